Background: an optimization exercise with open tools, aiming at a short achievable clock period and few clock cycles per item. Do not read the settings as production practice.
In this exercise RTL edits were held to simulation tests only and were not proved equivalent to the original.
The runs stand in the order in which they began. Some may have run side by side, so a run need not build on the results above it, and the first need not be the original design.
The series may have gaps, and a smaller design here may also do less where the tests do not look.
Power figures rest on the tool's default switching activity, not on a simulated workload.

==> design/flow/design.v <==
package rv_pkg;
    localparam int XLEN       = 32;   
    localparam int REG_ADDR_W = 5;
    localparam int NUM_REGS   = 32;
    localparam int PC_STEP    = 4;    
    localparam logic [31:0] NOP_INSTR = 32'h0000_0013;   
    typedef enum logic [6:0] {
        OPC_IMM   = 7'b0010011,
        OPC_REG   = 7'b0110011,
        OPC_LOAD  = 7'b0000011,
        OPC_STORE = 7'b0100011
    } opcode_e;
    localparam logic [2:0] F3_ADD_SUB = 3'b000;
    localparam logic [2:0] F3_SLL     = 3'b001;
    localparam logic [2:0] F3_LW      = 3'b010;   
    localparam logic [2:0] F3_XOR     = 3'b100;
    localparam logic [2:0] F3_SR      = 3'b101;   
    localparam logic [2:0] F3_OR      = 3'b110;
    localparam logic [2:0] F3_AND     = 3'b111;
    localparam logic [6:0] FUNCT7_ALT = 7'b0100000;   
    typedef enum logic [2:0] {
        ALU_ADD, ALU_SUB, ALU_SLL, ALU_SRL,
        ALU_SRA, ALU_XOR, ALU_OR, ALU_AND
    } alu_op_e;
endpackage
`timescale 1ns/1ps
module rv_alu (
    input  rv_pkg::alu_op_e         op,
    input  logic [rv_pkg::XLEN-1:0] a,
    input  logic [rv_pkg::XLEN-1:0] b,   
    output logic [rv_pkg::XLEN-1:0] y
);
    logic [4:0] shamt;
    assign shamt = b[4:0];   
    always_comb begin
        case (op)
            rv_pkg::ALU_ADD: y = a + b;
            rv_pkg::ALU_SUB: y = a - b;
            rv_pkg::ALU_SLL: y = a << shamt;
            rv_pkg::ALU_SRL: y = a >> shamt;
            rv_pkg::ALU_SRA: y = $unsigned($signed(a) >>> shamt);
            rv_pkg::ALU_XOR: y = a ^ b;
            rv_pkg::ALU_OR:  y = a | b;
            rv_pkg::ALU_AND: y = a & b;
            default:         y = '0;
        endcase
    end
endmodule
`timescale 1ns/1ps
module rv_fetch (
    input  logic                    clk,
    input  logic                    rst,
    input  logic                    stall,       
    input  logic [rv_pkg::XLEN-1:0] imem_data,   
    output logic [rv_pkg::XLEN-1:0] imem_addr,
    output logic [rv_pkg::XLEN-1:0] id_instr     
);
    logic [rv_pkg::XLEN-1:0] pc;
    always_ff @(posedge clk) begin
        if (rst) begin
            pc <= '0;
        end else if (!stall) begin
            pc <= pc + rv_pkg::XLEN'(rv_pkg::PC_STEP);   
        end
    end
    assign imem_addr = pc;
    always_ff @(posedge clk) begin
        if (rst) begin
            id_instr <= rv_pkg::NOP_INSTR;
        end else if (!stall) begin
            id_instr <= imem_data;
        end   
    end
endmodule
`timescale 1ns/1ps
module rv_decode (
    input  logic                          clk,
    input  logic                          rst,
    input  logic [rv_pkg::XLEN-1:0]       id_instr,
    input  logic                          wb_we,
    input  logic [rv_pkg::REG_ADDR_W-1:0] wb_rd,
    input  logic [rv_pkg::XLEN-1:0]       wb_data,
    output logic                          stall,
    output rv_pkg::alu_op_e               ex_alu_op,
    output logic                          ex_sel_imm,
    output logic [rv_pkg::XLEN-1:0]       ex_imm,
    output logic [rv_pkg::REG_ADDR_W-1:0] ex_rs1,
    output logic [rv_pkg::REG_ADDR_W-1:0] ex_rs2,
    output logic [rv_pkg::REG_ADDR_W-1:0] ex_rd,
    output logic [rv_pkg::XLEN-1:0]       ex_rs1_val,
    output logic [rv_pkg::XLEN-1:0]       ex_rs2_val,
    output logic                          ex_reg_we,
    output logic                          ex_load,
    output logic                          ex_store
);
    rv_pkg::opcode_e                 opcode;
    logic [2:0]                      funct3;
    logic [6:0]                      funct7;
    logic [rv_pkg::REG_ADDR_W-1:0]   rd, rs1, rs2;
    logic [rv_pkg::XLEN-1:0]         imm_i, imm_sh, imm_s;
    logic [rv_pkg::XLEN-1:0]         imm;
    rv_pkg::alu_op_e                 alu_op;
    logic                            valid, is_load, is_store, sel_imm, use_rs2;
    logic                            reg_we;
    logic [rv_pkg::XLEN-1:0]         regs [rv_pkg::NUM_REGS];
    logic [rv_pkg::XLEN-1:0]         rs1_val, rs2_val;
    assign opcode = rv_pkg::opcode_e'(id_instr[6:0]);
    assign rd     = id_instr[11:7];
    assign funct3 = id_instr[14:12];
    assign rs1    = id_instr[19:15];
    assign rs2    = id_instr[24:20];
    assign funct7 = id_instr[31:25];
    assign imm_i  = {{20{id_instr[31]}}, id_instr[31:20]};
    assign imm_sh = {27'b0, id_instr[24:20]};   
    assign imm_s  = {{20{id_instr[31]}}, id_instr[31:25], id_instr[11:7]};
    always_comb begin
        alu_op   = rv_pkg::ALU_ADD;   
        imm      = imm_i;
        sel_imm  = 1'b0;
        use_rs2  = 1'b0;
        is_load  = 1'b0;
        is_store = 1'b0;
        valid    = 1'b0;   
        case (opcode)
            rv_pkg::OPC_REG: begin
                use_rs2 = 1'b1;
                valid   = (funct7 == 7'b0);
                case (funct3)
                    rv_pkg::F3_ADD_SUB: begin
                        alu_op = (funct7 == rv_pkg::FUNCT7_ALT) ? rv_pkg::ALU_SUB
                                                                : rv_pkg::ALU_ADD;
                        valid  = valid || (funct7 == rv_pkg::FUNCT7_ALT);
                    end
                    rv_pkg::F3_SR: begin
                        alu_op = (funct7 == rv_pkg::FUNCT7_ALT) ? rv_pkg::ALU_SRA
                                                                : rv_pkg::ALU_SRL;
                        valid  = valid || (funct7 == rv_pkg::FUNCT7_ALT);
                    end
                    rv_pkg::F3_SLL: alu_op = rv_pkg::ALU_SLL;
                    rv_pkg::F3_XOR: alu_op = rv_pkg::ALU_XOR;
                    rv_pkg::F3_OR:  alu_op = rv_pkg::ALU_OR;
                    rv_pkg::F3_AND: alu_op = rv_pkg::ALU_AND;
                    default:        valid  = 1'b0;   
                endcase
            end
            rv_pkg::OPC_IMM: begin
                sel_imm = 1'b1;
                valid   = 1'b1;
                case (funct3)
                    rv_pkg::F3_ADD_SUB: alu_op = rv_pkg::ALU_ADD;
                    rv_pkg::F3_SLL: begin
                        alu_op = rv_pkg::ALU_SLL;
                        imm    = imm_sh;
                        valid  = (funct7 == 7'b0);
                    end
                    rv_pkg::F3_SR: begin
                        alu_op = (funct7 == rv_pkg::FUNCT7_ALT) ? rv_pkg::ALU_SRA
                                                                : rv_pkg::ALU_SRL;
                        imm    = imm_sh;
                        valid  = (funct7 == 7'b0) || (funct7 == rv_pkg::FUNCT7_ALT);
                    end
                    rv_pkg::F3_XOR: alu_op = rv_pkg::ALU_XOR;
                    rv_pkg::F3_OR:  alu_op = rv_pkg::ALU_OR;
                    rv_pkg::F3_AND: alu_op = rv_pkg::ALU_AND;
                    default:        valid  = 1'b0;
                endcase
            end
            rv_pkg::OPC_LOAD: begin
                sel_imm = 1'b1;
                is_load = 1'b1;
                valid   = (funct3 == rv_pkg::F3_LW);   
            end
            rv_pkg::OPC_STORE: begin
                sel_imm  = 1'b1;
                imm      = imm_s;
                use_rs2  = 1'b1;   
                is_store = 1'b1;
                valid    = (funct3 == rv_pkg::F3_LW);
            end
            default: valid = 1'b0;
        endcase
    end
    assign reg_we = valid && !is_store && (rd != '0);
    always_ff @(posedge clk) begin
        if (rst) begin
            for (int i = 0; i < rv_pkg::NUM_REGS; i++) begin
                regs[i] <= '0;
            end
        end else if (wb_we) begin
            regs[wb_rd] <= wb_data;
        end
    end
    assign rs1_val = (wb_we && wb_rd == rs1) ? wb_data : regs[rs1];
    assign rs2_val = (wb_we && wb_rd == rs2) ? wb_data : regs[rs2];
    assign stall = ex_load && ex_reg_we &&
                   ((ex_rd == rs1) || (use_rs2 && ex_rd == rs2));
    always_ff @(posedge clk) begin
        if (rst || stall) begin
            ex_reg_we <= 1'b0;   
            ex_load   <= 1'b0;
            ex_store  <= 1'b0;
        end else begin
            ex_reg_we <= reg_we;
            ex_load   <= valid && is_load;
            ex_store  <= valid && is_store;
        end
    end
    always_ff @(posedge clk) begin
        ex_alu_op  <= alu_op;
        ex_sel_imm <= sel_imm;
        ex_imm     <= imm;
        ex_rs1     <= rs1;
        ex_rs2     <= rs2;
        ex_rd      <= rd;
        ex_rs1_val <= rs1_val;
        ex_rs2_val <= rs2_val;
    end
endmodule
`timescale 1ns/1ps
module rv_execute (
    input  logic                          clk,
    input  logic                          rst,
    input  rv_pkg::alu_op_e               ex_alu_op,
    input  logic                          ex_sel_imm,
    input  logic [rv_pkg::XLEN-1:0]       ex_imm,
    input  logic [rv_pkg::REG_ADDR_W-1:0] ex_rs1,
    input  logic [rv_pkg::REG_ADDR_W-1:0] ex_rs2,
    input  logic [rv_pkg::REG_ADDR_W-1:0] ex_rd,
    input  logic [rv_pkg::XLEN-1:0]       ex_rs1_val,
    input  logic [rv_pkg::XLEN-1:0]       ex_rs2_val,
    input  logic                          ex_reg_we,
    input  logic                          ex_load,
    input  logic                          ex_store,
    input  logic [rv_pkg::XLEN-1:0]       dmem_rdata,
    output logic [rv_pkg::XLEN-1:0]       dmem_addr,
    output logic [rv_pkg::XLEN-1:0]       dmem_wdata,
    output logic                          dmem_wen,
    output logic                          dmem_ren,
    output logic                          wb_we,
    output logic [rv_pkg::REG_ADDR_W-1:0] wb_rd,
    output logic [rv_pkg::XLEN-1:0]       wb_data
);
    logic [rv_pkg::XLEN-1:0]       src_a, src_b, alu_b, alu_y;
    logic [rv_pkg::XLEN-1:0]       mem_alu_y, mem_wdata;
    logic [rv_pkg::REG_ADDR_W-1:0] mem_rd;
    logic                          mem_we, mem_load, mem_store;
    logic [rv_pkg::XLEN-1:0]       wb_alu_y, wb_rdata;
    logic                          wb_load;
    logic                          mem_fwd_ok;
    assign mem_fwd_ok = mem_we && !mem_load;
    assign src_a = (mem_fwd_ok && mem_rd == ex_rs1) ? mem_alu_y :
                   (wb_we && wb_rd == ex_rs1)       ? wb_data   : ex_rs1_val;
    assign src_b = (mem_fwd_ok && mem_rd == ex_rs2) ? mem_alu_y :
                   (wb_we && wb_rd == ex_rs2)       ? wb_data   : ex_rs2_val;
    assign alu_b = ex_sel_imm ? ex_imm : src_b;
    rv_alu alu_i (
        .op (ex_alu_op),
        .a  (src_a),
        .b  (alu_b),
        .y  (alu_y)
    );
    always_ff @(posedge clk) begin
        if (rst) begin
            mem_we    <= 1'b0;
            mem_load  <= 1'b0;
            mem_store <= 1'b0;
            wb_we     <= 1'b0;
            wb_load   <= 1'b0;
        end else begin
            mem_we    <= ex_reg_we;
            mem_load  <= ex_load;
            mem_store <= ex_store;
            wb_we     <= mem_we;
            wb_load   <= mem_load;
        end
    end
    always_ff @(posedge clk) begin
        mem_alu_y <= alu_y;   
        mem_wdata <= src_b;   
        mem_rd    <= ex_rd;
        wb_alu_y  <= mem_alu_y;
        wb_rdata  <= dmem_rdata;
        wb_rd     <= mem_rd;
    end
    assign dmem_addr  = mem_alu_y;
    assign dmem_wdata = mem_wdata;
    assign dmem_wen   = mem_store;
    assign dmem_ren   = mem_load;
    assign wb_data = wb_load ? wb_rdata : wb_alu_y;
endmodule
`timescale 1ns/1ps
module rv_core (
    input  logic                    clk,
    input  logic                    rst,
    input  logic [rv_pkg::XLEN-1:0] imem_data,
    output logic [rv_pkg::XLEN-1:0] imem_addr,
    input  logic [rv_pkg::XLEN-1:0] dmem_rdata,
    output logic [rv_pkg::XLEN-1:0] dmem_addr,
    output logic [rv_pkg::XLEN-1:0] dmem_wdata,
    output logic                    dmem_wen,
    output logic                    dmem_ren
);
    logic [rv_pkg::XLEN-1:0]       id_instr;
    logic                          stall;
    rv_pkg::alu_op_e               ex_alu_op;
    logic                          ex_sel_imm;
    logic [rv_pkg::XLEN-1:0]       ex_imm;
    logic [rv_pkg::REG_ADDR_W-1:0] ex_rs1, ex_rs2, ex_rd;
    logic [rv_pkg::XLEN-1:0]       ex_rs1_val, ex_rs2_val;
    logic                          ex_reg_we, ex_load, ex_store;
    logic                          wb_we;
    logic [rv_pkg::REG_ADDR_W-1:0] wb_rd;
    logic [rv_pkg::XLEN-1:0]       wb_data;
    rv_fetch fetch_i (
        .clk       (clk),
        .rst       (rst),
        .stall     (stall),
        .imem_data (imem_data),
        .imem_addr (imem_addr),
        .id_instr  (id_instr)
    );
    rv_decode decode_i (
        .clk (clk), .rst (rst), .id_instr (id_instr),
        .wb_we (wb_we), .wb_rd (wb_rd), .wb_data (wb_data), .stall (stall),
        .ex_alu_op (ex_alu_op), .ex_sel_imm (ex_sel_imm), .ex_imm (ex_imm),
        .ex_rs1 (ex_rs1), .ex_rs2 (ex_rs2), .ex_rd (ex_rd),
        .ex_rs1_val (ex_rs1_val), .ex_rs2_val (ex_rs2_val),
        .ex_reg_we (ex_reg_we), .ex_load (ex_load), .ex_store (ex_store)
    );
    rv_execute execute_i (
        .clk (clk), .rst (rst),
        .ex_alu_op (ex_alu_op), .ex_sel_imm (ex_sel_imm), .ex_imm (ex_imm),
        .ex_rs1 (ex_rs1), .ex_rs2 (ex_rs2), .ex_rd (ex_rd),
        .ex_rs1_val (ex_rs1_val), .ex_rs2_val (ex_rs2_val),
        .ex_reg_we (ex_reg_we), .ex_load (ex_load), .ex_store (ex_store),
        .dmem_rdata (dmem_rdata), .dmem_addr (dmem_addr), .dmem_wdata (dmem_wdata),
        .dmem_wen (dmem_wen), .dmem_ren (dmem_ren),
        .wb_we (wb_we), .wb_rd (wb_rd), .wb_data (wb_data)
    );
endmodule
==> design/flow/run.sh <==
#!/bin/bash
# synth_recipe.tcl (not shown) runs the flow's synth.tcl, then flattens the netlist and writes it again
# the make line also repeats each setting of config.mk as NAME=value (left out here)
make -C /OpenROAD-flow-scripts/flow DESIGN_CONFIG=/design/flow/config.mk WORK_HOME=/design/flow/orfs CLKGATE_MAP_FILE= SYNTH_SCRIPT=/design/flow/synth_recipe.tcl finish
==> design/flow/config.mk <==
export PLATFORM = sky130hd
export DESIGN_NAME = rv_core
export DESIGN_NICKNAME = rv_core
export VERILOG_FILES = /design/flow/design.v
export SDC_FILE = /design/flow/constraint.sdc
export NUM_CORES = 4
export LEC_CHECK = 0
export CAP_MARGIN = 20
export CORE_MARGIN = 2
export CORE_UTILIZATION = 40
export SLEW_MARGIN = 20
==> design/flow/constraint.sdc <==
create_clock -name core_clock -period 6.0 [get_ports {clk}]
set_input_delay 1.2000 -clock core_clock [delete_from_list [all_inputs] [get_ports {clk}]]
set_output_delay 1.2000 -clock core_clock [all_outputs]
set_load 0.01 [all_outputs]
==> summary.txt, run 1 <==
Setup path
  – Setup slack on the worst flop-to-flop path: 0.22 ns
  – Startpoint of the worst setup timing path: decode_i.ex_rs2[0]$_DFF_P_
  – Startpoint of the worst-slack reg-to-reg timing path: decode_i.ex_rs2[0]$_DFF_P_
  – Required arrival time at the worst endpoint: between 6 and 7 ns
  – Critical path start-end classification: reg2reg
  – Type of destination of the critical path: flip-flop
  – Largest fanout of any net on the critical path: 13
  – Startpoint types: flip-flop
  – Worst Reg-to-Reg Cells: 21
  – Data arrival time at the worst-slack endpoint: 6.54 ns
  – Last element of the critical path: execute_i.mem_alu_y[30]$_DFF_P_
  – Endpoint of the most critical register-to-register path: execute_i.mem_alu_y[30]$_DFF_P_

Status
  – Status: timing/DRC/antenna clean

Synth
  – Share of flip-flops with an asynchronous set or reset after synthesis: 0%
  – Mux cell area share after synthesis: approximately 22%
  – Number of synthesized flops with an enable pin: around 1k
  – Post-synthesis sequential area ratio: between 50 and 60%
  – Post-synthesis cell area: 71100 um^2
  – Post-synthesis adder-cell area fraction: 1.75%
  – Average cell area after synthesis: 12.5 um^2
  – Synthesized netlist cell count: 5686
  – Xor/xnor share of the synthesized area: under 10%
  – Top FF cell, synth: edfxtp_1
  – Distinct cell type count of the synthesized netlist: 90
  – Yosys warnings: 4
  – Share of the synthesized area in compound gates (AO/OA/AOI/OAI): roughly 8%
  – Number of flip-flops and latches in the synthesized netlist: 1337
  – Combinational family with the most area after synthesis: multiplexers
  – Area share of and/or/nand/nor cells after synthesis: between 10% and 20%

Clocking
  – Count of buffers added by post-CTS timing repair for setup: 0
  – TritonCTS clock tree: built
  – Clock latency on the worst-skew pair: 0.83 ns
  – Clock root buffer master: clkbuf_16
  – Clk pin slew, worst setup/hold paths: roughly 0.060 ns
  – CTS H-tree depth: 4
  – Buffers from clock root to sink, at most: 3
  – Number of clock sinks: about 1.3k
  – CTS Buf Count: roughly 150

Placement
  – Placed inst area: between 70000 and 80000 um^2
  – Global placement routability congestion: 1.05
  – Count of input and output buffers: 161
  – Post-DP HPWL: approximately 180 mm

Final layout
  – Number of fill cells: about 16k
  – Non-Filler Cell Area, Final: 81200 um^2
  – Area growth from synthesis to layout: 14.1%
  – Share of cells above drive strength 1: 22.2%
  – Footprint of the multi-input gates: around 32000 um^2
  – Sequential cell area in the final layout: between 30000 and 40000 um^2
  – Final net count: 5881

Floorplanning
  – Initial Util: between 40% and 50%
  – Area of the core region: between 150000 and 200000 um^2
  – Cell Rows: 154
  – Horizontal die dimension: 426 um
  – Overall die height: roughly 430 um
  – # IOs: approximately 160
  – DIE AREA: 181000 um^2

Global route
  – Via count of the first global-routing pass: about 52k
  – Antenna violations before repair: 12
  – Largest net degree at the start of global routing: 91
  – Overflow left after global routing: 0
  – Total GRT Usage: roughly 30%
  – Global-route wire length before repair: just under 400 mm

Timing
  – RSZ-0062 raised after global routing: true
  – Fin crit share: between 90% and 100%
  – Sum of negative setup slack: 0 ns
  – Final setup violation count: 0
  – Worst slew slack as a fraction of its limit: around 11%
  – Clock period minus worst slack: just under 6 ns
  – Actual transition at the worst max-transition pin: between 1 and 1.5 ns
  – Maximum clock frequency: 173 MHz
  – Final slew viol count: 0
  – Worst clock skew: 0.0313 ns
  – Hold Vio Cnt, Final: 0

Detailed routing
  – Drt drc: 0
  – Routed wire per std cell: around 34 um
  – Total wire length: around 280 mm
  – Iteration-0 DRC count of the detailed router: 7193
  – Vias per cell: 6.41
  – Post-detailed-route count of antenna-violating nets: 0
  – Overall via count from detail_route: 52.4k
  – Number of iterations in the first detailed-routing pass: 6

Hold path
  – Origin of the worst min-delay path: execute_i.mem_rd[4]$_DFF_P_
  – Classification of the worst-slack hold path: reg2reg

Flow run
  – Max Cap Viol: 0

Power and ir drop
  – Worst vdd ir: ~0.24 mV
  – Static Leak: 0.0289 uW
  – Pwr per Cell Area: approximately 340 nW/um^2
==> final cells by class <==
type	instances	area share (%)
diodes	2	0.00616
clock buffers	198	5.10
clock inverters	74	0.880
repair buffers	413	4.62
multi-input cells	3713	39.7
well taps	2340	3.61
inverters	100	0.462
flip-flops and latches	1337	45.6
==> synth_stat cells, drive strengths merged, types with 12 or more instances <==
| cell | number | area [um^2] |
|---|---|---|
| nand2b | 39 | 244 |
| or3 | 12 | 75.1 |
| buf | 117 | 567 |
| and3 | 62 | 393 |
| nor4 | 12 | 96.3 |
| a221oi | 18 | 158 |
| nor2b | 76 | 475 |
| xor2 | 55 | 482 |
| a22oi | 22 | 165 |
| nand2 | 179 | 672 |
| clkbuf | 420 | 1580 |
| inv | 99 | 372 |
| nor2 | 1234 | 4630 |
| a21o | 19 | 143 |
| nor3 | 134 | 706 |
| o211ai | 22 | 165 |
| o22ai | 16 | 100 |
| and2 | 25 | 156 |
| xnor2 | 64 | 568 |
| o32ai | 13 | 129 |
| edfxtp | 1024 | 30700 |
| ha | 98 | 1230 |
| o221ai | 13 | 114 |
| mux2i | 80 | 805 |
| a211oi | 115 | 868 |
| nand3 | 82 | 410 |
| a31oi | 27 | 169 |
| dfxtp | 313 | 6270 |
| a21oi | 273 | 1370 |
| nand4 | 23 | 144 |
| a22o | 23 | 201 |
| o21ai | 128 | 641 |
| o31ai | 73 | 676 |
| mux4 | 643 | 14500 |
==> worst max-delay path, cell delays in order (launching register included) <==
cell and delay, ns:
dfxtp_1 0.32, xnor2_1 0.21, and4_2 0.43, a21boi_0 0.22, o31ai_4 0.27, ha_1 0.25, o311ai_0 0.19, nor4_2 0.35
and2_1 0.22, nor2_1 0.06, xnor2_1 0.15, ha_1 0.39, nand4_1 0.18, nor4b_2 0.35, nor4_1 0.15, o31a_1 0.39
o211a_1 0.28, o31a_1 0.33, o21ai_1 0.28, a311oi_1 0.18, o311ai_0 0.34, a311o_1 0.16
==> registers in the layout, summed over array words and instances, names as in the netlist, 12 cells and up, named ones only <==
signal               flops
execute_i.wb_rdata      32
decode_i.regs         1024
execute_i.mem_alu_y     32
fetch_i.pc              30
decode_i.ex_imm         12
execute_i.wb_alu_y      32
fetch_i.id_instr        32
decode_i.ex_rs2_val     32
execute_i.mem_wdata     32
decode_i.ex_rs1_val     32
==> worst min-delay path by stage <==
stage	to	slack [ns]	cells past startpoint
after CTS	execute_i.wb_rd[4]$_DFF_P_	0.39	0
after detailed placement	execute_i.wb_rd[2]$_DFF_P_	0.38	0
final	execute_i.wb_rd[4]$_DFF_P_	0.39	0
after global routing	execute_i.wb_rd[2]$_DFF_P_	0.40	0
after global placement	execute_i.wb_rd[4]$_DFF_P_	0.38	0
after floorplan	decode_i.ex_rd[4]$_DFF_P_	0.36	0
==> cell families after synthesis <==
| kind of cell | Yosys count |
|---|---|
| AO/OA/AOI/OAI | 852 |
| XOR/XNOR | 119 |
| adder cells (fa/ha/maj) | 99 |
| buffers and inverters | 637 |
| flip-flops | 1337 |
| multiplexers | 729 |
| other | 1 |
| AND/OR/NAND/NOR | 1912 |
==> power by group <==
group          internal, uW  switching (uW)  total [uW]
Sequential            10500             780       11300
Combinational          2220            4840        7070
Clock                  5240            3980        9220
Total                 18000            9610       27600
==> cell usage in the layout (no fill, tap or decap), types with 13 or more instances in the layout <==
master | Yosys | final
and3_1 | 61 | 59
clkinv_1 | 1 | 21
nor2b_1 | 76 | 75
buf_12 | 0 | 19
and2_1 | 23 | 21
nor3_1 | 127 | 127
a21o_1 | 19 | 19
a21oi_1 | 273 | 273
a22oi_1 | 22 | 22
nor2_1 | 1233 | 1230
mux2i_4 | 0 | 32
o21ai_0 | 122 | 121
o22ai_1 | 16 | 16
a211oi_1 | 114 | 114
a22o_1 | 23 | 23
clkinv_2 | 0 | 25
a221oi_1 | 18 | 18
dfxtp_1 | 313 | 301
xnor2_1 | 63 | 63
nand2b_2 | 0 | 32
nand4_1 | 23 | 23
nand2_1 | 179 | 147
buf_4 | 17 | 231
mux4_2 | 643 | 643
clkdlybuf4s50_1 | 0 | 160
clkbuf_1 | 420 | 33
xor2_1 | 55 | 55
o211ai_1 | 22 | 22
edfxtp_1 | 1024 | 1024
ha_1 | 98 | 98
o31ai_2 | 20 | 21
inv_1 | 96 | 96
a31oi_1 | 27 | 27
nand2_2 | 0 | 32
mux2i_1 | 79 | 48
o31ai_1 | 51 | 49
nand3_1 | 82 | 82
clkbuf_16 | 0 | 155
o221ai_1 | 13 | 13
==> timing repair <==
| item | CTS | global route |
|---|---|---|
| endpoints found under the hold margin | 0 | 0 |
| gates resized for setup | 0 | 5 |
| endpoints found under the setup margin | 0 | 7 |
| hold buffers | 0 | 0 |
==> through the flow <==
| step | hold WS [ns] | setup WS [ns] | util, % | std cells | power [uW] |
|---|---|---|---|---|---|
| floorplan | 0.355 | 0.109 | - | 5687 | 14800 |
| global placement | 0.380 | 0.0544 | 43.2 | 7902 | 18300 |
| detailed placement | 0.382 | 0.0960 | 43.2 | 7903 | 18300 |
| CTS | 0.385 | 0.0439 | 46.0 | 8175 | 27400 |
| global route | 0.398 | -0.0620 | 46.0 | 8176 | 28300 |
| finish | 0.389 | 0.223 | 46.0 | 8177 | 27600 |
==> metal layers <==
metal | track usage (%) | wire length [um] | vias up
met1 | 38.4 | 99700 | 26609
met3 | 7.50 | 30800 | 717
li1 | - | - | 21638
met5 | 0 | 47 | -
met2 | 47.2 | 127000 | 3454
met4 | 17.1 | 18100 | 6
Testbench counts, summed over its fixed seeds: cycles 59,898, instrs 55,168.
==> run 2, diff against run 1 <==
==> design/flow/design.v (replaced) <==
package rv_pkg;
    localparam int XLEN       = 32;   
    localparam int REG_ADDR_W = 5;
    localparam int NUM_REGS   = 32;
    localparam int PC_STEP    = 4;    
    localparam logic [31:0] NOP_INSTR = 32'h0000_0013;   
    typedef enum logic [6:0] {
        OPC_IMM   = 7'b0010011,
        OPC_REG   = 7'b0110011,
        OPC_LOAD  = 7'b0000011,
        OPC_STORE = 7'b0100011
    } opcode_e;
    localparam logic [2:0] F3_ADD_SUB = 3'b000;
    localparam logic [2:0] F3_SLL     = 3'b001;
    localparam logic [2:0] F3_LW      = 3'b010;   
    localparam logic [2:0] F3_XOR     = 3'b100;
    localparam logic [2:0] F3_SR      = 3'b101;   
    localparam logic [2:0] F3_OR      = 3'b110;
    localparam logic [2:0] F3_AND     = 3'b111;
    localparam logic [6:0] FUNCT7_ALT = 7'b0100000;   
    typedef enum logic [2:0] {
        ALU_ADD, ALU_SUB, ALU_SLL, ALU_SRL,
        ALU_SRA, ALU_XOR, ALU_OR, ALU_AND
    } alu_op_e;
    function automatic logic [31:0] ks_add(input logic [31:0] x, input logic [31:0] z,
                                           input logic cin);
        logic [31:0] g, p, p0;
        g  = x & z;
        p  = x ^ z;
        p0 = p;
        g[0] = g[0] | (p[0] & cin);
        for (int d = 1; d < 32; d = d * 2) begin
            for (int i = 31; i >= d; i--) begin
                g[i] = g[i] | (p[i] & g[i-d]);
                p[i] = p[i] & p[i-d];
            end
        end
        ks_add = p0 ^ {g[30:0], cin};
    endfunction
endpackage
`timescale 1ns/1ps
module rv_alu (
    input  logic [31:0] a,       
    input  logic [31:0] b,       
    input  logic [31:0] as,      
    input  logic [3:0]  sh1,     
    input  logic [7:0]  sh4,     
    input  logic [31:0] al,      
    input  logic [31:0] bl,      
    input  logic        arith,   
    input  logic        sel_xor,
    input  logic        sel_or,
    input  logic        sel_and,
    output logic [31:0] sum,
    output logic [31:0] dif,
    output logic [31:0] shl,
    output logic [31:0] shr,
    output logic [31:0] lg       
);
    rv_add add_i (.a (a), .b (b), .y (sum));
    rv_add #(.SUB (1'b1)) sub_i (.a (a), .b (b), .y (dif));
    rv_shl shl_i (.a (as), .s1 (sh1), .s4 (sh4), .y (shl));
    rv_shr shr_i (.a (as), .s1 (sh1), .s4 (sh4), .arith (arith), .y (shr));
    rv_logic logic_i (.a (al), .b (bl), .sel_xor (sel_xor), .sel_or (sel_or),
                      .sel_and (sel_and), .y (lg));
endmodule
module rv_shl (
    input  logic [31:0] a,
    input  logic [3:0]  s1,
    input  logic [7:0]  s4,
    output logic [31:0] y
);
    logic [31:0] t;
    logic [31:0] a1, a2, a3, t4, t8, t12, t16, t20, t24, t28;
    assign a1  = {a[30:0], 1'b0};
    assign a2  = {a[29:0], 2'b0};
    assign a3  = {a[28:0], 3'b0};
    rv_ao4v st1 (.s (s1), .d0 (a), .d1 (a1), .d2 (a2), .d3 (a3), .y (t));
    assign t4  = {t[27:0], 4'b0};
    assign t8  = {t[23:0], 8'b0};
    assign t12 = {t[19:0], 12'b0};
    assign t16 = {t[15:0], 16'b0};
    assign t20 = {t[11:0], 20'b0};
    assign t24 = {t[7:0], 24'b0};
    assign t28 = {t[3:0], 28'b0};
    rv_ao8 st4 (.s (s4), .d0 (t), .d1 (t4), .d2 (t8), .d3 (t12), .d4 (t16), .d5 (t20),
                .d6 (t24), .d7 (t28), .y (y));
endmodule
module rv_shr (
    input  logic [31:0] a,
    input  logic [3:0]  s1,
    input  logic [7:0]  s4,
    input  logic        arith,
    output logic [31:0] y
);
    logic [31:0] t;
    logic [31:0] a1, a2, a3, t4, t8, t12, t16, t20, t24, t28;
    logic        f;
    assign f   = arith & a[31];
    assign a1  = {{1{f}}, a[31:1]};
    assign a2  = {{2{f}}, a[31:2]};
    assign a3  = {{3{f}}, a[31:3]};
    rv_ao4v st1 (.s (s1), .d0 (a), .d1 (a1), .d2 (a2), .d3 (a3), .y (t));
    assign t4  = {{4{f}}, t[31:4]};
    assign t8  = {{8{f}}, t[31:8]};
    assign t12 = {{12{f}}, t[31:12]};
    assign t16 = {{16{f}}, t[31:16]};
    assign t20 = {{20{f}}, t[31:20]};
    assign t24 = {{24{f}}, t[31:24]};
    assign t28 = {{28{f}}, t[31:28]};
    rv_ao8 st4 (.s (s4), .d0 (t), .d1 (t4), .d2 (t8), .d3 (t12), .d4 (t16), .d5 (t20),
                .d6 (t24), .d7 (t28), .y (y));
endmodule
module rv_ao4v (
    input  logic [3:0]  s,
    input  logic [31:0] d0, d1, d2, d3,
    output logic [31:0] y
);
    logic [31:0] p0, p1;
    rv_aoi22 g0 (.s0 (s[0]), .d0 (d0), .s1 (s[1]), .d1 (d1), .y (p0));
    rv_aoi22 g1 (.s0 (s[2]), .d0 (d2), .s1 (s[3]), .d1 (d3), .y (p1));
    assign y = ~(p0 & p1);
endmodule
module rv_logic (
    input  logic [31:0] a,
    input  logic [31:0] b,
    input  logic        sel_xor,
    input  logic        sel_or,
    input  logic        sel_and,
    output logic [31:0] y
);
    assign y = ({32{sel_xor}} & (a ^ b)) | ({32{sel_or}} & (a | b)) |
               ({32{sel_and}} & (a & b));
endmodule
module rv_add #(
    parameter bit SUB = 1'b0    
) (
    input  logic [31:0] a,
    input  logic [31:0] b,
    output logic [31:0] y
);
    logic [31:0] g0n, t0n, x;
    logic [31:0] g1, t1, g2n, t2n, g3, t3, g4n, t4n, g5, t5;
    rv_pg #(.SUB (SUB)) pg_i (.a (a), .b (b), .gn (g0n), .tn (t0n), .x (x));
    rv_ksl #(.D (1),  .IN_INV (1'b1)) l1 (.gi (g0n), .ti (t0n), .go (g1),  .to (t1));
    rv_ksl #(.D (2),  .IN_INV (1'b0)) l2 (.gi (g1),  .ti (t1),  .go (g2n), .to (t2n));
    rv_ksl #(.D (4),  .IN_INV (1'b1)) l3 (.gi (g2n), .ti (t2n), .go (g3),  .to (t3));
    rv_ksl #(.D (8),  .IN_INV (1'b0)) l4 (.gi (g3),  .ti (t3),  .go (g4n), .to (t4n));
    rv_ksl #(.D (16), .IN_INV (1'b1)) l5 (.gi (g4n), .ti (t4n), .go (g5),  .to (t5));
    rv_ksum #(.SUB (SUB)) sum_i (.x (x), .c (g5), .y (y));
endmodule
module rv_pg #(
    parameter bit SUB = 1'b0
) (
    input  logic [31:0] a,
    input  logic [31:0] b,
    output logic [31:0] gn,
    output logic [31:0] tn,
    output logic [31:0] x
);
    logic [31:0] bb;
    assign bb = SUB ? ~b : b;
    always_comb begin
        gn = ~(a & bb);
        tn = ~(a | bb);
        if (SUB) gn[0] = ~(a[0] | bb[0]);   
        x  = a ^ bb;
    end
endmodule
module rv_ksl #(
    parameter int D      = 1,
    parameter bit IN_INV = 1'b0
) (
    input  logic [31:0] gi,
    input  logic [31:0] ti,
    output logic [31:0] go,
    output logic [31:0] to
);
    always_comb begin
        for (int i = 0; i < 32; i++) begin
            if (i >= D) begin
                if (IN_INV) begin
                    go[i] = ~(gi[i] & (ti[i] | gi[i-D]));
                    to[i] = ~(ti[i] | ti[i-D]);
                end else begin
                    go[i] = ~(gi[i] | (ti[i] & gi[i-D]));
                    to[i] = ~(ti[i] & ti[i-D]);
                end
            end else begin
                go[i] = ~gi[i];
                to[i] = 1'b0;   
            end
        end
    end
endmodule
module rv_ksum #(
    parameter bit SUB = 1'b0
) (
    input  logic [31:0] x,
    input  logic [31:0] c,
    output logic [31:0] y
);
    assign y = x ^ {c[30:0], SUB};
endmodule
`timescale 1ns/1ps
module rv_inc4 (
    input  logic [31:0] a,
    output logic [31:0] y
);
    assign y = a + 32'd4;
endmodule
`timescale 1ns/1ps
module rv_decode (
    input  logic [31:0] instr,
    output logic [4:0]  rd,
    output logic [4:0]  rs1,
    output logic [4:0]  rs2,
    output logic [31:0] imm,
    output logic        sel_imm,    
    output logic        is_alu,     
    output logic        is_load,    
    output logic        is_store,   
    output logic        reg_we,     
    output logic        op_sub,     
    output logic        op_add,
    output logic        op_sll,
    output logic        op_sr,
    output logic        op_arith,
    output logic        op_xor,
    output logic        op_or,
    output logic        op_and
);
    logic [6:0] opcode, funct7;
    logic [2:0] funct3;
    logic       f7_zero, f7_alt, is_op, is_imm;
    assign opcode = instr[6:0];
    assign rd     = instr[11:7];
    assign funct3 = instr[14:12];
    assign rs1    = instr[19:15];
    assign rs2    = instr[24:20];
    assign funct7 = instr[31:25];
    assign f7_zero = (funct7 == 7'b0000000);
    assign f7_alt  = (funct7 == 7'b0100000);
    assign is_op  = (opcode == 7'b0110011);
    assign is_imm = (opcode == 7'b0010011);
    always_comb begin
        op_sub   = 1'b0;
        op_add   = 1'b0;
        op_sll   = 1'b0;
        op_sr    = 1'b0;
        op_arith = 1'b0;
        op_xor   = 1'b0;
        op_or    = 1'b0;
        op_and   = 1'b0;
        is_alu   = 1'b0;
        case (funct3)
            3'b000: begin
                op_sub = is_op && f7_alt;
                op_add = !op_sub;
                is_alu = is_imm || (is_op && (f7_zero || f7_alt));
            end
            3'b001: begin
                op_sll = 1'b1;
                is_alu = (is_op || is_imm) && f7_zero;
            end
            3'b101: begin
                op_sr    = 1'b1;
                op_arith = f7_alt;
                is_alu   = (is_op || is_imm) && (f7_zero || f7_alt);
            end
            3'b100: begin
                op_xor = 1'b1;
                is_alu = is_imm || (is_op && f7_zero);
            end
            3'b110: begin
                op_or  = 1'b1;
                is_alu = is_imm || (is_op && f7_zero);
            end
            3'b111: begin
                op_and = 1'b1;
                is_alu = is_imm || (is_op && f7_zero);
            end
            default: is_alu = 1'b0;   
        endcase
        is_load  = (opcode == 7'b0000011) && (funct3 == 3'b010);
        is_store = (opcode == 7'b0100011) && (funct3 == 3'b010);
        if (is_load || is_store) begin
            op_add = 1'b1;
            op_sub = 1'b0;
            op_sll = 1'b0;
            op_sr  = 1'b0;
            op_xor = 1'b0;
            op_or  = 1'b0;
            op_and = 1'b0;
        end
    end
    assign sel_imm = !is_op;
    assign imm     = is_store ? {{20{instr[31]}}, instr[31:25], instr[11:7]}
                              : {{20{instr[31]}}, instr[31:20]};
    assign reg_we  = (is_alu || is_load) && (rd != 5'd0);
endmodule
`timescale 1ns/1ps
module rv_ao7 (
    input  logic [6:0]  s,
    input  logic [31:0] d0, d1, d2, d3, d4, d5, d6,
    output logic [31:0] y
);
    logic [31:0] p0, p1, p2, p3;
    rv_aoi22 g0 (.s0 (s[0]), .d0 (d0), .s1 (s[1]), .d1 (d1), .y (p0));
    rv_aoi22 g1 (.s0 (s[2]), .d0 (d2), .s1 (s[3]), .d1 (d3), .y (p1));
    rv_aoi22 g2 (.s0 (s[4]), .d0 (d4), .s1 (s[5]), .d1 (d5), .y (p2));
    rv_nand2s g3 (.s (s[6]), .d (d6), .y (p3));
    rv_nand4 g4 (.a (p0), .b (p1), .c (p2), .d (p3), .y (y));
endmodule
module rv_ao8 (
    input  logic [7:0]  s,
    input  logic [31:0] d0, d1, d2, d3, d4, d5, d6, d7,
    output logic [31:0] y
);
    logic [31:0] p0, p1, p2, p3;
    rv_aoi22 g0 (.s0 (s[0]), .d0 (d0), .s1 (s[1]), .d1 (d1), .y (p0));
    rv_aoi22 g1 (.s0 (s[2]), .d0 (d2), .s1 (s[3]), .d1 (d3), .y (p1));
    rv_aoi22 g2 (.s0 (s[4]), .d0 (d4), .s1 (s[5]), .d1 (d5), .y (p2));
    rv_aoi22 g3 (.s0 (s[6]), .d0 (d6), .s1 (s[7]), .d1 (d7), .y (p3));
    rv_nand4 g4 (.a (p0), .b (p1), .c (p2), .d (p3), .y (y));
endmodule
module rv_aoi22 (
    input  logic        s0,
    input  logic [31:0] d0,
    input  logic        s1,
    input  logic [31:0] d1,
    output logic [31:0] y
);
    assign y = ~(({32{s0}} & d0) | ({32{s1}} & d1));
endmodule
module rv_nand2s (
    input  logic        s,
    input  logic [31:0] d,
    output logic [31:0] y
);
    assign y = ~({32{s}} & d);
endmodule
module rv_nand4 (
    input  logic [31:0] a,
    input  logic [31:0] b,
    input  logic [31:0] c,
    input  logic [31:0] d,
    output logic [31:0] y
);
    assign y = ~(a & b & c & d);
endmodule
module rv_rfread (
    input  logic [31:1]        oh,
    input  logic               sw,
    input  logic               sv,
    input  logic               si,
    input  logic [31*32-1:0]   r,
    input  logic [31:0]        w,
    input  logic [31:0]        v,
    input  logic [31:0]        imm,
    output logic [31:0]        y
);
    always_comb begin
        y = ({32{sw}} & w) | ({32{sv}} & v) | ({32{si}} & imm);
        for (int i = 1; i < 32; i++) begin
            y = y | ({32{oh[i]}} & r[(i-1)*32 +: 32]);
        end
    end
endmodule
`timescale 1ns/1ps
module rv_core (
    input  logic                    clk,
    input  logic                    rst,
    input  logic [rv_pkg::XLEN-1:0] imem_data,
    output logic [rv_pkg::XLEN-1:0] imem_addr,
    input  logic [rv_pkg::XLEN-1:0] dmem_rdata,
    output logic [rv_pkg::XLEN-1:0] dmem_addr,
    output logic [rv_pkg::XLEN-1:0] dmem_wdata,
    output logic                    dmem_wen,
    output logic                    dmem_ren
);
    function automatic logic [3:0] dec4(input logic [1:0] v);
        dec4 = 4'b0001 << v;
    endfunction
    function automatic logic [7:0] dec8(input logic [2:0] v);
        dec8 = 8'b0000_0001 << v;
    endfunction
    logic [31:0] pc;
    logic        stall;
    logic [31:0] pc4;
    logic [31:0] pc8;
    rv_inc4 inc_i (.a (pc4), .y (pc8));
    always_ff @(posedge clk) begin
        if (rst) begin
            pc  <= '0;
            pc4 <= 32'd4;
        end else if (!stall) begin
            pc  <= pc4;
            pc4 <= pc8;
        end
    end
    assign imem_addr = pc;
    logic [31:0] e_a, e_b, e_as, e_sd, e_imm;
    logic [3:0]  e_sh1;
    logic [7:0]  e_sh4;
    logic        e_add, e_sub, e_sll, e_sr, e_arith, e_xor, e_or, e_and;
    logic        e_we, e_load, e_store, e_late;
    logic        e_la1, e_la2, e_lb1, e_lb2, e_s1, e_s2;
    logic [4:0]  e_rd;
    logic [31:0] m_res, m_addr, m_wdata;
    logic [31:0] m_a, m_b, m_as;
    logic [3:0]  m_sh1;
    logic [7:0]  m_sh4;
    logic        m_add, m_sub, m_sll, m_sr, m_arith, m_xor, m_or, m_and;
    logic        m_we, m_load, m_store, m_early, m_late;
    logic        m_ld;    
    logic [4:0]  m_rd;
    logic [31:0] wb_val, wb2_val;
    logic        wb_we, wb2_we;
    logic [4:0]  wb_rd, wb2_rd;
    logic [31:0] regs [1:31];
    logic [4:0]  dn_rd, dn_rs1, dn_rs2;
    logic [31:0] dn_imm;
    logic        dn_sel_imm, dn_alu, dn_load, dn_store, dn_we;
    logic        dn_sub, dn_add, dn_sll, dn_sr, dn_arith, dn_xor, dn_or, dn_and;
    rv_decode dec_i (
        .instr (imem_data), .rd (dn_rd), .rs1 (dn_rs1), .rs2 (dn_rs2), .imm (dn_imm),
        .sel_imm (dn_sel_imm), .is_alu (dn_alu), .is_load (dn_load), .is_store (dn_store),
        .reg_we (dn_we), .op_sub (dn_sub), .op_add (dn_add), .op_sll (dn_sll),
        .op_sr (dn_sr), .op_arith (dn_arith), .op_xor (dn_xor), .op_or (dn_or),
        .op_and (dn_and)
    );
    logic [4:0]  d_rd, d_rs1, d_rs2;
    logic [31:0] d_imm;
    logic        d_sel_imm, d_alu, d_load, d_store, d_we;
    logic        d_sub, d_add, d_sll, d_sr, d_arith, d_xor, d_or, d_and;
    logic        d_shift, d_logic, d_arith_op;
    logic [31:1] id_oh1, id_oh2;    
    always_ff @(posedge clk) begin
        if (rst) begin
            d_alu      <= 1'b0;
            d_load     <= 1'b0;
            d_store    <= 1'b0;
            d_we       <= 1'b0;
            d_shift    <= 1'b0;
            d_logic    <= 1'b0;
            d_arith_op <= 1'b1;
        end else if (!stall) begin
            d_alu      <= dn_alu;
            d_load     <= dn_load;
            d_store    <= dn_store;
            d_we       <= dn_we;
            d_shift    <= dn_alu && (dn_sll || dn_sr);
            d_logic    <= dn_alu && (dn_xor || dn_or || dn_and);
            d_arith_op <= !(dn_alu && (dn_sll || dn_sr || dn_xor || dn_or || dn_and));
        end
    end
    always_ff @(posedge clk) begin
        if (!stall) begin
            d_rd      <= dn_rd;
            d_rs1     <= dn_rs1;
            d_rs2     <= dn_rs2;
            d_imm     <= dn_imm;
            d_sel_imm <= dn_sel_imm;
            d_sub     <= dn_sub;
            d_add     <= dn_add;
            d_sll     <= dn_sll;
            d_sr      <= dn_sr;
            d_arith   <= dn_arith;
            d_xor     <= dn_xor;
            d_or      <= dn_or;
            d_and     <= dn_and;
            for (int i = 1; i < 32; i++) begin
                id_oh1[i] <= (dn_rs1 == 5'(i));
                id_oh2[i] <= (dn_rs2 == 5'(i));
            end
        end
    end
    logic [4:0]  nx_rs1, nx_rs2;
    logic [31:1] nx_oh1, nx_oh2;
    logic        nx_sel_imm, nx_shift, nx_logic, nx_arith_op, nx_alu;
    logic        ne_we, ne_slow;
    logic        ne_hit1, ne_hit2, nm_hit1, nm_hit2, nfo1, nfo2;
    logic        nby1w, nby1v, nby2w, nby2v;
    logic [4:0]  nk_ops;    
    logic [6:0]  nsa, nsb, nss;
    always_comb begin
        for (int i = 1; i < 32; i++) begin
            nx_oh1[i] = stall ? id_oh1[i] : (dn_rs1 == 5'(i));
            nx_oh2[i] = stall ? id_oh2[i] : (dn_rs2 == 5'(i));
        end
    end
    assign nx_rs1      = stall ? d_rs1 : dn_rs1;
    assign nx_rs2      = stall ? d_rs2 : dn_rs2;
    assign nx_sel_imm  = stall ? d_sel_imm : dn_sel_imm;
    assign nx_alu      = stall ? d_alu : dn_alu;
    assign nx_shift    = stall ? d_shift : (dn_alu && (dn_sll || dn_sr));
    assign nx_logic    = stall ? d_logic : (dn_alu && (dn_xor || dn_or || dn_and));
    assign nx_arith_op = !nx_shift && !nx_logic;    
    assign ne_we   = !stall && d_we;           
    assign ne_slow = d_load || d_late;
    assign nk_ops  = {d_alu && (d_xor || d_or || d_and), d_alu && d_sr, d_alu && d_sll,
                      d_alu && d_sub, d_alu && d_add};
    assign ne_hit1 = ne_we && (nx_rs1 == d_rd);
    assign ne_hit2 = ne_we && (nx_rs2 == d_rd);
    assign nm_hit1 = !ne_hit1 && e_we && (nx_rs1 == e_rd);
    assign nm_hit2 = !ne_hit2 && e_we && (nx_rs2 == e_rd);
    assign nfo1    = !ne_hit1 && !nm_hit1;
    assign nfo2    = !ne_hit2 && !nm_hit2;
    assign nby1w   = m_we && (nx_rs1 == m_rd);
    assign nby1v   = !nby1w && wb_we && (nx_rs1 == wb_rd);
    assign nby2w   = m_we && (nx_rs2 == m_rd);
    assign nby2v   = !nby2w && wb_we && (nx_rs2 == wb_rd);
    assign nsa = {nfo1, nm_hit1 && !e_late, {5{ne_hit1 && !ne_slow}} & nk_ops};
    assign nss = {nfo2, nm_hit2 && !e_late, {5{ne_hit2 && !ne_slow}} & nk_ops};
    assign nsb = nx_sel_imm ? 7'b100_0000 : nss;
    logic        s11, s12, s21, s22;
    logic [6:0]  sa_a, sa_as, sb_b, sb_sh, ss_sd;
    logic [31:1] oh1g, oh2g, oh2sg;
    logic        by1w, by1v, by2w, by2v, si2;
    logic        by2sw, by2sv, si2s;    
    always_ff @(posedge clk) begin
        s11   <= ne_hit1 && ne_slow;                  
        s12   <= ne_hit2 && ne_slow;
        s21   <= nm_hit1 && e_late;                   
        s22   <= nm_hit2 && e_late;
        sa_a  <= nsa & {7{!nx_shift}};    
        sa_as <= nsa & {7{nx_shift}};
        sb_b  <= nss & {7{!nx_shift && !nx_sel_imm}};    
        sb_sh <= nsb & {7{nx_shift}};
        ss_sd <= nss;
        by1w  <= nby1w;
        by1v  <= nby1v;
        by2w  <= nby2w;
        by2v  <= nby2v;
        si2   <= nx_sel_imm && !nx_shift;
        oh1g  <= nx_oh1 & {31{!nby1w && !nby1v}};
        oh2g  <= nx_oh2 & {31{!nby2w && !nby2v}};
        oh2sg <= nx_oh2 & {31{!nby2w && !nby2v && !nx_sel_imm && nx_shift}};
        by2sw <= nby2w && !nx_sel_imm && nx_shift;
        by2sv <= nby2v && !nx_sel_imm && nx_shift;
        si2s  <= nx_sel_imm && nx_shift;
    end
    logic [31:0] old1, old2, old2s;
    logic [31*32-1:0] regs_flat;
    always_comb begin
        for (int i = 1; i < 32; i++) begin
            regs_flat[(i-1)*32 +: 32] = regs[i];
        end
    end
    rv_rfread rd1_i (.oh (oh1g), .sw (by1w), .sv (by1v), .si (1'b0),
                     .r (regs_flat), .w (wb_val), .v (wb2_val), .imm (d_imm), .y (old1));
    rv_rfread rd2_i (.oh (oh2g), .sw (by2w), .sv (by2v), .si (1'b0),
                     .r (regs_flat), .w (wb_val), .v (wb2_val), .imm (d_imm), .y (old2));
    rv_rfread rd2s_i (.oh (oh2sg), .sw (by2sw), .sv (by2sv), .si (si2s),
                      .r (regs_flat), .w (wb_val), .v (wb2_val), .imm (d_imm), .y (old2s));
    logic d_late;
    assign d_late = d_alu && (s11 || s21 || (!d_sel_imm && (s12 || s22)));
    assign stall  = (d_load || d_store) && (s11 || s21);
    logic [31:0] x_sum, x_dif, x_shl, x_shr, x_lg;
    logic [31:0] md;
    logic [31:0] e_a_d, e_as_d, e_b_d, e_sh_d, e_sd_d;
    rv_ao7 fwd_a (.s (sa_a), .d0 (x_sum), .d1 (x_dif), .d2 (x_shl),
                  .d3 (x_shr), .d4 (x_lg), .d5 (md), .d6 (old1), .y (e_a_d));
    rv_ao7 fwd_as (.s (sa_as), .d0 (x_sum), .d1 (x_dif), .d2 (x_shl),
                   .d3 (x_shr), .d4 (x_lg), .d5 (md), .d6 (old1), .y (e_as_d));
    rv_ao8 fwd_b (.s ({si2, sb_b}), .d0 (x_sum), .d1 (x_dif), .d2 (x_shl),
                  .d3 (x_shr), .d4 (x_lg), .d5 (md), .d6 (old2), .d7 (d_imm), .y (e_b_d));
    rv_ao7 fwd_sh (.s (sb_sh), .d0 (x_sum), .d1 (x_dif), .d2 (x_shl),
                   .d3 (x_shr), .d4 (x_lg), .d5 (md), .d6 (old2s), .y (e_sh_d));
    rv_ao7 fwd_sd (.s (ss_sd),
                   .d0 (x_sum), .d1 (x_dif), .d2 (x_shl), .d3 (x_shr), .d4 (x_lg),
                   .d5 (md), .d6 (old2), .y (e_sd_d));
    always_ff @(posedge clk) begin
        if (rst || stall) begin
            e_we    <= 1'b0;
            e_load  <= 1'b0;
            e_store <= 1'b0;
            e_late  <= 1'b0;
            e_sub   <= 1'b0;
            e_add   <= 1'b0;
            e_sll   <= 1'b0;
            e_sr    <= 1'b0;
            e_xor   <= 1'b0;
            e_or    <= 1'b0;
            e_and   <= 1'b0;
        end else begin
            e_we    <= d_we;
            e_load  <= d_load;
            e_store <= d_store;
            e_late  <= d_late;
            e_sub   <= d_alu && d_sub;
            e_add   <= d_alu && d_add;
            e_sll   <= d_alu && d_sll;
            e_sr    <= d_alu && d_sr;
            e_xor   <= d_alu && d_xor;
            e_or    <= d_alu && d_or;
            e_and   <= d_alu && d_and;
        end
    end
    always_ff @(posedge clk) begin
        e_a     <= e_a_d;
        e_b     <= e_b_d;
        e_as    <= e_as_d;
        e_sh1   <= dec4(e_sh_d[1:0]) & {4{d_shift}};
        e_sh4   <= dec8(e_sh_d[4:2]) & {8{d_shift}};
        e_sd    <= e_sd_d;
        e_imm   <= d_imm;
        e_rd    <= d_rd;
        e_arith <= d_arith;
        e_la1   <= s11;
        e_la2   <= s21;
        e_lb1   <= !d_sel_imm && s12;
        e_lb2   <= !d_sel_imm && s22;
        e_s1    <= s12;
        e_s2    <= s22;
    end
    rv_alu alu_e (
        .a (e_a), .b (e_b), .as (e_as), .sh1 (e_sh1), .sh4 (e_sh4), .al (e_a), .bl (e_b),
        .arith (e_arith), .sel_xor (e_xor), .sel_or (e_or), .sel_and (e_and),
        .sum (x_sum), .dif (x_dif), .shl (x_shl), .shr (x_shr), .lg (x_lg)
    );
    logic [31:0] x_y, x_addr;
    rv_add agu_i (.a (e_a), .b (e_imm), .y (x_addr));
    rv_ao7 res_e (.s ({2'b00, 1'b1, e_sr, e_sll, e_sub, e_add}), .d0 (x_sum), .d1 (x_dif),
                  .d2 (x_shl), .d3 (x_shr), .d4 (x_lg), .d5 ('0), .d6 ('0), .y (x_y));
    logic [31:0] l_sum, l_dif, l_shl, l_shr, l_lg;
    logic [31:0] e_shv;
    always_comb begin
        e_shv = '0;
        for (int k = 0; k < 4; k++) if (e_sh1[k]) e_shv[1:0] = e_shv[1:0] | 2'(k);
        for (int k = 0; k < 8; k++) if (e_sh4[k]) e_shv[4:2] = e_shv[4:2] | 3'(k);
    end
    logic [31:0] m_wdata_d, m_a_d, m_b_d, m_as_d, m_sh_d;
    logic [5:0]  v1;     
    logic [7:0]  sla, slb, sls;
    assign v1  = {m_ld, m_xor || m_or || m_and, m_sr, m_sll, m_sub, m_add};
    assign sla = {!e_la1 && !e_la2, e_la2, {6{e_la1}} & v1};
    assign slb = {!e_lb1 && !e_lb2, e_lb2, {6{e_lb1}} & v1};
    assign sls = {!e_s1 && !e_s2, e_s2, {6{e_s1}} & v1};
    rv_ao8 lat_a (.s (sla), .d0 (l_sum), .d1 (l_dif), .d2 (l_shl), .d3 (l_shr), .d4 (l_lg),
                  .d5 (dmem_rdata), .d6 (wb_val), .d7 (e_a), .y (m_a_d));
    rv_ao8 lat_as (.s (sla), .d0 (l_sum), .d1 (l_dif), .d2 (l_shl), .d3 (l_shr), .d4 (l_lg),
                   .d5 (dmem_rdata), .d6 (wb_val), .d7 (e_as), .y (m_as_d));
    rv_ao8 lat_b (.s (slb), .d0 (l_sum), .d1 (l_dif), .d2 (l_shl), .d3 (l_shr), .d4 (l_lg),
                  .d5 (dmem_rdata), .d6 (wb_val), .d7 (e_b), .y (m_b_d));
    rv_ao8 lat_sh (.s (slb), .d0 (l_sum), .d1 (l_dif), .d2 (l_shl), .d3 (l_shr), .d4 (l_lg),
                   .d5 (dmem_rdata), .d6 (wb_val), .d7 (e_shv), .y (m_sh_d));
    rv_ao8 lat_sd (.s (sls), .d0 (l_sum), .d1 (l_dif), .d2 (l_shl), .d3 (l_shr), .d4 (l_lg),
                   .d5 (dmem_rdata), .d6 (wb_val), .d7 (e_sd), .y (m_wdata_d));
    always_ff @(posedge clk) begin
        if (rst) begin
            m_we    <= 1'b0;
            m_load  <= 1'b0;
            m_store <= 1'b0;
            m_early <= 1'b0;
            m_late  <= 1'b0;
            m_sub   <= 1'b0;
            m_add   <= 1'b0;
            m_sll   <= 1'b0;
            m_sr    <= 1'b0;
            m_xor   <= 1'b0;
            m_or    <= 1'b0;
            m_and   <= 1'b0;
        end else begin
            m_we    <= e_we;
            m_load  <= e_load;
            m_store <= e_store;
            m_early <= e_we && !e_load && !e_late;
            m_late  <= e_late;
            m_sub   <= e_late && e_sub;
            m_add   <= e_late && e_add;
            m_sll   <= e_late && e_sll;
            m_sr    <= e_late && e_sr;
            m_xor   <= e_late && e_xor;
            m_or    <= e_late && e_or;
            m_and   <= e_late && e_and;
        end
    end
    always_ff @(posedge clk) begin
        m_res   <= x_y;                                   
        m_addr  <= x_addr;                                
        m_wdata <= m_wdata_d;
        m_a     <= m_a_d;
        m_b     <= m_b_d;
        m_as    <= m_as_d;
        m_sh1   <= dec4(m_sh_d[1:0]);
        m_sh4   <= dec8(m_sh_d[4:2]);
        m_rd    <= e_rd;
        m_arith <= e_arith;
        m_ld    <= e_load;
    end
    assign dmem_addr  = m_addr;
    assign dmem_wdata = m_wdata;
    assign dmem_wen   = m_store;
    assign dmem_ren   = m_load;
    rv_alu alu_m (
        .a (m_a), .b (m_b), .as (m_as), .sh1 (m_sh1), .sh4 (m_sh4), .al (m_a), .bl (m_b),
        .arith (m_arith), .sel_xor (m_xor), .sel_or (m_or), .sel_and (m_and),
        .sum (l_sum), .dif (l_dif), .shl (l_shl), .shr (l_shr), .lg (l_lg)
    );
    assign md = ({32{m_ld}} & dmem_rdata) | ({32{m_early}} & m_res);
    logic [31:0] wb_d;
    rv_ao7 res_m (.s ({m_early, m_ld, 1'b1, m_sr, m_sll, m_sub, m_add}), .d0 (l_sum),
                  .d1 (l_dif), .d2 (l_shl), .d3 (l_shr), .d4 (l_lg), .d5 (dmem_rdata),
                  .d6 (m_res), .y (wb_d));
    always_ff @(posedge clk) begin
        if (rst) begin
            wb_we  <= 1'b0;
            wb2_we <= 1'b0;
        end else begin
            wb_we  <= m_we;
            wb2_we <= wb_we;
        end
    end
    always_ff @(posedge clk) begin
        wb_val <= wb_d;
        wb_rd  <= m_rd;
    end
    always_ff @(posedge clk) begin
        if (wb_we) begin
            wb2_val <= wb_val;
            wb2_rd  <= wb_rd;
        end
    end
    logic [31:1] rf_we;
    always_ff @(posedge clk) begin
        for (int i = 1; i < 32; i++) begin
            if (rst) begin
                rf_we[i] <= 1'b0;
            end else begin
                rf_we[i] <= wb_we && (wb_rd == 5'(i));
            end
        end
    end
    always_ff @(posedge clk) begin
        for (int i = 1; i < 32; i++) begin
            if (rst) begin
                regs[i] <= '0;
            end else if (rf_we[i]) begin
                regs[i] <= wb2_val;
            end
        end
    end
endmodule
==> design/flow/flow/run.sh (new file) <==
#!/bin/bash
# Standard layout (standard.sh, standard synthesis unchanged) with
# two changes: ports get buf_4 buffers instead of the default pick, and the
# resizer may swap a cell for any cell of the same function.
set -euo pipefail
bash standard.sh \
    "BUFFER_PORTS_ARGS=-buffer_cell sky130_fd_sc_hd__buf_4" \
    MATCH_CELL_FOOTPRINT=0 \
    finish > flow_make.log 2>&1
==> design/flow/standard.sh (new file) <==
#!/bin/bash
# synth_recipe.tcl (not shown) runs the flow's synth.tcl, then flattens the netlist and writes it again
# the make line also repeats each setting of config.mk as NAME=value (left out here)
make -C /OpenROAD-flow-scripts/flow DESIGN_CONFIG=/design/flow/config.mk WORK_HOME=/design/flow/orfs CLKGATE_MAP_FILE= SYNTH_SCRIPT=/design/flow/synth_recipe.tcl "${@:-finish}"
--- a/design/flow/config.mk
+++ b/design/flow/config.mk
@@ -8,4 +8,11 @@
 export CAP_MARGIN = 20
+export CELL_PAD_IN_SITES_DETAIL_PLACEMENT = 1
+export CELL_PAD_IN_SITES_GLOBAL_PLACEMENT = 1
 export CORE_MARGIN = 2
-export CORE_UTILIZATION = 40
+export CORE_UTILIZATION = 35
+export CTS_CLUSTER_DIAMETER = 120
+export CTS_CLUSTER_SIZE = 22
+export SETUP_SLACK_MARGIN = 3.4
 export SLEW_MARGIN = 20
+export SYNTH_HIERARCHICAL = 1
+export TNS_END_PERCENT = 30
removed: design/flow/run.sh
==> summary.txt, run 2 <==
Timing
  – Final setup violation count: 0
  – Worst slew slack as a fraction of its limit: a little under an eighth
  – Fin crit share: roughly 50%
  – Clock period minus worst slack: about 3.0 ns
  – Final slew viol count: 0
  – Worst clock skew: approximately 0.085 ns
  – Sum of negative setup slack: 0 ns
  – Maximum clock frequency: around 330 MHz
  – Actual transition at the worst max-transition pin: between 1 and 1.5 ns
  – RSZ-0062 raised after global routing: true
  – Smallest setup slack after layout: ~3.0 ns
  – Hold Vio Cnt, Final: 0

Power and ir drop
  – Pwr per Cell Area: ~200 nW/um^2
  – Switching part of the total: 32.2%
  – Switch Pwr: 8210 uW
  – Part of the total power dissipated in combinational logic: 16.6%
  – Fraction of power consumed by sequential logic: 50.1%
  – Cell internal pwr: 17300 uW
  – Clock Power Share: about a third
  – Static Leak: roughly 0.046 uW
  – Worst vdd ir: between 0.2 and 0.25 mV

Placement
  – Worst slack at placement: about 2.2 ns
  – Count of input and output buffers: around 160
  – Post-DP HPWL: between 400 and 500 mm
  – Global placement routability congestion: approximately 1.0

Detailed routing
  – Number of iterations in the first detailed-routing pass: 19
  – Routed wire per std cell: around 41 um
  – Drt drc: 0
  – Total wire length: 715 mm
  – Overall via count from detail_route: between 100k and 150k
  – Iteration-0 DRC count of the detailed router: 18.7k
  – Post-detailed-route count of antenna-violating nets: 0
  – Vias per cell: just under 7

Synth
  – Synthesized netlist cell count: ~13k
  – Yosys warnings: 18
  – Post-synthesis cell area: ~110000 um^2
  – Average cell area after synthesis: between 8 and 9 um^2

Clocking
  – Clk pin slew, worst setup/hold paths: 0.11 ns
  – CTS H-tree depth: 3
  – Buffers from clock root to sink, at most: 4
  – Clock root buffer master: clkbuf_16
  – CTS Buf Count: about 110
  – Count of hold buffers inserted by post-cts repair: 0
  – Clock latency on the worst-skew pair: about 0.95 ns
  – TritonCTS clock tree: built
  – Number of clock sinks: between 1.5k and 2k

Final layout
  – Number of fill cells: 35.8k
  – Flip-flop count of the largest register, all copies and words added: 992
  – Reg with most FFs: regs
  – Area growth from synthesis to layout: 18.2%
  – Footprint of the multi-input gates: 68300 um^2
  – Fin util: about two fifths
  – Sequential cell area in the final layout: roughly 38000 um^2
  – Share of cells above drive strength 1: between 10% and 20%
  – Highest-count cells in the layout ignoring fill and taps: 3055 x a22oi_1, 1463 x dfxtp_1, 1182 x nor2_1, 994 x mux2i_1, 888 x buf_4
  – Final net count: ~14k
  – Most frequent standard cell in the layout excluding fill and tap cells: a22oi_1

Global route
  – Largest net degree at the start of global routing: 203
  – Overflow left after global routing: 0
  – Total GRT Usage: between 40 and 50%
  – Antenna violations before repair: 57
  – Via count of the first global-routing pass: 115k
  – Global-route wire length before repair: ~960 mm

Floorplanning
  – Area of the core region: approximately 310000 um^2
  – Cell Rows: between 200 and 250
  – Horizontal die dimension: about 560 um
  – DIE AREA: 315000 um^2
  – # IOs: between 150 and 200
  – Overall die height: about 560 um
  – Initial Util: a little over a third

Setup path
  – Required arrival time at the worst endpoint: roughly 6.7 ns
  – Worst Reg-to-Reg Cells: 8
  – Largest fanout of any net on the critical path: 12
  – Type of destination of the critical path: flip-flop
  – Data arrival time at the worst-slack endpoint: around 3.7 ns
  – Endpoint of the most critical register-to-register path: e_sd[1]$_DFF_P_
  – Setup slack on the worst flop-to-flop path: approximately 3 ns
  – Critical path start-end classification: reg2reg
  – Startpoint types: flip-flop
  – Startpoint of the worst-slack reg-to-reg timing path: oh2g[15]$_DFF_P_

Status
  – Status: timing/DRC/antenna clean

Hold path
  – Origin of the worst min-delay path: m_rd[0]$_DFF_P_
  – Min-Delay Endpoint: wb_rd[0]$_DFF_P_
  – Worst Hold Depth: 0
  – Classification of the worst-slack hold path: reg2reg

Flow run
  – Max Cap Viol: 0
## run 2: worst max-delay path by stage
stage	from	endpoint	slack, ns
4_1_cts	m_b[1]$_DFF_P_	m_as[4]$_DFF_P_	3.22
3_3_place_gp	oh1g[14]$_DFF_P_	e_a[9]$_DFF_P_	2.27
6_report	oh2g[15]$_DFF_P_	e_sd[1]$_DFF_P_	2.99
2_1_floorplan	imem_data[26]	sa_as[0]$_DFF_P_	2.99
5_1_grt	oh2g[9]$_DFF_P_	e_b[18]$_DFF_P_	3.11
3_5_place_dp	s21$_DFF_P_	sa_a[5]$_DFF_P_	2.21
## run 2: per-layer routing
layer | wire (um) | part of all wire, % | track usage, % | vias to the layer above
met5 | 201 | 0.028 | 0.120 | -
met4 | 82700 | 12 | 39.2 | 24
met2 | 296000 | 41 | 63.5 | 8836
met1 | 256000 | 36 | 50.2 | 60032
met3 | 79900 | 11 | 12.4 | 2905
li1 | - | - | - | 47824
## run 2: final cells by class
cell class / instances / share of cell area [%]
Inverter: 815 / 2.41
Multi-Input combinational cell: 9316 / 53.1
Sequential cell: 1837 / 29.8
Timing Repair Buffer: 1117 / 8.14
Clock inverter: 20 / 0.264
Tap cell: 4120 / 4.01
Antenna cell: 40 / 0.0779
Clock buffer: 140 / 2.18
## run 2: what timing repair did
| item | 4_1_cts | 5_1_grt |
|---|---|---|
| setup buffers | 334 | 202 |
| pin swaps | 243 | 246 |
| gates cloned | 14 | 13 |
| endpoints found under the setup margin | 658 | 404 |
| endpoints found under the hold margin | 0 | 0 |
| resized for setup | 1055 | 699 |
## run 2: worst max-delay path: stages (launching register included)
cell and delay (ns):
dfxtp_4 0.47, buf_12 0.23, buf_4 0.16, a22oi_1 0.22, nand4_1 0.15, nor4_2 0.64
nand4_1 0.37, nand2_1 0.23, nand4_1 0.28
## run 2: power groups by stage
| stage | registers [uW] | logic [uW] | clock network (uW) |
|---|---|---|---|
| detailed placement | 13100 | 2970 | 0 |
| CTS | 12800 | 3580 | 8480 |
| finish | 12800 | 4230 | 8480 |
| global route | 12800 | 4310 | 8870 |
| floorplan | 12900 | 1460 | 0 |
| global placement | 13100 | 2950 | 0 |
## run 2: metrics by stage
stage,cells,instance area (um^2),total power [uW],hold WS [ns]
6_report,17405,129000,25500,0.356
5_1_grt,17370,128000,26000,0.373
4_1_cts,17149,124000,24800,0.356
3_5_place_dp,16641,113000,16100,0.339
3_3_place_gp,16641,113000,16100,0.333
2_1_floorplan,13120,110000,14400,0.323
Testbench counts for the RTL of run 2, summed over its fixed seeds: cycles 55,654, instrs 55,168.
==> run 3, diff against run 2 <==
--- a/design/flow/design.v
+++ b/design/flow/design.v
@@ -558,4 +558,13 @@
     assign d_late = d_alu && (s11 || s21 || (!d_sel_imm && (s12 || s22)));
-    assign stall  = (d_load || d_store) && (s11 || s21);
+    logic nx_ldst;
+    assign nx_ldst = stall ? (d_load || d_store) : (dn_load || dn_store);
+    always_ff @(posedge clk) begin
+        if (rst) begin
+            stall <= 1'b0;
+        end else begin
+            stall <= nx_ldst && ((ne_hit1 && ne_slow) || (nm_hit1 && e_late));
+        end
+    end
     logic [31:0] x_sum, x_dif, x_shl, x_shr, x_lg;
+    logic [31:0] y_sum, y_dif, y_shl, y_shr, y_lg;
     logic [31:0] md;
@@ -568,6 +577,6 @@
                   .d3 (x_shr), .d4 (x_lg), .d5 (md), .d6 (old2), .d7 (d_imm), .y (e_b_d));
-    rv_ao7 fwd_sh (.s (sb_sh), .d0 (x_sum), .d1 (x_dif), .d2 (x_shl),
-                   .d3 (x_shr), .d4 (x_lg), .d5 (md), .d6 (old2s), .y (e_sh_d));
+    rv_ao7 fwd_sh (.s (sb_sh), .d0 (y_sum), .d1 (y_dif), .d2 (y_shl),
+                   .d3 (y_shr), .d4 (y_lg), .d5 (md), .d6 (old2s), .y (e_sh_d));
     rv_ao7 fwd_sd (.s (ss_sd),
-                   .d0 (x_sum), .d1 (x_dif), .d2 (x_shl), .d3 (x_shr), .d4 (x_lg),
+                   .d0 (y_sum), .d1 (y_dif), .d2 (y_shl), .d3 (y_shr), .d4 (y_lg),
                    .d5 (md), .d6 (old2), .y (e_sd_d));
@@ -622,2 +631,7 @@
     );
+    rv_alu alu_e2 (
+        .a (e_a), .b (e_b), .as (e_as), .sh1 (e_sh1), .sh4 (e_sh4), .al (e_a), .bl (e_b),
+        .arith (e_arith), .sel_xor (e_xor), .sel_or (e_or), .sel_and (e_and),
+        .sum (y_sum), .dif (y_dif), .shl (y_shl), .shr (y_shr), .lg (y_lg)
+    );
     logic [31:0] x_y, x_addr;
==> summary.txt, run 3 <==
Status
  – Status: timing/DRC/antenna clean

Detailed routing
  – Total wire length: approximately 780 mm
  – Length of routed wiring on met1: about 290 mm
  – DR WL met2: roughly 320 mm
  – Number of iterations in the first detailed-routing pass: 10
  – Vias per cell: 6.75
  – Routed wire per std cell: ~40 um
  – Post-detailed-route count of antenna-violating nets: 0
  – Routed wire length on met3: 89.3 mm
  – Overall via count from detail_route: between 100k and 150k
  – Drt drc: 0
  – Iteration-0 DRC count of the detailed router: approximately 21k
  – Highest metal layer used by the detailed router: met5

Timing
  – Smallest setup slack after layout: ~3 ns
  – Worst slew slack as a fraction of its limit: roughly an eighth
  – RSZ-0062 raised after global routing: true
  – Final setup violation count: 0
  – Worst clock skew: 0.103 ns
  – Actual transition at the worst max-transition pin: 1.32 ns
  – Hold Vio Cnt, Final: 0
  – Fin crit share: between 40% and 50%
  – Maximum clock frequency: approximately 330 MHz
  – Sum of negative setup slack: 0 ns
  – Final slew viol count: 0
  – Clock period minus worst slack: approximately 3 ns

Synth
  – Post-synthesis cell area: approximately 120000 um^2
  – Synthesized netlist cell count: approximately 14k
  – Average cell area after synthesis: 8.33 um^2
  – Yosys warnings: 18

Power and ir drop
  – Static Leak: about 0.051 uW
  – Worst vdd ir: 0.268 mV
  – Sum of internal, switching and leakage power: 26800 uW
  – Pwr per Cell Area: about 190 nW/um^2

Clocking
  – Clock latency on the worst-skew pair: about 1 ns
  – CTS Buf Count: ~110
  – Buffers from clock root to sink, at most: 4
  – Number of clock sinks: roughly 1.8k
  – TritonCTS clock tree: built
  – CTS H-tree depth: 3
  – Clock root buffer master: clkbuf_16
  – Clk pin slew, worst setup/hold paths: roughly 0.1 ns
  – Count of hold buffers inserted by post-cts repair: 0

Global route
  – Total GRT Usage: about 43%
  – Via count of the first global-routing pass: between 100k and 150k
  – Largest net degree at the start of global routing: between 200 and 250
  – Antenna violations before repair: 57
  – Global-route wire length before repair: ~1100 mm
  – Overflow left after global routing: 0

Final layout
  – Final net count: approximately 16k
  – Reg with most FFs: regs
  – Most frequent standard cell in the layout excluding fill and tap cells: a22oi_1
  – Area growth from synthesis to layout: 18.6%
  – Sequential cell area in the final layout: between 30000 and 40000 um^2
  – Share of cells above drive strength 1: a little under a fifth
  – Number of fill cells: slightly below 40k
  – Flip-flop count of the largest register, all copies and words added: 992
  – Footprint of the multi-input gates: roughly 78000 um^2
  – Highest-count cells in the layout ignoring fill and taps: 3470 x a22oi_1, 1468 x dfxtp_1, 1308 x nor2_1, 1061 x mux2i_1, 1039 x inv_1

Placement
  – Count of input and output buffers: around 160
  – Post-DP HPWL: between 500 and 600 mm
  – Global placement routability congestion: 1.04
  – Worst slack at placement: between 1.5 and 2 ns

Setup path
  – Setup slack on the worst flop-to-flop path: ~3 ns
  – Chain of cells forming the critical path: buf_12, a22oi_2, nand4_1, nor4_4, nand4_1, a22oi_2, nand4_1
  – Largest fanout of any net on the critical path: 20
  – Last element of the critical path: e_b[5]$_DFF_P_
  – Worst path max stage delay: 0.49 ns
  – Startpoint of the worst setup timing path: oh2g[27]$_DFF_P_
  – Worst Reg-to-Reg Cells: 7
  – Type of destination of the critical path: flip-flop
  – Endpoint of the most critical register-to-register path: e_b[5]$_DFF_P_
  – Most used cell, CP: nand4_1
  – Critical path start-end classification: reg2reg
  – Required arrival time at the worst endpoint: 6.64 ns
  – Data arrival time at the worst-slack endpoint: between 3 and 4 ns
  – Cell with the largest stage delay on the worst path: nor4_4
  – Startpoint of the worst-slack reg-to-reg timing path: oh2g[27]$_DFF_P_
  – Startpoint types: flip-flop

Floorplanning
  – Cell Rows: 214
  – Area of the core region: 339000 um^2
  – Initial Util: between 30% and 40%
  – DIE AREA: 344000 um^2
  – Horizontal die dimension: just under 600 um
  – # IOs: about 160
  – Overall die height: approximately 590 um

Hold path
  – Classification of the worst-slack hold path: reg2reg

Flow run
  – Max Cap Viol: 0
[run 3: report_power, final]
group | total [uW] | switching, uW | internal, uW
Clock | 8800 | 5160 | 3640
Combinational | 5120 | 3460 | 1660
Sequential | 12800 | 416 | 12400
[run 3: area by class of cell]
cell class / count / share of cell area [%]
clock inverter: 31 / 0.309
tap: 4536 / 4.03
antenna: 37 / 0.0657
clock buffer: 153 / 2.13
timing repair buffer: 1198 / 8.29
multi-input combinational: 10564 / 55.0
sequential: 1838 / 27.2
inverter: 1094 / 2.93
[run 3: worst min path at each step]
stage / from / endpoint / slack (ns) / depth (start not counted)
after CTS: s21$_DFF_P_ / e_la2$_DFF_P_ / 0.38 / 0
after global routing: s21$_DFF_P_ / e_la2$_DFF_P_ / 0.39 / 0
after detailed placement: s21$_DFF_P_ / e_la2$_DFF_P_ / 0.37 / 0
after global placement: s21$_DFF_P_ / e_la2$_DFF_P_ / 0.34 / 0
after floorplan: d_arith$_DFFE_PN_ / e_arith$_DFF_P_ / 0.32 / 0
final: s21$_DFF_P_ / e_la2$_DFF_P_ / 0.37 / 0
[run 3: layer usage]
metal,track usage [%],up-vias
met5,0,-
met4,38.4,10
met3,13.1,2952
met2,62.9,9214
met1,50.9,65906
li1,-,53302
[run 3: metrics by stage]
step	std cells	hold WS (ns)	utilization, %	instance area (um^2)
floorplan	14712	0.323	-	121000
global placement	18652	0.342	36.6	124000
detailed placement	18654	0.372	36.6	124000
CTS	19230	0.380	40.1	136000
global route	19423	0.388	41.6	141000
finish	19451	0.367	41.6	141000
[run 3: timing repair]
item,in CTS,in global routing
setup buffers,381,171
cloned,11,10
pin swaps,234,195
setup endpoints to repair,654,509
resized for setup,1136,756
[run 3: worst max-delay path: cells and delay by family, from the launching register on]
family | cells | cell delay (ns)
AND/OR/NAND/NOR | 4 | 1.39
AO/OA/AOI/OAI | 2 | 0.52
flip-flops | 1 | 0.44
buffers and inverters | 1 | 0.24
Testbench counts for the RTL of run 3, summed over its fixed seeds: cycles 55,654, instrs 55,168.

==> static timing again, ports no longer ideal <==
The flow's constraints put no driver on any port. The routed layouts listed below were extracted and timed again, unchanged, in two steps. Step 1, drivers: a clkbuf_16 drives clk and a buf_2 each remaining input, both assumed. Step 2 also shifts input and output timing later by t, the mid clock arrival at the registers, as if the neighbouring blocks saw the same clock. Slacks: ideal ports / drivers / drivers and shift; pairs: ideal ports / drivers.
run | t, ns | setup WS [ns] | worst hold slack (ns) | worst setup path after step 2 | worst register clock-pin slew, ns
run 1 | 0.888 | 0.223 / 0.223 / 0.223 | 0.389 / 0.389 / 0.389 | register to register | 0.07 / 0.07
run 2 | 1.028 | 2.990 / 2.990 / 2.481 | 0.356 / 0.356 / 0.356 | input to register | 0.11 / 0.11
run 3 | 1.058 | 3.015 / 3.015 / 2.587 | 0.367 / 0.309 / 0.367 | input to register | 0.12 / 0.12
After both steps every run listed still meets setup and hold. For run 2, which loses most, drivers alone change the setup slack by 0.000 ns; drivers and shift together by -0.509 ns.
